Background: an optimization exercise with open tools, aiming at a short achievable clock period and few clock cycles. Do not read the settings as production practice.
Only simulation tests tie the RTL to the original design; equivalence was not proved.
Runs are listed by start time; runs that overlapped did not see each other's results, and the first one shown may already differ from the original design.
Not every run is shown, and edits may drop behaviour that the tests do not exercise.

`flow/config.mk`:
```
export PLATFORM = sky130hd
export DESIGN_NAME = mips_cpu_harvard
export DESIGN_NICKNAME = mips_cpu_harvard
export VERILOG_FILES = /design/flow/design.v
export SDC_FILE = /design/flow/constraint.sdc
export NUM_CORES = 4
export LEC_CHECK = 0
export CAP_MARGIN = 20
export CORE_MARGIN = 2
export CORE_UTILIZATION = 30
export SETUP_SLACK_MARGIN = 0.3
export SLEW_MARGIN = 20
```
`flow/constraint.sdc`:
```
create_clock -name core_clock -period 11.0 [get_ports {clk}]
set_input_delay 2.2000 -clock core_clock [delete_from_list [all_inputs] [get_ports {clk}]]
set_output_delay 2.2000 -clock core_clock [all_outputs]
set_load 0.01 [all_outputs]
```
`flow/design.v`:
```
`default_nettype none
package mips_pkg;
        typedef logic [31:0] word_t;
        typedef enum logic [5:0] {
                OP_SPECIAL = 6'h00,
                OP_BEQ     = 6'h04,
                OP_BNE     = 6'h05,
                OP_BLEZ    = 6'h06,
                OP_BGTZ    = 6'h07,
                OP_ADDIU   = 6'h09,
                OP_LW      = 6'h23,
                OP_SW      = 6'h2B
        } opcode_t;
        typedef enum logic [5:0] {
                FN_JR   = 6'h08,
                FN_ADDU = 6'h21,
                FN_SUBU = 6'h23,
                FN_AND  = 6'h24,
                FN_OR   = 6'h25,
                FN_SLT  = 6'h2A
        } funct_t;
        typedef enum logic [2:0] {
                ALU_ADD,
                ALU_SUB,
                ALU_AND,
                ALU_OR,
                ALU_SLT
        } alu_op_t;
        typedef enum logic [2:0] {
                BR_NONE,
                BR_EQ,
                BR_NE,
                BR_LEZ,
                BR_GTZ,
                BR_JR
        } branch_t;
        typedef enum logic {
                SRC_RT,
                SRC_IMM
        } alu_src_t;
        localparam logic [4:0] REG_V0 = 5'd2;
endpackage
`default_nettype wire
`timescale 1ns/1ps
`default_nettype none
module mips_control (
        input  mips_pkg::word_t instr,
        input  logic            active,
        output logic            data_write,
        output logic            data_read,
        output mips_pkg::alu_op_t  alu_op,
        output mips_pkg::alu_src_t alu_src,
        output logic               reg_write,
        output logic               reg_dst_rd,
        output logic               mem_to_reg,
        output mips_pkg::branch_t  branch
);
        mips_pkg::opcode_t opcode;
        mips_pkg::funct_t  funct;
        logic    mem_wr;
        logic    mem_rd;
        assign opcode = mips_pkg::opcode_t'(instr[31:26]);
        assign funct  = mips_pkg::funct_t'(instr[5:0]);
        always_comb begin
                alu_op     = mips_pkg::ALU_ADD;
                alu_src    = mips_pkg::SRC_RT;
                reg_write  = 1'b0;
                reg_dst_rd = 1'b0;
                mem_to_reg = 1'b0;
                branch     = mips_pkg::BR_NONE;
                mem_wr          = 1'b0;
                mem_rd          = 1'b0;
                case (opcode)
                        mips_pkg::OP_SPECIAL: begin
                                reg_dst_rd = 1'b1;
                                case (funct)
                                        mips_pkg::FN_ADDU: begin
                                                reg_write = 1'b1;
                                        end
                                        mips_pkg::FN_SUBU: begin
                                                alu_op    = mips_pkg::ALU_SUB;
                                                reg_write = 1'b1;
                                        end
                                        mips_pkg::FN_AND: begin
                                                alu_op    = mips_pkg::ALU_AND;
                                                reg_write = 1'b1;
                                        end
                                        mips_pkg::FN_OR: begin
                                                alu_op    = mips_pkg::ALU_OR;
                                                reg_write = 1'b1;
                                        end
                                        mips_pkg::FN_SLT: begin
                                                alu_op    = mips_pkg::ALU_SLT;
                                                reg_write = 1'b1;
                                        end
                                        mips_pkg::FN_JR: begin
                                                branch = mips_pkg::BR_JR;
                                        end
                                        default: begin
                                                reg_dst_rd = 1'b0;
                                        end
                                endcase
                        end
                        mips_pkg::OP_ADDIU: begin
                                alu_src   = mips_pkg::SRC_IMM;
                                reg_write = 1'b1;
                        end
                        mips_pkg::OP_LW: begin
                                alu_src    = mips_pkg::SRC_IMM;
                                reg_write  = 1'b1;
                                mem_to_reg = 1'b1;
                                mem_rd          = 1'b1;
                        end
                        mips_pkg::OP_SW: begin
                                alu_src = mips_pkg::SRC_IMM;
                                mem_wr       = 1'b1;
                        end
                        mips_pkg::OP_BEQ:  branch = mips_pkg::BR_EQ;
                        mips_pkg::OP_BNE:  branch = mips_pkg::BR_NE;
                        mips_pkg::OP_BLEZ: branch = mips_pkg::BR_LEZ;
                        mips_pkg::OP_BGTZ: branch = mips_pkg::BR_GTZ;
                        default: begin
                                branch = mips_pkg::BR_NONE;
                        end
                endcase
        end
        assign data_write = mem_wr & active;
        assign data_read  = mem_rd & active;
endmodule
`default_nettype wire
`timescale 1ns/1ps
`default_nettype none
module mips_regfile (
        input  logic            clk,
        input  logic            arst_n,
        input  logic            clk_enable,
        input  logic            write_en,
        input  logic [4:0]      rs_addr,
        input  logic [4:0]      rt_addr,
        input  logic [4:0]      rd_addr,
        input  mips_pkg::word_t rd_data,
        output mips_pkg::word_t rs_data,
        output mips_pkg::word_t rt_data,
        output mips_pkg::word_t v0
);
        mips_pkg::word_t regs [32];
        always_ff @(posedge clk or negedge arst_n) begin
                if (!arst_n) begin
                        for (int i = 0; i < 32; i++) begin
                                regs[i] <= '0;
                        end
                end else if (clk_enable && write_en && rd_addr != 5'd0) begin
                        regs[rd_addr] <= rd_data;
                end
        end
        assign rs_data = regs[rs_addr];
        assign rt_data = regs[rt_addr];
        assign v0      = regs[mips_pkg::REG_V0];
endmodule
`default_nettype wire
`timescale 1ns/1ps
`default_nettype none
module mips_alu (
        input  mips_pkg::word_t a,
        input  mips_pkg::word_t b,
        output mips_pkg::word_t result,
        output logic            branch_taken,
        input  mips_pkg::alu_op_t alu_op,
        input  mips_pkg::branch_t branch
);
        always_comb begin
                case (alu_op)
                        mips_pkg::ALU_ADD: result = a + b;
                        mips_pkg::ALU_SUB: result = a - b;
                        mips_pkg::ALU_AND: result = a & b;
                        mips_pkg::ALU_OR:  result = a | b;
                        mips_pkg::ALU_SLT: result = {31'd0, $signed(a) < $signed(b)};
                        default: result = a + b;
                endcase
        end
        always_comb begin
                case (branch)
                        mips_pkg::BR_EQ:   branch_taken = (a == b);
                        mips_pkg::BR_NE:   branch_taken = (a != b);
                        mips_pkg::BR_LEZ:  branch_taken = ($signed(a) <= 32'sd0);
                        mips_pkg::BR_GTZ:  branch_taken = ($signed(a) > 32'sd0);
                        mips_pkg::BR_JR:   branch_taken = 1'b1;
                        default: branch_taken = 1'b0;
                endcase
        end
endmodule
`default_nettype wire
`timescale 1ns/1ps
`default_nettype none
module mips_pc_unit #(
        parameter mips_pkg::word_t RESET_VECTOR = 32'hBFC0_0000
) (
        input  logic            clk,
        input  logic            arst_n,
        input  logic            clk_enable,
        input  logic            branch_taken,
        input  mips_pkg::word_t imm,
        input  mips_pkg::word_t jr_target,
        output mips_pkg::word_t pc,
        output logic            active,
        input  mips_pkg::branch_t branch
);
        mips_pkg::word_t pc_plus4;
        mips_pkg::word_t target;
        mips_pkg::word_t next_pc;
        mips_pkg::word_t pending_target;
        logic  pending;
        assign pc_plus4 = pc + 32'd4;
        assign target = (branch == mips_pkg::BR_JR) ? jr_target
                                               : pc_plus4 + {imm[29:0], 2'b00};
        assign next_pc = pending ? pending_target : pc_plus4;
        always_ff @(posedge clk or negedge arst_n) begin
                if (!arst_n) begin
                        pc      <= RESET_VECTOR;
                        pending <= 1'b0;
                        active  <= 1'b1;
                end else if (clk_enable && active) begin
                        pc      <= next_pc;
                        pending <= branch_taken;
                        if (next_pc == '0) begin
                                active <= 1'b0;
                        end
                end
        end
        always_ff @(posedge clk) begin
                if (clk_enable && active && branch_taken) begin
                        pending_target <= target;
                end
        end
endmodule
`default_nettype wire
`timescale 1ns/1ps
`default_nettype none
module mips_cpu_harvard #(
        parameter mips_pkg::word_t RESET_VECTOR = 32'hBFC0_0000
) (
        input  logic            clk,
        input  logic            arst_n,
        output logic            active,
        output mips_pkg::word_t register_v0,
        input  logic            clk_enable,
        output mips_pkg::word_t instr_address,
        input  mips_pkg::word_t instr_readdata,
        output mips_pkg::word_t data_address,
        output logic            data_write,
        output logic            data_read,
        output mips_pkg::word_t data_writedata,
        input  mips_pkg::word_t data_readdata
);
        mips_pkg::alu_op_t    alu_op;
        mips_pkg::alu_src_t   alu_src;
        logic       reg_write;
        logic       reg_dst_rd;
        logic       mem_to_reg;
        mips_pkg::branch_t    branch;
        mips_pkg::word_t      pc;
        mips_pkg::word_t      rs_data;
        mips_pkg::word_t      rt_data;
        mips_pkg::word_t      imm_ext;
        mips_pkg::word_t      alu_b;
        mips_pkg::word_t      alu_result;
        mips_pkg::word_t      wb_data;
        logic [4:0] dest_reg;
        logic       dec_write;
        logic       reg_we;
        logic       branch_taken;
        assign instr_address = pc;
        assign imm_ext = {{16{instr_readdata[15]}}, instr_readdata[15:0]};
        assign alu_b   = (alu_src == mips_pkg::SRC_IMM) ? imm_ext : rt_data;
        assign dest_reg = reg_dst_rd ? instr_readdata[15:11] : instr_readdata[20:16];
        assign wb_data  = mem_to_reg ? data_readdata : alu_result;
        assign reg_we   = reg_write & active;
        assign data_address   = alu_result;
        assign data_writedata = rt_data;
        assign data_write     = dec_write & clk_enable;
        mips_control u_control (
                .instr      (instr_readdata),
                .active     (active),
                .data_write (dec_write),
                .data_read  (data_read),
                .alu_op     (alu_op),
                .alu_src    (alu_src),
                .reg_write  (reg_write),
                .reg_dst_rd (reg_dst_rd),
                .mem_to_reg (mem_to_reg),
                .branch     (branch)
        );
        mips_regfile u_regfile (
                .clk        (clk),
                .arst_n     (arst_n),
                .clk_enable (clk_enable),
                .write_en   (reg_we),
                .rs_addr    (instr_readdata[25:21]),
                .rt_addr    (instr_readdata[20:16]),
                .rd_addr    (dest_reg),
                .rd_data    (wb_data),
                .rs_data    (rs_data),
                .rt_data    (rt_data),
                .v0         (register_v0)
        );
        mips_alu u_alu (
                .a            (rs_data),
                .b            (alu_b),
                .result       (alu_result),
                .branch_taken (branch_taken),
                .alu_op       (alu_op),
                .branch       (branch)
        );
        mips_pc_unit #(
                .RESET_VECTOR (RESET_VECTOR)
        ) u_pc_unit (
                .clk          (clk),
                .arst_n       (arst_n),
                .clk_enable   (clk_enable),
                .branch_taken (branch_taken),
                .imm          (imm_ext),
                .jr_target    (rs_data),
                .pc           (pc),
                .active       (active),
                .branch       (branch)
        );
endmodule
`default_nettype wire
```
`flow/run.sh`:
```
#!/bin/bash
# synth_recipe.tcl (not shown) runs the flow's synth.tcl, then flattens the netlist and writes it again
# the make line also repeats each setting of config.mk as NAME=value (left out here)
make -C /OpenROAD-flow-scripts/flow DESIGN_CONFIG=/design/flow/config.mk WORK_HOME=/design/flow/orfs CLKGATE_MAP_FILE= SYNTH_SCRIPT=/design/flow/synth_recipe.tcl finish
```
==> run notes, run 1 <==
ys async rst share just under 100%; final hold violation count 0; Post-synth EDFFs 32; final worst slack roughly 0.29 ns; final wirelength about 360000 microns; clock skew around 0.056 ns; clk slew on worst S/H paths 0.06 ns; Pre-antenna DRT Iters 9; Post-Synthesis Cells 6765; Post-Syn Area between 0.05 and 0.06 sq mm; IO Port Bufs just under 200; min-delay worst type flop to flop; H-tree level count 3; worst slew pin tran between 1 and 1.5 ns; Main synth FF type dfrtp_1; clock sink count approximately 1100; DRC Markers 0; Slew Limit Fails 0; vias in the first global route 58800; CP startpoint kind input pin; Setup Viol. Count Final 0; pin count of the biggest net entering global routing about 140; RSZ-0062 raised after global routing yes; vias per cell 6.45; Min Clock Period, post-route ~11 ns; initial antenna violation count 20; first-pass GRT wire length 488000 microns; highest clock rate around 93 MHz; final instance area between 0.07 and 0.08 sq mm; core area roughly 0.20 sq mm; total number of vias between 60000 and 70000; Initial Utilization between 30% and 40%; WL per Instance 36.8 microns; CTS tree done; clock tree buffer depth 3; Row Count between 150 and 200; share of cells above drive strength 1 13.8%; status finished clean; Final Cycle Share between 90 and 100%; launch point of the worst reg-to-reg path u_regfile.regs[7][2]; cts bufs inserted 120; dpl hpwl about 240000 microns; Seq cells post-synth 1090; Final GP Congestion roughly 1.0; Crit Path Category input pin to primary output; setup_tns 0 ns; most common cell after layout, fill and taps aside nand2_1; Max-slew headroom between 10% and 20%; Syn Area/Cell 8.83 sq um; die width around 450 microns; Worst Hold Launch u_regfile.regs[0][2]; clock latency (worst-skew pair) just over 0.8 ns; CP arrival ~8.5 ns; Synthesized Nets approximately 7000; P&R area growth vs syn 20.9%; crit path from instr_readdata[23]; Netlist cell types 104; MaxCap Viol Count 0; io pins 198; GRT Util Overall 34.1%; die area between 0.2 and 0.25 sq mm; Detailed Route Iter0 Violations about 11000; DP Worst Slack 0.0953 ns; FILL cells between 15000 and 20000; most frequent cells in the layout nand2_1 (1136), dfrtp_1 (1048), o21ai_0 (1013); Seq/Total Area, Yosys between 40% and 50%; antenna-violating nets left 0; GRT overflow 0; placed inst area just under 0.07 sq mm; Crit path required time between 8 and 9 ns; maximum fanout along the worst path 22; CP Capture Type primary output; Syn. warnings 5; DIE HEIGHT between 400 and 500 microns; CTS root buffer clkbuf_16; final net count 7142
path summary, 6_finish.rpt:
check / slack (ns) / end / depth (start not counted)
max: 0.29 / data_address[0] / 25
min: 0.41 / u_regfile.regs[0][2] / 0
max reg2reg: 4.75 / u_regfile.regs[27][27] / 22
min reg2reg: 0.41 / u_regfile.regs[0][2] / 0
max in group asynchronous: 7.11 / u_regfile.regs[22][2] / 3
min in group asynchronous: 1.46 / u_regfile.regs[22][29] / 1
Yosys cell counts, drive strengths merged (139+ instances only):
cell type,n,share of area [%]
a21oi,190,1.6
a221oi,201,3.0
a22o,187,2.7
a22oi,423,5.3
and3,149,1.6
clkbuf,583,3.7
dfrtp,1048,44
inv,139,0.87
nand2,1139,7.2
nand3,190,1.6
nand4,180,1.9
nor2,256,1.6
o21ai,1065,8.9
cells by family after synthesis:
logic type	share of synthesized area, %
adder cells (fa/ha/maj)	2.74
AND/OR/NAND/NOR	16.8
XOR/XNOR	0.836
multiplexers	2.09
AO/OA/AOI/OAI	26.3
buffers and inverters	5.27
flip-flops	45.9
sequential cells by signal, indices dropped and copies added, names as in the netlist:
name	flops
u_pc_unit.pending	1
u_pc_unit.active	1
u_regfile.regs	1024
u_pc_unit.pending_target	32
u_pc_unit.pc	32
layout make-up:
class / instances / area [sq um] / area share [%]
clock buffer: 166 / 3480 / 4.82
multi-input combinational: 4877 / 30000 / 41.6
timing repair buffer: 718 / 6500 / 9.00
clock inverter: 63 / 931 / 1.29
sequential: 1090 / 27400 / 38.0
antenna: 8 / 20.0 / 0.0277
inverter: 139 / 522 / 0.722
tap: 2640 / 3300 / 4.57
worst max-delay path, cell delays in order:
cell             delay (ns)
clkbuf_4               0.34
buf_12                 0.27
nand3b_2               0.36
nor2_4                 0.75
buf_4                  0.32
buf_4                  0.28
a2111oi_0              0.16
nand3_1                0.12
nor4_1                 0.07
a21oi_1                0.25
buf_4                  0.33
inv_1                  0.08
ha_1                   0.30
buf_4                  0.14
nor2b_1                0.06
o21ai_0                0.24
a21oi_1                0.15
o21ai_0                0.29
a21oi_1                0.16
buf_4                  0.17
nand4_1                0.10
a41o_1                 0.31
a21oi_1                0.10
nor2_1                 0.20
clkdlybuf4s50_1        0.69
per-layer routing:
layer	global-route usage (%)	part of all wire [%]	wire length (microns)	up-vias
met5	1.04	0.12	425	-
met4	23.5	8.6	30700	26
met1	42.5	37	133000	30300
met3	11.5	13	45700	1714
li1	-	-	-	25200
met2	49.3	41	147000	5320
through the flow:
step | hold WS [ns] | std cells | utilization, %
after global routing | 0.415 | 9693 | 36.5
final | 0.409 | 9701 | 36.6
after global placement | 0.384 | 9431 | 34.0
after detailed placement | 0.389 | 9433 | 34.0
after floorplan | 0.446 | 6765 | -
after CTS | 0.405 | 9662 | 36.3
what timing repair did:
item | 4_1_cts | 5_1_grt
pin swaps | 0 | 10
endpoints found under the setup margin | 18 | 20
hold buffers | 0 | 0
gates resized for setup | 5 | 36
setup buffers | 0 | 27
Testbench counts, summed over its fixed seeds: cycles 21,340.
Power of run 1 is not shown: the default activity estimate is doubtful for this run.
==> inputs of run 2 (changes only) <==
==> flow/design.v (replaced) <==
`default_nettype none
package mips_pkg;
        typedef logic [31:0] word_t;
        localparam logic [5:0] OP_SPECIAL = 6'h00;
        localparam logic [5:0] OP_BEQ     = 6'h04;
        localparam logic [5:0] OP_BNE     = 6'h05;
        localparam logic [5:0] OP_BLEZ    = 6'h06;
        localparam logic [5:0] OP_BGTZ    = 6'h07;
        localparam logic [5:0] OP_ADDIU   = 6'h09;
        localparam logic [5:0] OP_LW      = 6'h23;
        localparam logic [5:0] OP_SW      = 6'h2B;
        localparam logic [5:0] FN_JR   = 6'h08;
        localparam logic [5:0] FN_ADDU = 6'h21;
        localparam logic [5:0] FN_SUBU = 6'h23;
        localparam logic [5:0] FN_AND  = 6'h24;
        localparam logic [5:0] FN_OR   = 6'h25;
        localparam logic [5:0] FN_SLT  = 6'h2A;
        localparam logic [4:0] REG_V0 = 5'd2;
endpackage
`default_nettype wire
`timescale 1ns/1ps
`default_nettype none
module mips_control (
        input  mips_pkg::word_t instr,
        output logic            uses_rs,
        output logic            uses_rt,
        output logic [4:0]      dest,
        output logic            alu_wr,      
        output logic            ld,
        output logic            ld_wr,       
        output logic            st,
        output logic            use_imm,
        output logic            op_sub,
        output logic            op_and,
        output logic            op_or,
        output logic            op_slt,
        output logic            br_eq,
        output logic            br_ne,
        output logic            br_lez,
        output logic            br_gtz,
        output logic            br_jr
);
        logic [5:0] opcode;
        logic [5:0] funct;
        logic       special;
        logic       r_alu;
        logic       alu_i;
        assign opcode  = instr[31:26];
        assign funct   = instr[5:0];
        assign special = (opcode == mips_pkg::OP_SPECIAL);
        always_comb begin
                op_sub = 1'b0;
                op_and = 1'b0;
                op_or  = 1'b0;
                op_slt = 1'b0;
                r_alu  = 1'b0;
                br_jr  = 1'b0;
                case (funct)
                        mips_pkg::FN_ADDU: r_alu = special;
                        mips_pkg::FN_SUBU: begin r_alu = special; op_sub = 1'b1; end
                        mips_pkg::FN_AND:  begin r_alu = special; op_and = 1'b1; end
                        mips_pkg::FN_OR:   begin r_alu = special; op_or  = 1'b1; end
                        mips_pkg::FN_SLT:  begin r_alu = special; op_slt = 1'b1; op_sub = 1'b1; end
                        mips_pkg::FN_JR:   br_jr = special;
                        default: ;
                endcase
                if (!special) begin
                        op_sub = 1'b0;
                        op_and = 1'b0;
                        op_or  = 1'b0;
                        op_slt = 1'b0;
                end
        end
        assign alu_i   = (opcode == mips_pkg::OP_ADDIU);
        assign ld      = (opcode == mips_pkg::OP_LW);
        assign st      = (opcode == mips_pkg::OP_SW);
        assign br_eq   = (opcode == mips_pkg::OP_BEQ);
        assign br_ne   = (opcode == mips_pkg::OP_BNE);
        assign br_lez  = (opcode == mips_pkg::OP_BLEZ);
        assign br_gtz  = (opcode == mips_pkg::OP_BGTZ);
        assign use_imm = !special;
        assign dest    = special ? instr[15:11] : instr[20:16];
        assign alu_wr  = (r_alu | alu_i) & (dest != 5'd0);
        assign ld_wr   = ld & (instr[20:16] != 5'd0);
        assign uses_rs = r_alu | br_jr | alu_i | ld | st | br_eq | br_ne | br_lez | br_gtz;
        assign uses_rt = r_alu | st | br_eq | br_ne;
endmodule
`default_nettype wire
`timescale 1ns/1ps
`default_nettype none
module mips_regfile (
        input  logic            clk,
        input  logic            arst_n,
        input  logic            we_e,
        input  logic [4:0]      wa_e,
        input  mips_pkg::word_t wd_e,
        input  logic            we_m,
        input  logic [4:0]      wa_m,
        input  mips_pkg::word_t wd_m,
        input  logic [4:0]      rs_addr,
        input  logic [4:0]      rt_addr,
        output mips_pkg::word_t rs_data,
        output mips_pkg::word_t rt_data,
        output mips_pkg::word_t v0
);
        mips_pkg::word_t regs [32];
        assign regs[0] = '0;
        for (genvar i = 1; i < 32; i++) begin : g_reg
                always_ff @(posedge clk or negedge arst_n) begin
                        if (!arst_n) begin
                                regs[i] <= '0;
                        end else if (we_e && wa_e == i) begin
                                regs[i] <= wd_e;
                        end else if (we_m && wa_m == i) begin
                                regs[i] <= wd_m;
                        end
                end
        end
        assign rs_data = regs[rs_addr];
        assign rt_data = regs[rt_addr];
        assign v0      = regs[mips_pkg::REG_V0];
endmodule
`default_nettype wire
`timescale 1ns/1ps
`default_nettype none
module mips_alu (
        input  mips_pkg::word_t a,
        input  mips_pkg::word_t b,
        input  mips_pkg::word_t opb,
        input  logic            cin,
        input  logic            op_and,
        input  logic            op_or,
        input  logic            op_slt,
        output mips_pkg::word_t sum,
        output mips_pkg::word_t result
);
        logic lt;
        assign sum = a + opb + {31'd0, cin};
        assign lt  = (a[31] ^ b[31]) ? a[31] : sum[31];
        always_comb begin
                if (op_and)      result = a & b;
                else if (op_or)  result = a | b;
                else if (op_slt) result = {31'd0, lt};
                else             result = sum;
        end
endmodule
`default_nettype wire
`timescale 1ns/1ps
`default_nettype none
module mips_pc_unit #(
        parameter mips_pkg::word_t RESET_VECTOR = 32'hBFC0_0000
) (
        input  logic            clk,
        input  logic            arst_n,
        input  logic            clk_enable,
        input  logic            stall,
        input  logic            taken,
        input  logic            take_jr,
        input  mips_pkg::word_t jr_target,
        input  mips_pkg::word_t offset,
        input  logic            e_mem,
        output mips_pkg::word_t pc,
        output logic            fv,
        output logic            active
);
        mips_pkg::word_t pc_plus4;
        mips_pkg::word_t br_target;
        mips_pkg::word_t next_pc;
        assign pc_plus4  = pc + 32'd4;
        assign br_target = pc + {offset[29:0], 2'b00};
        assign next_pc   = !taken ? pc_plus4 : take_jr ? jr_target : br_target;
        always_ff @(posedge clk or negedge arst_n) begin
                if (!arst_n) begin
                        pc     <= RESET_VECTOR;
                        fv     <= 1'b1;
                        active <= 1'b1;
                end else if (clk_enable) begin
                        if (fv && !stall) begin
                                pc <= next_pc;
                                fv <= (next_pc != '0);
                        end
                        if (!fv && !e_mem) begin
                                active <= 1'b0;
                        end
                end
        end
endmodule
`default_nettype wire
`timescale 1ns/1ps
`default_nettype none
module mips_cpu_harvard #(
        parameter mips_pkg::word_t RESET_VECTOR = 32'hBFC0_0000
) (
        input  logic            clk,
        input  logic            arst_n,
        output logic            active,
        output mips_pkg::word_t register_v0,
        input  logic            clk_enable,
        output mips_pkg::word_t instr_address,
        input  mips_pkg::word_t instr_readdata,
        output mips_pkg::word_t data_address,
        output logic            data_write,
        output logic            data_read,
        output mips_pkg::word_t data_writedata,
        input  mips_pkg::word_t data_readdata
);
        mips_pkg::word_t pc;
        logic            fv;
        logic            d_uses_rs, d_uses_rt;
        logic [4:0]      d_dest;
        logic            d_alu_wr, d_ld, d_ld_wr, d_st, d_use_imm;
        logic            d_sub, d_and, d_or, d_slt;
        logic            d_beq, d_bne, d_blez, d_bgtz, d_jr;
        logic [4:0]      rs, rt;
        mips_pkg::word_t rf_rs, rf_rt;
        mips_pkg::word_t fwd_rs, fwd_rt;
        logic            stall;
        logic            go;
        logic            e_alu_wr, e_ld, e_ld_wr, e_st;
        logic            e_and, e_or, e_slt;
        logic            e_beq, e_bne, e_blez, e_bgtz, e_jr;
        logic [4:0]      e_dest;
        mips_pkg::word_t e_a, e_b, e_opb, e_imm;
        logic            e_cin;
        mips_pkg::word_t alu_sum, alu_res;
        logic            a_zero, eq, taken;
        logic            m_ld, m_ld_wr, m_st;
        logic [4:0]      m_dest;
        mips_pkg::word_t m_addr, m_wdata;
        assign instr_address = pc;
        assign rs = instr_readdata[25:21];
        assign rt = instr_readdata[20:16];
        mips_control u_control (
                .instr   (instr_readdata),
                .uses_rs (d_uses_rs),
                .uses_rt (d_uses_rt),
                .dest    (d_dest),
                .alu_wr  (d_alu_wr),
                .ld      (d_ld),
                .ld_wr   (d_ld_wr),
                .st      (d_st),
                .use_imm (d_use_imm),
                .op_sub  (d_sub),
                .op_and  (d_and),
                .op_or   (d_or),
                .op_slt  (d_slt),
                .br_eq   (d_beq),
                .br_ne   (d_bne),
                .br_lez  (d_blez),
                .br_gtz  (d_bgtz),
                .br_jr   (d_jr)
        );
        mips_regfile u_regfile (
                .clk     (clk),
                .arst_n  (arst_n),
                .we_e    (clk_enable & e_alu_wr),
                .wa_e    (e_dest),
                .wd_e    (alu_res),
                .we_m    (clk_enable & m_ld_wr),
                .wa_m    (m_dest),
                .wd_m    (data_readdata),
                .rs_addr (rs),
                .rt_addr (rt),
                .rs_data (rf_rs),
                .rt_data (rf_rt),
                .v0      (register_v0)
        );
        always_comb begin
                if (e_alu_wr && e_dest == rs)     fwd_rs = alu_res;
                else if (m_ld_wr && m_dest == rs) fwd_rs = data_readdata;
                else                              fwd_rs = rf_rs;
                if (e_alu_wr && e_dest == rt)     fwd_rt = alu_res;
                else if (m_ld_wr && m_dest == rt) fwd_rt = data_readdata;
                else                              fwd_rt = rf_rt;
        end
        assign stall = e_ld_wr && ((d_uses_rs && e_dest == rs) || (d_uses_rt && e_dest == rt));
        assign go    = fv && !stall;
        always_ff @(posedge clk or negedge arst_n) begin
                if (!arst_n) begin
                        e_alu_wr  <= 1'b0;
                        e_ld      <= 1'b0;
                        e_ld_wr   <= 1'b0;
                        e_st      <= 1'b0;
                        e_and     <= 1'b0;
                        e_or      <= 1'b0;
                        e_slt     <= 1'b0;
                        e_beq     <= 1'b0;
                        e_bne     <= 1'b0;
                        e_blez    <= 1'b0;
                        e_bgtz    <= 1'b0;
                        e_jr      <= 1'b0;
                        e_dest    <= '0;
                        e_a       <= '0;
                        e_b       <= '0;
                        e_imm     <= '0;
                        e_opb     <= '0;
                        e_cin     <= 1'b0;
                end else if (clk_enable) begin
                        e_alu_wr  <= go & d_alu_wr;
                        e_ld      <= go & d_ld;
                        e_ld_wr   <= go & d_ld_wr;
                        e_st      <= go & d_st;
                        e_beq     <= go & d_beq;
                        e_bne     <= go & d_bne;
                        e_blez    <= go & d_blez;
                        e_bgtz    <= go & d_bgtz;
                        e_jr      <= go & d_jr;
                        e_and     <= d_and;
                        e_or      <= d_or;
                        e_slt     <= d_slt;
                        e_dest    <= d_dest;
                        e_a       <= fwd_rs;
                        e_b       <= fwd_rt;
                        e_imm     <= {{16{instr_readdata[15]}}, instr_readdata[15:0]};
                        e_opb     <= d_use_imm ? {{16{instr_readdata[15]}}, instr_readdata[15:0]}
                                               : (d_sub ? ~fwd_rt : fwd_rt);
                        e_cin     <= d_sub;
                end
        end
        mips_alu u_alu (
                .a      (e_a),
                .b      (e_b),
                .opb    (e_opb),
                .cin    (e_cin),
                .op_and (e_and),
                .op_or  (e_or),
                .op_slt (e_slt),
                .sum    (alu_sum),
                .result (alu_res)
        );
        assign a_zero = (e_a == '0);
        assign eq     = (e_a == e_b);
        assign taken  = (e_beq & eq) | (e_bne & ~eq) | (e_blez & (e_a[31] | a_zero)) |
                        (e_bgtz & ~e_a[31] & ~a_zero) | e_jr;
        mips_pc_unit #(
                .RESET_VECTOR (RESET_VECTOR)
        ) u_pc_unit (
                .clk        (clk),
                .arst_n     (arst_n),
                .clk_enable (clk_enable),
                .stall      (stall),
                .taken      (taken),
                .take_jr    (e_jr),
                .jr_target  (e_a),
                .offset     (e_imm),
                .e_mem      (e_ld | e_st),
                .pc         (pc),
                .fv         (fv),
                .active     (active)
        );
        always_ff @(posedge clk or negedge arst_n) begin
                if (!arst_n) begin
                        m_ld    <= 1'b0;
                        m_ld_wr <= 1'b0;
                        m_st    <= 1'b0;
                        m_dest  <= '0;
                        m_addr  <= '0;
                        m_wdata <= '0;
                end else if (clk_enable) begin
                        m_ld    <= e_ld;
                        m_ld_wr <= e_ld_wr;
                        m_st    <= e_st;
                        m_dest  <= e_dest;
                        m_addr  <= alu_sum;
                        m_wdata <= e_b;
                end
        end
        assign data_address   = m_addr;
        assign data_writedata = m_wdata;
        assign data_read      = m_ld;
        assign data_write     = m_st & clk_enable;
endmodule
`default_nettype wire
--- a/flow/config.mk
+++ b/flow/config.mk
@@ -9,3 +9,4 @@
 export CORE_MARGIN = 2
-export CORE_UTILIZATION = 30
+export CORE_UTILIZATION = 25
+export PLACE_DENSITY = 0.4
 export SETUP_SLACK_MARGIN = 0.3
==> run 2 against run 1 <==
Still clean. Via count increased by 22%. Maximum frequency increased by 56%. Final cell count rose by 28%. Critical endpoint is now e_opb[2].
==> run notes, run 2 <==
# hold bufs at CTS 0 (unchanged); Syn. warnings 6 (was 5); CTS root buffer clkbuf_16 (unchanged); R2R cell count 10 (was 22); Seq cells post-synth 1228 (was 1090); P&R area growth vs syn 16.4% (was 20.9%); vias in the first global route 71400 (was 58800); Final Cycle Share 62.4% (was 97.4%); clk slew on worst S/H paths 0.06 ns (about the same); cts bufs inserted 168 (was 120); IO Port Bufs 197 (unchanged); Seq/Total Area, Yosys 40.7% (was 45.9%); CP Capture Type flop (was primary output); Min Clock Period, post-route 6.87 ns (was 10.71 ns); min-delay worst type flop to flop (unchanged); leading area contributor after synthesis dfrtp_1 (unchanged); final net count 8522 (was 7142); launch point of the worst reg-to-reg path e_a[19] (was u_regfile.regs[7][2]); clock tree buffer depth 4 (was 3); Resized Gates After CTS 0 (was 5); most common cell after layout, fill and taps aside dfrtp_1 (was nand2_1); Netlist cell types 104 (unchanged); clock skew 0.0785 ns (was 0.0557 ns); Synthesized Nets 8726 (was 6961); vias per cell 6.16 (was 6.45); share of cells above drive strength 1 10.6% (was 13.8%); Post-Synthesis Cells 8532 (was 6765); FF-to-FF setup slack 5.93 ns (was 4.75 ns); CP arrival 7.59 ns (was 8.51 ns); core area 0.300 sq mm (was 0.198 sq mm); clock latency (worst-skew pair) 0.89 ns (was 0.81 ns); FF-to-FF End e_a[0] (was u_regfile.regs[27][27]); MaxCap Viol Count 0 (unchanged); ys async rst share 100% (was 97.1%); initial antenna violation count 40 (was 20); WHS Endpoint u_pc_unit.active (was u_regfile.regs[0][2]); die width 554 microns (was 450 microns); Syn Area/Cell 8.85 sq um (was 8.83 sq um); total number of vias 76400 (was 62600); max reg flops 992 (was 1024); Final GP Congestion 0.972 (was 1.03); die area 0.306 sq mm (was 0.203 sq mm); final hold violation count 0 (unchanged); dpl hpwl 316000 microns (was 240000 microns); worst slew pin tran 1.23 ns (was 1.25 ns); Main synth FF type dfrtp_1 (unchanged); RSZ-0062 raised after global routing no (was yes); Worst Hold Launch u_pc_unit.active (was u_regfile.regs[0][2]); Post-synth EDFFs 0 (was 32); Top reg by flops u_regfile.regs (unchanged); Crit Path Category input pin to flop (was input pin to primary output); H-tree level count 4 (was 3); setup_tns 0 ns (unchanged); Row Count 201 (was 163); final wirelength 497000 microns (was 357000 microns); Fin Hold WS 0.482 ns (was 0.409 ns); status finished clean (unchanged); count leader, synth dfrtp_1 (was nand2_1); maximum fanout along the worst path 29 (was 22); most frequent cells in the layout dfrtp_1 (1216), nand2_1 (1055), mux2i_1 (903) (was nand2_1 (1136), dfrtp_1 (1048), o21ai_0 (1013)); Synth area leaders dfrtp_1 (40%), mux2i_1 (12%), a22oi_1 (8.0%), nand2_1 (5.3%), o21ai_0 (4.9%) (was dfrtp_1 (44%), o21ai_0 (8.5%), nand2_1 (7.2%), a22oi_1 (5.3%), clkbuf_1 (3.6%)); Pre-antenna DRT Iters 13 (was 9); DRC Markers 0 (unchanged); WL per Instance 40.1 microns (was 36.8 microns); GRT overflow 0 (unchanged); CTS tree done (unchanged); DIE HEIGHT 554 microns (was 450 microns); Yosys top cell area share 40.3% (was 43.9%); antenna-violating nets left 0 (unchanged); Post-synth top cells dfrtp_1 (1217), nand2_1 (1066), mux2i_1 (903) (was nand2_1 (1138), dfrtp_1 (1048), o21ai_0 (1018)); Post-Syn Area 0.0755 sq mm (was 0.0597 sq mm); hold depth 1 (was 0); Max-slew headroom 18.2% (was 16.8%); Crit path required time 11.73 ns (was 8.80 ns); Post-CTS Setup Bufs 0 (unchanged); highest clock rate 146 MHz (was 93.3 MHz); pin count of the biggest net entering global routing 154 (was 137); io pins 198 (unchanged); first-pass GRT wire length 661000 microns (was 488000 microns); Setup Viol. Count Final 0 (unchanged); Detailed Route Iter0 Violations 12800 (was 10600); clock sink count 1228 (was 1090); GRT Util Overall 31.3% (was 34.1%); Initial Utilization 25.1% (was 30.2%); Slew Limit Fails 0 (unchanged); CP startpoint kind input pin (unchanged)
==> run 2: cell count changes after synthesis, moves of 185 or more <==
cell	before	now
a22oi_1	423	809
o21ai_0	1018	739
a21oi_1	190	552
nor2_1	252	566
a221oi_1	200	15
mux2i_1	101	903
==> run 2: cell type report <==
class	instances	area, sq um
antenna	14	35.0
clock buffer	242	4880
clock inverter	39	448
fill	31600	212000
inverter	118	443
multi-input combinational	6327	42100
sequential	1228	30700
tap	3958	4950
timing repair buffer	485	4320
==> run 2: cells by family (layout without fill, tap and decap cells) <==
group	after synthesis	count (layout)	share of synthesized area, %
AO/OA/AOI/OAI	2666	2666	22.8
AND/OR/NAND/NOR	2399	2399	14.2
flip-flops	1228	1228	40.7
multiplexers	1042	1042	14.0
buffers and inverters	977	884	4.97
adder cells (fa/ha/maj)	127	127	2.13
XOR/XNOR	93	93	1.08
other	0	14	0
==> run 2: worst max-delay path by stage <==
stage	startpoint	end	slack, ns	cells after the start
2_1_floorplan	clk_enable	data_write	5.71	4
3_3_place_gp	instr_readdata[18]	e_opb[3]	3.59	13
3_5_place_dp	instr_readdata[18]	e_opb[3]	3.71	13
4_1_cts	instr_readdata[18]	e_opb[3]	4.60	13
5_1_grt	instr_readdata[19]	e_opb[5]	4.35	13
6_report	instr_readdata[19]	e_opb[2]	4.13	13
==> run 2: stage by stage <==
step | utilization, % | cells | cell area (sq um) | setup WS, ns
3_3_place_gp | 27.4 | 12100 | 82400 | 3.59
3_5_place_dp | 27.5 | 12100 | 82500 | 3.71
2_1_floorplan | - | 8532 | 75500 | 5.71
4_1_cts | 29.2 | 12400 | 87800 | 4.60
6_report | 29.3 | 12400 | 87900 | 4.13
5_1_grt | 29.3 | 12400 | 87900 | 4.35
==> run 2: per-layer routing <==
metal | global-route usage [%] | wire length [microns]
met1 | 40.3 | 199000
met3 | 8.67 | 52100
met4 | 17.8 | 35000
met2 | 46.6 | 210000
met5 | 1.08 | 571
==> run 2: worst max-delay path, stage by stage <==
cell	delay (ns)
clkdlybuf4s50_1	0.83
nor2b_2	0.36
buf_4	0.29
and2_2	0.39
buf_4	0.44
a2111oi_0	0.55
nand3_1	0.17
nor4_1	0.79
o211ai_1	0.60
o21ai_1	0.36
xnor2_1	0.15
o21ai_0	0.09
mux2_2	0.28
Testbench counts for the RTL of run 2, summed over its fixed seeds: cycles 21,449.
Power of run 2 is not shown: the default activity estimate is doubtful for this run.
==> inputs of run 3 (changes only) <==
--- a/flow/design.v
+++ b/flow/design.v
@@ -93,8 +93,5 @@
         input  logic            arst_n,
-        input  logic            we_e,
-        input  logic [4:0]      wa_e,
-        input  mips_pkg::word_t wd_e,
-        input  logic            we_m,
-        input  logic [4:0]      wa_m,
-        input  mips_pkg::word_t wd_m,
+        input  logic            we,
+        input  logic [4:0]      wa,
+        input  mips_pkg::word_t wd,
         input  logic [4:0]      rs_addr,
@@ -111,6 +108,4 @@
                                 regs[i] <= '0;
-                        end else if (we_e && wa_e == i) begin
-                                regs[i] <= wd_e;
-                        end else if (we_m && wa_m == i) begin
-                                regs[i] <= wd_m;
+                        end else if (we && wa == i) begin
+                                regs[i] <= wd;
                         end
@@ -160,3 +155,3 @@
         input  mips_pkg::word_t offset,
-        input  logic            e_mem,
+        input  logic            e_busy,
         output mips_pkg::word_t pc,
@@ -181,3 +176,3 @@
                         end
-                        if (!fv && !e_mem) begin
+                        if (!fv && !e_busy) begin
                                 active <= 1'b0;
@@ -226,5 +221,5 @@
         logic            a_zero, eq, taken;
-        logic            m_ld, m_ld_wr, m_st;
+        logic            m_ld, m_wr, m_st;
         logic [4:0]      m_dest;
-        mips_pkg::word_t m_addr, m_wdata;
+        mips_pkg::word_t m_addr, m_wdata, m_res, m_val;
         assign instr_address = pc;
@@ -255,8 +250,5 @@
                 .arst_n  (arst_n),
-                .we_e    (clk_enable & e_alu_wr),
-                .wa_e    (e_dest),
-                .wd_e    (alu_res),
-                .we_m    (clk_enable & m_ld_wr),
-                .wa_m    (m_dest),
-                .wd_m    (data_readdata),
+                .we      (clk_enable & m_wr),
+                .wa      (m_dest),
+                .wd      (m_val),
                 .rs_addr (rs),
@@ -269,6 +261,6 @@
                 if (e_alu_wr && e_dest == rs)     fwd_rs = alu_res;
-                else if (m_ld_wr && m_dest == rs) fwd_rs = data_readdata;
+                else if (m_wr && m_dest == rs)    fwd_rs = m_val;
                 else                              fwd_rs = rf_rs;
                 if (e_alu_wr && e_dest == rt)     fwd_rt = alu_res;
-                else if (m_ld_wr && m_dest == rt) fwd_rt = data_readdata;
+                else if (m_wr && m_dest == rt)    fwd_rt = m_val;
                 else                              fwd_rt = rf_rt;
@@ -345,3 +337,3 @@
                 .offset     (e_imm),
-                .e_mem      (e_ld | e_st),
+                .e_busy     (e_ld_wr | e_st | e_alu_wr),
                 .pc         (pc),
@@ -353,3 +345,4 @@
                         m_ld    <= 1'b0;
-                        m_ld_wr <= 1'b0;
+                        m_wr    <= 1'b0;
+                        m_res   <= '0;
                         m_st    <= 1'b0;
@@ -360,3 +353,4 @@
                         m_ld    <= e_ld;
-                        m_ld_wr <= e_ld_wr;
+                        m_wr    <= e_ld_wr | e_alu_wr;
+                        m_res   <= alu_res;
                         m_st    <= e_st;
@@ -367,2 +361,3 @@
         end
+        assign m_val = m_ld ? data_readdata : m_res;
         assign data_address   = m_addr;
==> flow/flow/run.sh (new file) <==
#!/bin/bash
set -euo pipefail
MARGIN=$(cat flow/margin.txt)
bash standard.sh SETUP_SLACK_MARGIN=$MARGIN finish > make_finish.log 2>&1
test -s out/final.def
==> flow/flow/margin.txt (new file) <==
6.3
==> flow/standard.sh (new file) <==
#!/bin/bash
# synth_recipe.tcl (not shown) runs the flow's synth.tcl, then flattens the netlist and writes it again
# the make line also repeats each setting of config.mk as NAME=value (left out here)
make -C /OpenROAD-flow-scripts/flow DESIGN_CONFIG=/design/flow/config.mk WORK_HOME=/design/flow/orfs CLKGATE_MAP_FILE= SYNTH_SCRIPT=/design/flow/synth_recipe.tcl "${@:-finish}"
--- a/flow/config.mk
+++ b/flow/config.mk
@@ -10,4 +10,3 @@
 export CORE_UTILIZATION = 25
-export PLACE_DENSITY = 0.4
-export SETUP_SLACK_MARGIN = 0.3
+export PLACE_DENSITY = 0.45
 export SLEW_MARGIN = 20
removed: flow/run.sh
==> run 3 against run 2 <==
Critical endpoint is now e_opb[1]. Highest routed layer unchanged. Final area down 11%. Synthesized cell count down 18%. Setup slack better by 2.1 ns. Flip-flop and latch count up 32. Critical path depth unchanged.
==> run notes, run 3 <==
status finished clean (unchanged); total number of vias 63600 (was 76400); Final Cycle Share 43.6% (was 62.4%); most common cell after layout, fill and taps aside dfrtp_1 (unchanged); Post-synth top cells dfrtp_1 (1249), nor2_1 (989), a21oi_1 (893) (was dfrtp_1 (1217), nand2_1 (1066), mux2i_1 (903)); vias per cell 6.04 (was 6.16); DP Worst Slack 4.32 ns (was 3.71 ns); IO Port Bufs 197 (unchanged); clock tree buffer depth 3 (was 4); vias in the first global route 59400 (was 71400); Setup Viol. Count Final 0 (unchanged); placed cells 10200 (was 12100); io pins 198 (unchanged); Crit Path Category input pin to flop (unchanged); DRC Markers 0 (unchanged); FF-to-FF End u_pc_unit.fv (was e_a[0]); WHS Endpoint u_pc_unit.active (unchanged); Crit path required time 11.66 ns (was 11.73 ns); Synthesized Nets 7198 (was 8726); dpl hpwl 226000 microns (was 316000 microns); Post-synth EDFFs 0 (unchanged); max reg flops 992 (unchanged); R2R cell count 14 (was 10); Row Count 186 (was 201); MaxCap Viol Count 0 (unchanged); final instance area 0.0779 sq mm (was 0.0879 sq mm); hold depth 2 (was 1); clock skew 0.0535 ns (was 0.0785 ns); Syn Area/Cell 9.20 sq um (was 8.85 sq um); WL per Instance 34.7 microns (was 40.1 microns); die width 512 microns (was 554 microns); H-tree level count 4 (unchanged); Detailed Route Iter0 Violations 11800 (was 12800); final wirelength 365000 microns (was 497000 microns); initial antenna violation count 37 (was 40); final worst slack 6.20 ns (was 4.13 ns); P&R area growth vs syn 21.0% (was 16.4%); setup_tns 0 ns (unchanged); final net count 7203 (was 8522); Min Clock Period, post-route 4.80 ns (was 6.87 ns); Final GP Congestion 0.971 (was 0.972); CP arrival 5.46 ns (was 7.59 ns); core area 0.256 sq mm (was 0.300 sq mm); clock latency (worst-skew pair) 0.86 ns (was 0.89 ns); DIE HEIGHT 512 microns (was 554 microns); Post-Synthesis Cells 7004 (was 8532); Synth area leaders dfrtp_1 (49%), a21oi_1 (6.9%), a22oi_1 (6.4%), nor2_1 (5.8%), clkbuf_1 (3.3%) (was dfrtp_1 (40%), mux2i_1 (12%), a22oi_1 (8.0%), nand2_1 (5.3%), o21ai_0 (4.9%)); ys async rst share 100% (unchanged); highest clock rate 208 MHz (was 146 MHz); Seq/Total Area, Yosys 49.0% (was 40.7%); leading area contributor after synthesis dfrtp_1 (unchanged); Max-slew headroom 15.7% (was 18.2%); Pre-antenna DRT Iters 15 (was 13); count leader, synth dfrtp_1 (unchanged); Netlist cell types 89 (was 104); final hold violation count 0 (unchanged); pin count of the biggest net entering global routing 184 (was 154); clock sink count 1260 (was 1228); launch point of the worst reg-to-reg path e_a[27] (was e_a[19]); Slew Limit Fails 0 (unchanged); CTS root buffer clkbuf_16 (unchanged); first-pass GRT wire length 499000 microns (was 661000 microns); Seq cells post-synth 1260 (was 1228); Syn. warnings 6 (unchanged); RSZ-0062 raised after global routing yes (was no); maximum fanout along the worst path 17 (was 29); CP Capture Type flop (unchanged); FF-to-FF setup slack 6.40 ns (was 5.93 ns); clk slew on worst S/H paths 0.06 ns (about the same); Initial Utilization 25.1% (about the same); Top reg by flops u_regfile.regs (unchanged); most frequent cells in the layout dfrtp_1 (1241), nor2_1 (914), a21oi_1 (888) (was dfrtp_1 (1216), nand2_1 (1055), mux2i_1 (903)); Post-Syn Area 0.0644 sq mm (was 0.0755 sq mm); Yosys top cell area share 48.5% (was 40.3%); CTS tree done (unchanged); share of cells above drive strength 1 12.6% (was 10.6%); min-delay worst type flop to flop (unchanged); cts bufs inserted 153 (was 168); GRT overflow 0 (unchanged); GRT Util Overall 26.9% (was 31.3%); Non-Filler Instances 10500 (was 12400); Worst Hold Launch u_pc_unit.active (unchanged); antenna-violating nets left 0 (unchanged); worst slew pin tran 1.26 ns (was 1.23 ns); CP startpoint kind input pin (unchanged); Main synth FF type dfrtp_1 (unchanged); placed inst area 0.0711 sq mm (was 0.0825 sq mm); die area 0.262 sq mm (was 0.306 sq mm); crit path from instr_readdata[16] (was instr_readdata[19]); # hold bufs at CTS 0 (unchanged)
## run 3: cell types whose count changed after synthesis, moves of 264 or more
| cell | change |
|---|---|
| o21ai_0 | -347 |
| mux2i_1 | -840 |
| nor2_1 | +423 |
| a21oi_1 | +341 |
| nand2_1 | -568 |
| a22oi_1 | -264 |
## run 3: worst max-delay path by stage
stage / end / slack, ns / cells past startpoint
3_5_place_dp: e_opb[19] / 4.32 / 12
4_1_cts: data_write / 6.26 / 3
3_3_place_gp: e_opb[19] / 4.33 / 12
6_report: e_opb[1] / 6.20 / 13
2_1_floorplan: data_write / 5.89 / 5
5_1_grt: u_pc_unit.fv / 6.22 / 14
## run 3: layout make-up
cell class / count / area, sq um
diodes: 15 / 37.5
clock buffers: 212 / 4400
clock inverters: 61 / 813
fillers: 26800 / 179000
inverters: 109 / 413
multi-input cells: 5012 / 31800
flip-flops and latches: 1260 / 31600
well taps: 3384 / 4230
repair buffers: 473 / 4690
## run 3: logic make-up after synthesis
kind of cell	Yosys count	synth area share (%)
AOI/OAI and AO/OA	2590	26.4
xor gates and xnor gates	102	1.39
adders and majority gates	127	2.50
buffers and inverters	733	4.33
DFF	1260	49.0
muxes	175	2.94
and+or+nand+nor	2017	13.4
## run 3: critical path, cell delays in order
cell	delay (ns)
buf_2	0.26
nor3b_2	0.35
and2_2	0.47
buf_6	0.44
buf_4	0.38
a221oi_1	0.15
nand3_1	0.11
nor4_2	0.07
o221ai_1	0.35
o21ai_0	0.24
mux2i_1	0.17
a21oi_1	0.15
a21oi_1	0.09
## run 3: stage by stage
stage	util [%]	hold slack [ns]
finish	30.4	0.467
global route	30.4	0.502
CTS	30.2	0.469
detailed placement	27.7	0.460
global placement	27.7	0.461
floorplan	-	0.432
## run 3: routing by layer
layer	track usage, %	routed length (microns)	vias up
met1	36.1	149000	31500
met5	0.511	488	-
met4	12.3	20500	30
met2	38.9	151000	4845
met3	8.68	44100	1366
li1	-	-	25800
## run 3: timing repair
item | in CTS | in global routing
setup buffers | 49 | 9
gates cloned | 3 | 2
resized for setup | 145 | 62
endpoints found under the setup margin | 107 | 72
pin swaps | 27 | 9
Testbench counts for the RTL of run 3, summed over its fixed seeds: cycles 21,497.
Power of run 3 is not shown: the default activity estimate is doubtful for this run.
==> inputs of run 4 (changes only) <==
--- a/flow/design.v
+++ b/flow/design.v
@@ -150,3 +150,2 @@
         input  logic            clk_enable,
-        input  logic            stall,
         input  logic            taken,
@@ -172,3 +171,3 @@
                 end else if (clk_enable) begin
-                        if (fv && !stall) begin
+                        if (fv) begin
                                 pc <= next_pc;
@@ -211,4 +210,3 @@
         mips_pkg::word_t fwd_rs, fwd_rt;
-        logic            stall;
-        logic            go;
+        logic            ld_rs, ld_rt;
         logic            e_alu_wr, e_ld, e_ld_wr, e_st;
@@ -219,5 +217,8 @@
         logic            e_cin;
+        logic            e_a_ld, e_b_ld, e_opb_ld;
+        mips_pkg::word_t x_a, x_b, x_opb;
         mips_pkg::word_t alu_sum, alu_res;
         logic            a_zero, eq, taken;
-        logic            m_ld, m_wr, m_st;
+        logic            m_ld, m_wr, m_st, m_v0;
+        mips_pkg::word_t rf_v0;
         logic [4:0]      m_dest;
@@ -257,3 +258,3 @@
                 .rt_data (rf_rt),
-                .v0      (register_v0)
+                .v0      (rf_v0)
         );
@@ -267,4 +268,4 @@
         end
-        assign stall = e_ld_wr && ((d_uses_rs && e_dest == rs) || (d_uses_rt && e_dest == rt));
-        assign go    = fv && !stall;
+        assign ld_rs = e_ld_wr && e_dest == rs;
+        assign ld_rt = e_ld_wr && e_dest == rt;
         always_ff @(posedge clk or negedge arst_n) begin
@@ -289,12 +290,15 @@
                         e_cin     <= 1'b0;
+                        e_a_ld    <= 1'b0;
+                        e_b_ld    <= 1'b0;
+                        e_opb_ld  <= 1'b0;
                 end else if (clk_enable) begin
-                        e_alu_wr  <= go & d_alu_wr;
-                        e_ld      <= go & d_ld;
-                        e_ld_wr   <= go & d_ld_wr;
-                        e_st      <= go & d_st;
-                        e_beq     <= go & d_beq;
-                        e_bne     <= go & d_bne;
-                        e_blez    <= go & d_blez;
-                        e_bgtz    <= go & d_bgtz;
-                        e_jr      <= go & d_jr;
+                        e_alu_wr  <= fv & d_alu_wr;
+                        e_ld      <= fv & d_ld;
+                        e_ld_wr   <= fv & d_ld_wr;
+                        e_st      <= fv & d_st;
+                        e_beq     <= fv & d_beq;
+                        e_bne     <= fv & d_bne;
+                        e_blez    <= fv & d_blez;
+                        e_bgtz    <= fv & d_bgtz;
+                        e_jr      <= fv & d_jr;
                         e_and     <= d_and;
@@ -309,8 +313,14 @@
                         e_cin     <= d_sub;
+                        e_a_ld    <= ld_rs;
+                        e_b_ld    <= ld_rt;
+                        e_opb_ld  <= ld_rt & ~d_use_imm;
                 end
         end
+        assign x_a   = e_a_ld ? data_readdata : e_a;
+        assign x_b   = e_b_ld ? data_readdata : e_b;
+        assign x_opb = e_opb_ld ? (data_readdata ^ {32{e_cin}}) : e_opb;
         mips_alu u_alu (
-                .a      (e_a),
-                .b      (e_b),
-                .opb    (e_opb),
+                .a      (x_a),
+                .b      (x_b),
+                .opb    (x_opb),
                 .cin    (e_cin),
@@ -322,6 +332,6 @@
         );
-        assign a_zero = (e_a == '0);
-        assign eq     = (e_a == e_b);
-        assign taken  = (e_beq & eq) | (e_bne & ~eq) | (e_blez & (e_a[31] | a_zero)) |
-                        (e_bgtz & ~e_a[31] & ~a_zero) | e_jr;
+        assign a_zero = (x_a == '0);
+        assign eq     = (x_a == x_b);
+        assign taken  = (e_beq & eq) | (e_bne & ~eq) | (e_blez & (x_a[31] | a_zero)) |
+                        (e_bgtz & ~x_a[31] & ~a_zero) | e_jr;
         mips_pc_unit #(
@@ -332,8 +342,7 @@
                 .clk_enable (clk_enable),
-                .stall      (stall),
                 .taken      (taken),
                 .take_jr    (e_jr),
-                .jr_target  (e_a),
+                .jr_target  (x_a),
                 .offset     (e_imm),
-                .e_busy     (e_ld_wr | e_st | e_alu_wr),
+                .e_busy     (e_ld | e_st),
                 .pc         (pc),
@@ -346,2 +355,3 @@
                         m_wr    <= 1'b0;
+                        m_v0    <= 1'b0;
                         m_res   <= '0;
@@ -354,2 +364,3 @@
                         m_wr    <= e_ld_wr | e_alu_wr;
+                        m_v0    <= e_alu_wr && e_dest == mips_pkg::REG_V0;
                         m_res   <= alu_res;
@@ -358,3 +369,3 @@
                         m_addr  <= alu_sum;
-                        m_wdata <= e_b;
+                        m_wdata <= x_b;
                 end
@@ -362,2 +373,3 @@
         assign m_val = m_ld ? data_readdata : m_res;
+        assign register_v0 = m_v0 ? m_res : rf_v0;
         assign data_address   = m_addr;
==> run 4 against run 3 <==
Synthesized cell count rose by 8.4%. Wire length up 8.5%. Still clean. Sequential share of layout area is 2.4 points lower. Largest cell class unchanged.
==> run notes, run 4 <==
# hold bufs at CTS 0 (unchanged); Top reg by flops u_regfile.regs (unchanged); CP arrival 5.76 ns (was 5.46 ns); CP Capture Type flop (unchanged); crit path from data_readdata[27] (was instr_readdata[16]); FF-to-FF setup slack 6.05 ns (was 6.40 ns); GRT overflow 0 (unchanged); Main synth FF type dfrtp_1 (unchanged); most common cell after layout, fill and taps aside dfrtp_1 (unchanged); count leader, synth dfrtp_1 (unchanged); Yosys top cell area share 46.6% (was 48.5%); clk slew on worst S/H paths 0.06 ns (about the same); Synthesized Nets 7788 (was 7198); MaxCap Viol Count 0 (unchanged); pin count of the biggest net entering global routing 166 (was 184); Final GP Congestion 0.956 (was 0.971); Max-slew headroom 22.6% (was 15.7%); IO Port Bufs 197 (unchanged); Seq/Total Area, Yosys 47.0% (was 49.0%); Min Clock Period, post-route 5.04 ns (was 4.80 ns); dpl hpwl 246000 microns (was 226000 microns); final net count 7874 (was 7203); Netlist cell types 89 (unchanged); P&R area growth vs syn 23.5% (was 21.0%); launch point of the worst reg-to-reg path e_b_ld (was e_a[27]); FILL cells 27900 (was 26800); Slew Limit Fails 0 (unchanged); leading area contributor after synthesis dfrtp_1 (unchanged); Syn. warnings 6 (unchanged); setup_tns 0 ns (unchanged); Register Area 0.0317 sq mm (was 0.0316 sq mm); worst slew pin tran 1.15 ns (was 1.26 ns); GRT Util Overall 28.1% (was 26.9%); Post-synth EDFFs 0 (unchanged); max reg flops 992 (unchanged); final instance area 0.0831 sq mm (was 0.0779 sq mm); Synth area leaders dfrtp_1 (47%), a22oi_1 (8.6%), a21oi_1 (7.3%), nor2_1 (5.8%), nand2_1 (3.7%) (was dfrtp_1 (49%), a21oi_1 (6.9%), a22oi_1 (6.4%), nor2_1 (5.8%), clkbuf_1 (3.3%)); Syn Area/Cell 8.87 sq um (was 9.20 sq um); CTS root buffer clkbuf_16 (unchanged); WL per Instance 34.9 microns (was 34.7 microns); io pins 198 (unchanged); CP startpoint kind input pin (unchanged); Setup Viol. Count Final 0 (unchanged); maximum fanout along the worst path 11 (was 17); clock tree buffer depth 3 (unchanged); CP endpoint u_pc_unit.fv (was e_opb[1]); Crit Path Category input pin to flop (unchanged); highest clock rate 199 MHz (was 208 MHz); Row Count 190 (was 186); Seq cells post-synth 1264 (was 1260); antenna-violating nets left 0 (unchanged); total number of vias 67600 (was 63600); clock sink count 1264 (was 1260); initial antenna violation count 20 (was 37); Final Cycle Share 45.8% (was 43.6%); status finished clean (unchanged); vias per cell 5.95 (was 6.04); final wirelength 396000 microns (was 365000 microns); die width 523 microns (was 512 microns); DIE HEIGHT 523 microns (was 512 microns); Crit path required time 11.72 ns (was 11.66 ns); Post-Syn Area 0.0673 sq mm (was 0.0644 sq mm); R2R cell count 13 (was 14); most frequent cells in the layout dfrtp_1 (1246), nor2_1 (987), a21oi_1 (941) (was dfrtp_1 (1241), nor2_1 (914), a21oi_1 (888)); clock skew 0.0479 ns (was 0.0535 ns); DRC Markers 0 (unchanged); ys async rst share 100% (unchanged); Post-Synthesis Cells 7594 (was 7004); FF-to-FF End u_pc_unit.fv (unchanged); vias in the first global route 63200 (was 59400); cts bufs inserted 148 (was 153); Post-synth top cells dfrtp_1 (1253), nor2_1 (1049), a21oi_1 (980) (was dfrtp_1 (1249), nor2_1 (989), a21oi_1 (893)); first-pass GRT wire length 539000 microns (was 499000 microns); H-tree level count 4 (unchanged); RSZ-0062 raised after global routing yes (unchanged); footprint of the multi-input gates 0.0358 sq mm (was 0.0318 sq mm); Fin Hold WS 0.479 ns (was 0.467 ns); min-delay worst type flop to flop (unchanged); Detailed Route Iter0 Violations 10800 (was 11800); share of cells above drive strength 1 16.8% (was 12.6%); Initial Utilization 25.1% (about the same); clock latency (worst-skew pair) 0.86 ns (about the same); placed inst area 0.0741 sq mm (was 0.0711 sq mm); core area 0.268 sq mm (was 0.256 sq mm); die area 0.274 sq mm (was 0.262 sq mm); Pre-antenna DRT Iters 11 (was 15); final hold violation count 0 (unchanged); CTS tree done (unchanged)
run 4: per-stage QoR:
stage               utilization, %  worst slack [ns]  instances
floorplan                        -              5.88       7594
global placement              27.7              3.46      10900
detailed placement            27.7              3.47      10900
CTS                           30.6              6.08      11300
global route                  31.0              5.94      11300
finish                        31.0              5.96      11400
run 4: critical path, cell delays in order:
cell	delay, ns
buf_2	0.17
mux2_4	0.30
inv_2	0.12
ha_1	0.27
nor4_4	0.22
nand4_1	0.14
buf_4	0.18
or4_4	0.52
a21oi_4	0.28
mux2i_4	0.19
nor3_1	0.43
o2111ai_1	0.21
nor4_2	0.35
a41oi_1	0.17
run 4: how the worst min path moves through the flow:
stage	startpoint	end	slack, ns	cells past startpoint
global placement	e_opb[10]	e_opb[10]	0.46	1
CTS	e_opb[9]	e_opb[9]	0.48	1
floorplan	e_b[30]	e_b[30]	0.45	1
global route	u_pc_unit.active	u_pc_unit.active	0.51	1
finish	m_addr[26]	m_addr[26]	0.48	1
detailed placement	e_opb[5]	e_opb[5]	0.47	1
run 4: per-layer routing:
metal  vias to the layer above  global-route usage (%)  wire [microns]
met5                         -                       0              80
met4                        10                    16.3           28200
met3                      1411                    7.83           43700
met2                      4999                    42.8          172000
met1                     33400                    35.6          153000
li1                      27700                       -               -
run 4: area by class of cell:
class | instances | share of cell area (%)
multi-input cells | 5543 | 43.0
well taps | 3552 | 5.35
clock buffers | 210 | 5.19
clock inverters | 55 | 0.920
diodes | 17 | 0.0512
repair buffers | 594 | 6.79
flip-flops and latches | 1264 | 38.1
inverters | 129 | 0.584
run 4: timing repair:
action	CTS	global route
pin swaps	79	59
cloned	11	1
setup endpoints to repair	209	113
setup buffers	121	50
resized for setup	549	194
run 4: cell families (layout without fill, tap and decap cells):
family / after synthesis / count (layout) / share of synthesized area (%)
mux: 263 / 265 / 4.23
xor+xnor: 129 / 129 / 1.68
buf+inv: 794 / 988 / 4.51
other cells: 0 / 17 / 0
simple gates: 2376 / 2380 / 15.4
compound gates: 2641 / 2642 / 24.8
fa+ha+maj: 127 / 127 / 2.39
flops: 1264 / 1264 / 47.0
Testbench counts for the RTL of run 4, summed over its fixed seeds: cycles 21,388.
Power of run 4 is not shown: the default activity estimate is doubtful for this run.
==> inputs of run 5 (changes only) <==
==> flow/flow/margin.txt (replaced) <==
6.7
==> run 5 against run 4 <==
Still clean. First-iteration DRC count grew 9.1%. Synthesized cell count unchanged. Worst hold slack worse by 0.00096 ns. Flip-flop and latch count is the same. Register-to-register slack gained 0.14 ns. Clock-buffer cell count grew 14. Global-route usage is 1.2 points higher. Synthesized area unchanged. Wire length increased by 4.8%. Clock skew is 0.0035 ns higher. Non-clock buffer count up 234. Die area unchanged. Critical path type unchanged.
==> run notes, run 5 <==
Main synth FF type dfrtp_1 (unchanged); ys async rst share 100% (unchanged); dpl hpwl 249000 microns (was 246000 microns); Synth area leaders dfrtp_1 (47%), a22oi_1 (8.6%), a21oi_1 (7.3%), nor2_1 (5.8%), nand2_1 (3.7%) (unchanged); max reg flops 992 (unchanged); most frequent cells in the layout dfrtp_1 (1245), nor2_1 (979), a21oi_1 (922) (was dfrtp_1 (1246), nor2_1 (987), a21oi_1 (941)); CP startpoint kind input pin (unchanged); min-delay worst type flop to flop (unchanged); GRT overflow 0 (unchanged); Syn Area/Cell 8.87 sq um (unchanged); total number of vias 69400 (was 67600); clock tree buffer depth 3 (unchanged); Fin Hold WS 0.478 ns (was 0.479 ns); antenna-violating nets left 0 (unchanged); CP Capture Type flop (unchanged); Final Cycle Share 44.5% (was 45.8%); IO Port Bufs 197 (unchanged); FILL cells 27200 (was 27900); final net count 8111 (was 7874); final hold violation count 0 (unchanged); Min Clock Period, post-route 4.89 ns (was 5.04 ns); leading area contributor after synthesis dfrtp_1 (unchanged); vias per cell 5.98 (was 5.95); Top reg by flops u_regfile.regs (unchanged); Syn. warnings 6 (unchanged); Post-Syn Area 0.0673 sq mm (unchanged); Crit Path Category input pin to flop (unchanged); CTS root buffer clkbuf_16 (unchanged); initial antenna violation count 32 (was 20); Seq/Total Area, Yosys 47.0% (unchanged); Synthesized Nets 7788 (unchanged); status finished clean (unchanged); worst slew pin tran 1.07 ns (was 1.15 ns); DRC Markers 0 (unchanged); Max-slew headroom 28.8% (was 22.6%); Netlist cell types 89 (unchanged); WL per Instance 35.8 microns (was 34.9 microns); Row Count 190 (unchanged); setup_tns 0 ns (unchanged); Final GP Congestion 0.956 (about the same); Setup Viol. Count Final 0 (unchanged); DIE HEIGHT 523 microns (unchanged); vias in the first global route 65000 (was 63200); Post-synth top cells dfrtp_1 (1253), nor2_1 (1049), a21oi_1 (980) (unchanged); CP arrival 5.62 ns (was 5.76 ns); core area 0.268 sq mm (unchanged); highest clock rate 205 MHz (was 199 MHz); die width 523 microns (unchanged); Detailed Route Iter0 Violations 11800 (was 10800); GRT Util Overall 29.3% (was 28.1%); final wirelength 415000 microns (was 396000 microns); Slew Limit Fails 0 (unchanged); pin count of the biggest net entering global routing 150 (was 166); first-pass GRT wire length 560000 microns (was 539000 microns); clk slew on worst S/H paths 0.06 ns (about the same); P&R area growth vs syn 31.8% (was 23.5%); share of cells above drive strength 1 22.5% (was 16.8%); most common cell after layout, fill and taps aside dfrtp_1 (unchanged); Pre-antenna DRT Iters 19 (was 11); Layout Utilization 33.1% (was 31.0%); io pins 198 (unchanged); Initial Utilization 25.1% (unchanged); CTS tree done (unchanged); Crit path required time 11.73 ns (was 11.72 ns); clock skew 0.0513 ns (was 0.0479 ns); Post-Synthesis Cells 7594 (unchanged); RSZ-0062 raised after global routing yes (unchanged); count leader, synth dfrtp_1 (unchanged); MaxCap Viol Count 0 (unchanged); clock latency (worst-skew pair) 0.86 ns (about the same); maximum fanout along the worst path 24 (was 11); Yosys top cell area share 46.6% (unchanged); Seq cells post-synth 1264 (unchanged); clock sink count 1264 (unchanged); cts bufs inserted 150 (was 148); Post-synth EDFFs 0 (unchanged); H-tree level count 4 (unchanged); die area 0.274 sq mm (unchanged)
## run 5: kinds of logic (layout without fill, tap and decap cells)
| kind of cell | after synthesis | in the layout | share of synthesized area, % |
|---|---|---|---|
| flops | 1264 | 1264 | 47.0 |
| simple gates | 2376 | 2382 | 15.4 |
| mux | 263 | 265 | 4.23 |
| fa+ha+maj | 127 | 127 | 2.39 |
| xor+xnor | 129 | 129 | 1.68 |
| compound gates | 2641 | 2641 | 24.8 |
| other cells | 0 | 23 | 0 |
| buf+inv | 794 | 1232 | 4.51 |
## run 5: path summary, 6_finish.rpt
check | slack [ns] | cells past startpoint | end | start
worst max-delay path | 6.11 | 15 | u_pc_unit.fv | data_readdata[23]
worst min-delay path | 0.48 | 1 | m_addr[26] | m_addr[26]
worst max register to register | 6.19 | 15 | u_pc_unit.fv | e_b_ld
worst min register to register | 0.48 | 1 | m_addr[26] | m_addr[26]
max in group asynchronous | 7.28 | 3 | u_regfile.regs[27][21] | arst_n
min in group asynchronous | 1.31 | 1 | u_pc_unit.pc[3] | arst_n
## run 5: area by class of cell
class / count / area, sq um / share of cell area [%]
diodes: 23 / 57.6 / 0.0648
flip-flops and latches: 1264 / 31700 / 35.7
clock inverters: 51 / 691 / 0.778
clock buffers: 224 / 4390 / 4.94
multi-input cells: 5544 / 38200 / 43.0
inverters: 129 / 509 / 0.574
repair buffers: 828 / 8810 / 9.93
well taps: 3552 / 4440 / 5.01
## run 5: metrics by stage
step,instance area [sq um],setup WS [ns],instances
after global routing,88700,6.05,11600
after CTS,86100,6.20,11500
after global placement,74300,3.37,10900
after floorplan,68000,5.88,7594
after detailed placement,74400,3.56,10900
final,88800,6.11,11600
## run 5: what timing repair did
item | in CTS | in global routing
endpoints found under the hold margin | 0 | 0
hold buffers | 0 | 0
resized for setup | 1173 | 337
setup buffers | 290 | 93
cloned | 19 | 6
pin swaps | 217 | 163
endpoints found under the setup margin | 459 | 232
## run 5: per-layer routing
layer | share of wire [%] | track usage [%] | up-vias
li1 | - | - | 28300
met1 | 38 | 37.1 | 34500
met2 | 42 | 43.6 | 5145
met3 | 11 | 8.25 | 1469
met4 | 8.2 | 19.0 | 24
met5 | 0.11 | 0.0347 | -
## run 5: worst max-delay path, stage by stage
cell       delay [ns]
buf_6            0.12
mux2i_2          0.31
ha_4             0.27
nor4_4           0.28
nand4_1          0.27
buf_4            0.23
o21ai_4          0.19
a21oi_4          0.12
mux2i_4          0.29
buf_12           0.22
o21ai_0          0.13
nor4_2           0.30
o2111ai_2        0.20
nor4_2           0.32
a41oi_1          0.16
Power of run 5 is not shown: the default activity estimate is doubtful for this run.
==> inputs of run 6 (changes only) <==
--- a/flow/design.v
+++ b/flow/design.v
@@ -150,2 +150,3 @@
         input  logic            clk_enable,
+        input  logic            stall,
         input  logic            taken,
@@ -153,4 +154,5 @@
         input  mips_pkg::word_t jr_target,
+        input  logic            jr_zero,       
         input  mips_pkg::word_t offset,
-        input  logic            e_busy,
+        input  logic            busy,          
         output mips_pkg::word_t pc,
@@ -162,2 +164,5 @@
         mips_pkg::word_t next_pc;
+        logic            seq_zero;
+        logic            br_zero;
+        logic            next_zero;
         assign pc_plus4  = pc + 32'd4;
@@ -165,2 +170,5 @@
         assign next_pc   = !taken ? pc_plus4 : take_jr ? jr_target : br_target;
+        assign seq_zero  = (pc == 32'hFFFF_FFFC);
+        assign br_zero   = (br_target == '0);
+        assign next_zero = !taken ? seq_zero : take_jr ? jr_zero : br_zero;
         always_ff @(posedge clk or negedge arst_n) begin
@@ -171,7 +179,7 @@
                 end else if (clk_enable) begin
-                        if (fv) begin
+                        if (fv && !stall) begin
                                 pc <= next_pc;
-                                fv <= (next_pc != '0);
+                                fv <= !next_zero;
                         end
-                        if (!fv && !e_busy) begin
+                        if (!fv && !busy) begin
                                 active <= 1'b0;
@@ -210,3 +218,4 @@
         mips_pkg::word_t fwd_rs, fwd_rt;
-        logic            ld_rs, ld_rt;
+        logic            stall;
+        logic            go;
         logic            e_alu_wr, e_ld, e_ld_wr, e_st;
@@ -215,6 +224,4 @@
         logic [4:0]      e_dest;
-        mips_pkg::word_t e_a, e_b, e_opb, e_imm;
-        logic            e_cin;
-        logic            e_a_ld, e_b_ld, e_opb_ld;
-        mips_pkg::word_t x_a, x_b, x_opb;
+        mips_pkg::word_t e_a, e_b, e_imm, opb;
+        logic            e_sub, e_use_imm;
         mips_pkg::word_t alu_sum, alu_res;
@@ -268,4 +275,4 @@
         end
-        assign ld_rs = e_ld_wr && e_dest == rs;
-        assign ld_rt = e_ld_wr && e_dest == rt;
+        assign stall = e_ld_wr && ((d_uses_rs && e_dest == rs) || (d_uses_rt && e_dest == rt));
+        assign go    = fv && !stall;
         always_ff @(posedge clk or negedge arst_n) begin
@@ -288,17 +295,14 @@
                         e_imm     <= '0;
-                        e_opb     <= '0;
-                        e_cin     <= 1'b0;
-                        e_a_ld    <= 1'b0;
-                        e_b_ld    <= 1'b0;
-                        e_opb_ld  <= 1'b0;
+                        e_sub     <= 1'b0;
+                        e_use_imm <= 1'b0;
                 end else if (clk_enable) begin
-                        e_alu_wr  <= fv & d_alu_wr;
-                        e_ld      <= fv & d_ld;
-                        e_ld_wr   <= fv & d_ld_wr;
-                        e_st      <= fv & d_st;
-                        e_beq     <= fv & d_beq;
-                        e_bne     <= fv & d_bne;
-                        e_blez    <= fv & d_blez;
-                        e_bgtz    <= fv & d_bgtz;
-                        e_jr      <= fv & d_jr;
+                        e_alu_wr  <= go & d_alu_wr;
+                        e_ld      <= go & d_ld;
+                        e_ld_wr   <= go & d_ld_wr;
+                        e_st      <= go & d_st;
+                        e_beq     <= go & d_beq;
+                        e_bne     <= go & d_bne;
+                        e_blez    <= go & d_blez;
+                        e_bgtz    <= go & d_bgtz;
+                        e_jr      <= go & d_jr;
                         e_and     <= d_and;
@@ -310,18 +314,12 @@
                         e_imm     <= {{16{instr_readdata[15]}}, instr_readdata[15:0]};
-                        e_opb     <= d_use_imm ? {{16{instr_readdata[15]}}, instr_readdata[15:0]}
-                                               : (d_sub ? ~fwd_rt : fwd_rt);
-                        e_cin     <= d_sub;
-                        e_a_ld    <= ld_rs;
-                        e_b_ld    <= ld_rt;
-                        e_opb_ld  <= ld_rt & ~d_use_imm;
+                        e_sub     <= d_sub;
+                        e_use_imm <= d_use_imm;
                 end
         end
-        assign x_a   = e_a_ld ? data_readdata : e_a;
-        assign x_b   = e_b_ld ? data_readdata : e_b;
-        assign x_opb = e_opb_ld ? (data_readdata ^ {32{e_cin}}) : e_opb;
+        assign opb = e_use_imm ? e_imm : (e_sub ? ~e_b : e_b);
         mips_alu u_alu (
-                .a      (x_a),
-                .b      (x_b),
-                .opb    (x_opb),
-                .cin    (e_cin),
+                .a      (e_a),
+                .b      (e_b),
+                .opb    (opb),
+                .cin    (e_sub),
                 .op_and (e_and),
@@ -332,6 +330,6 @@
         );
-        assign a_zero = (x_a == '0);
-        assign eq     = (x_a == x_b);
-        assign taken  = (e_beq & eq) | (e_bne & ~eq) | (e_blez & (x_a[31] | a_zero)) |
-                        (e_bgtz & ~x_a[31] & ~a_zero) | e_jr;
+        assign a_zero = (e_a == '0);
+        assign eq     = (e_a == e_b);
+        assign taken  = (e_beq & eq) | (e_bne & ~eq) | (e_blez & (e_a[31] | a_zero)) |
+                        (e_bgtz & ~e_a[31] & ~a_zero) | e_jr;
         mips_pc_unit #(
@@ -342,7 +340,9 @@
                 .clk_enable (clk_enable),
+                .stall      (stall),
                 .taken      (taken),
                 .take_jr    (e_jr),
-                .jr_target  (x_a),
+                .jr_target  (e_a),
+                .jr_zero    (a_zero),
                 .offset     (e_imm),
-                .e_busy     (e_ld | e_st),
+                .busy       (e_ld | e_st),
                 .pc         (pc),
@@ -369,3 +369,3 @@
                         m_addr  <= alu_sum;
-                        m_wdata <= x_b;
+                        m_wdata <= e_b;
                 end
==> run 6 against run 5 <==
Worst hold slack better by 0.0067 ns. Synthesized cell count shrank 5.6%. Global-route usage down 0.39 points. Still clean on timing, DRC and antenna. Utilization shrank 2.4 points.
==> run notes, run 6 <==
status finished clean (unchanged); Seq cells post-synth 1230 (was 1264); mux share of post-synthesis cell area 3.54% (was 4.23%); highest clock rate 211 MHz (was 205 MHz); final hold violation count 0 (unchanged); Top reg by flops u_regfile.regs (unchanged); Worst Hold Launch e_bne (was m_addr[26]); min-delay worst type flop to flop (unchanged); clock tree buffer depth 3 (unchanged); most common cell after layout, fill and taps aside dfrtp_1 (unchanged); vias in the first global route 59400 (was 65000); clk slew on worst S/H paths 0.06 ns (about the same); Final Cycle Share 43.2% (was 44.5%); antenna-violating nets left 0 (unchanged); adder-cell area share of the yosys netlist 2.52% (was 2.39%); Seq/Total Area, Yosys 48.2% (was 47.0%); maximum fanout along the worst path 4 (was 24); Syn Area/Cell 8.92 sq um (was 8.87 sq um); DIE HEIGHT 510 microns (was 523 microns); Post-synth top cells dfrtp_1 (1219), nor2_1 (950), a21oi_1 (886), a22oi_1 (886), nand2_1 (766) (was dfrtp_1 (1253), nor2_1 (1049), a21oi_1 (980)); clock skew 0.0376 ns (was 0.0513 ns); setup_tns 0 ns (unchanged); die area 0.260 sq mm (was 0.274 sq mm); io pins 198 (unchanged); combinational family with the most area after synthesis compound AO/OA/AOI/OAI gates (unchanged); worst slew pin tran 1.19 ns (was 1.07 ns); leading area contributor after synthesis dfrtp_1 (unchanged); clock sink count 1230 (was 1264); IO Port Bufs 197 (unchanged); MaxCap Viol Count 0 (unchanged); Initial Utilization 25.2% (was 25.1%); final net count 7423 (was 8111); total number of vias 63700 (was 69400); # hold bufs at CTS 0 (unchanged); share of cells above drive strength 1 14.4% (was 22.5%); WL per Instance 36.0 microns (was 35.8 microns); CTS root buffer clkbuf_16 (unchanged); H-tree level count 4 (unchanged); Syn. warnings 6 (unchanged); dpl hpwl 238000 microns (was 249000 microns); Crit Path Category input pin to primary output (was input pin to flop); Layout Utilization 30.7% (was 33.1%); Main synth FF type dfrtp_1 (unchanged); core area 0.254 sq mm (was 0.268 sq mm); Fin Hold WS 0.485 ns (was 0.478 ns); Min Clock Period, post-route 4.75 ns (was 4.89 ns); CP arrival 2.55 ns (was 5.62 ns); vias per cell 5.94 (was 5.98); Final GP Congestion 0.967 (was 0.956); DRC Markers 0 (unchanged); die width 510 microns (was 523 microns); max reg flops 992 (unchanged); Post-Syn Area 0.0640 sq mm (was 0.0673 sq mm); Yosys top cell area share 47.7% (was 46.6%); Max-slew headroom 20.4% (was 28.8%); Slew Limit Fails 0 (unchanged); CP startpoint kind input pin (unchanged); first-pass GRT wire length 523000 microns (was 560000 microns); Synth area leaders dfrtp_1 (48%), a22oi_1 (10%), a21oi_1 (6.9%), nor2_1 (5.6%), nand2_1 (4.5%) (was dfrtp_1 (47%), a22oi_1 (8.6%), a21oi_1 (7.3%), nor2_1 (5.8%), nand2_1 (3.7%)); cts bufs inserted 149 (was 150); count leader, synth dfrtp_1 (unchanged); GRT overflow 0 (unchanged); P&R area growth vs syn 22.2% (was 31.8%); most frequent cells in the layout dfrtp_1 (1213), a22oi_1 (886), a21oi_1 (875) (was dfrtp_1 (1245), nor2_1 (979), a21oi_1 (922)); Row Count 185 (was 190); Crit path required time 8.80 ns (was 11.73 ns); placed cells 10300 (was 10900); Netlist cell types 78 (was 89); launch point of the worst reg-to-reg path e_sub (was e_b_ld); Non-Filler Instances 10700 (was 11600); crit path from clk_enable (was data_readdata[23]); Detailed Route Iter0 Violations 10700 (was 11800); RSZ-0062 raised after global routing yes (unchanged); area fraction in compound gates after synthesis 25.5% (was 24.8%); Post-synth EDFFs 0 (unchanged); Synthesized Nets 7361 (was 7788); GRT Util Overall 28.9% (was 29.3%); CTS tree done (unchanged); Post-Synthesis Cells 7167 (was 7594); pin count of the biggest net entering global routing 155 (was 150); final wirelength 386000 microns (was 415000 microns); ys async rst share 100% (unchanged); Pre-antenna DRT Iters 10 (was 19); Simple-Gate Fraction of Synth Area 14.4% (was 15.4%); Setup Viol. Count Final 0 (unchanged); xor/xnor share of the synthesized area 1.49% (was 1.68%); clock latency (worst-skew pair) 0.85 ns (was 0.86 ns); CP Capture Type primary output (was flop); initial antenna violation count 27 (was 32)
-- run 6: cell types whose count changed in the layout (fill, tap and decap cells not counted), sizes merged, moves of 42 or more --
cell	delta
buf	-332
and3	-127
a22oi	+115
nand2	+101
nor2	-100
a21oi	-92
mux2i	-43
and2	-42
-- run 6: metal layers --
layer | vias up | track usage [%] | share of wire (%)
li1 | 26200 | - | -
met1 | 31600 | 38.3 | 40
met2 | 4636 | 42.3 | 42
met3 | 1210 | 8.81 | 11
met4 | 14 | 14.9 | 6.2
met5 | - | 0 | 0.024
-- run 6: metrics by stage --
step           worst slack [ns]  cell area (sq um)
6_report                   6.25              78100
5_1_grt                    6.24              78100
4_1_cts                    6.25              77500
3_5_place_dp               4.32              70200
3_3_place_gp               4.34              70200
2_1_floorplan              6.04              64000
-- run 6: final timing paths --
check | depth (start not counted) | slack [ns] | end
max | 3 | 6.25 | data_write
min | 1 | 0.48 | e_bne
max reg2reg | 15 | 6.82 | e_b[24]
min reg2reg | 1 | 0.48 | e_bne
max in group asynchronous | 3 | 7.34 | e_imm[15]
min in group asynchronous | 1 | 1.34 | u_regfile.regs[3][3]
-- run 6: logic make-up after synthesis --
logic type | Yosys count
buf+inv | 721
flops | 1230
xor+xnor | 109
compound gates | 2580
mux | 207
fa+ha+maj | 127
simple gates | 2193
-- run 6: layout make-up --
class	instances	area, sq um
fillers	26500	176000
repair buffers	528	5510
diodes	13	32.5
clock inverters	68	816
clock buffers	202	4250
inverters	103	390
flip-flops and latches	1230	30800
multi-input cells	5217	32100
well taps	3366	4210
-- run 6: critical path, stage by stage --
cell and delay [ns]:
buf_16 0.11, and2_4 0.13, buf_6 0.11
-- run 6: timing repair --
action	in CTS	in global routing
gates cloned	9	0
setup buffers	112	28
hold endpoints to repair	0	0
pin swaps	58	16
gates resized for setup	408	141
endpoints found under the setup margin	516	249
Testbench counts for the RTL of run 6, summed over its fixed seeds: cycles 21,449.
Power of run 6 is not shown: the default activity estimate is doubtful for this run.
==> inputs of run 7 (changes only) <==
==> flow/run.sh (new file) <==
#!/bin/bash
# synth_recipe.tcl (not shown) runs the flow's synth.tcl, then flattens the netlist and writes it again
# the make line also repeats each setting of config.mk as NAME=value (left out here)
make -C /OpenROAD-flow-scripts/flow DESIGN_CONFIG=/design/flow/config.mk WORK_HOME=/design/flow/orfs CLKGATE_MAP_FILE= SYNTH_SCRIPT=/design/flow/synth_recipe.tcl finish
--- a/flow/config.mk
+++ b/flow/config.mk
@@ -11,2 +11,3 @@
 export PLACE_DENSITY = 0.45
+export SETUP_SLACK_MARGIN = 5
 export SLEW_MARGIN = 20
removed: flow/flow/run.sh
removed: flow/flow/margin.txt
removed: flow/standard.sh
==> run 7 against run 6 <==
Non-clock buffer count shrank 146. Synthesized cell count stayed put. Critical path depth grew 9. Utilization is 1.1 points lower. Clock-buffer cell count stayed put. Highest routed layer unchanged. Die area unchanged. Final area fell by 3.7%. Wire length shrank 2.4%. Via count decreased by 1.3%. Register-to-register slack lost 1.4 ns. Setup slack got worse by 1.4 ns. Worst hold slack about the same. Still clean.
==> run notes, run 7 <==
CP Capture Type flop (was primary output); Syn. warnings 6 (unchanged); clock latency (worst-skew pair) 0.84 ns (was 0.85 ns); GRT overflow 0 (unchanged); MaxCap Viol Count 0 (unchanged); vias in the first global route 59000 (was 59400); CP arrival 6.84 ns (was 2.55 ns); Post-Syn Area 0.0640 sq mm (unchanged); Final GP Congestion 0.980 (was 0.967); Post-synth top cells dfrtp_1 (1219), nor2_1 (950), a21oi_1 (886), a22oi_1 (886), nand2_1 (766) (unchanged); Setup Viol. Count Final 0 (unchanged); most common cell after layout, fill and taps aside dfrtp_1 (unchanged); first-pass GRT wire length 510000 microns (was 523000 microns); CTS tree done (unchanged); total number of vias 62800 (was 63700); count leader, synth dfrtp_1 (unchanged); final hold violation count 0 (unchanged); Seq/Total Area, Yosys 48.2% (unchanged); Crit path required time 11.73 ns (was 8.80 ns); adder-cell area share of the yosys netlist 2.52% (unchanged); min-delay worst type flop to flop (unchanged); Syn Area/Cell 8.92 sq um (unchanged); DRC Markers 0 (unchanged); Post-Synthesis Cells 7167 (unchanged); # hold bufs at CTS 0 (unchanged); footprint of the multi-input gates 0.0314 sq mm (was 0.0321 sq mm); Synth area leaders dfrtp_1 (48%), a22oi_1 (10%), a21oi_1 (6.9%), nor2_1 (5.6%), nand2_1 (4.5%) (unchanged); highest clock rate 164 MHz (was 211 MHz); Seq cells post-synth 1230 (unchanged); Netlist cell types 78 (unchanged); DIE HEIGHT 510 microns (unchanged); Register Area 0.0308 sq mm (about the same); mux share of post-synthesis cell area 3.54% (unchanged); Pre-antenna DRT Iters 12 (was 10); area fraction in compound gates after synthesis 25.5% (unchanged); P&R area growth vs syn 17.7% (was 22.2%); Initial Utilization 25.2% (unchanged); final worst slack 4.90 ns (was 6.25 ns); pin count of the biggest net entering global routing 169 (was 155); Post-synth EDFFs 0 (unchanged); core area 0.254 sq mm (unchanged); clk slew on worst S/H paths 0.07 ns (was 0.06 ns); Slew Limit Fails 0 (unchanged); CTS root buffer clkbuf_16 (unchanged); GRT Util Overall 28.2% (was 28.9%); die area 0.260 sq mm (unchanged); xor/xnor share of the synthesized area 1.49% (unchanged); initial antenna violation count 29 (was 27); RSZ-0062 raised after global routing no (was yes); Top reg by flops u_regfile.regs (unchanged); share of cells above drive strength 1 10.5% (was 14.4%); CP startpoint kind input pin (unchanged); vias per cell 5.94 (about the same); WL per Instance 35.6 microns (was 36.0 microns); Main synth FF type dfrtp_1 (unchanged); cts bufs inserted 147 (was 149); Row Count 185 (unchanged); Yosys top cell area share 47.7% (unchanged); setup_tns 0 ns (unchanged); io pins 198 (unchanged); IO Port Bufs 197 (unchanged); die width 510 microns (unchanged); status finished clean (unchanged); leading area contributor after synthesis dfrtp_1 (unchanged); antenna-violating nets left 0 (unchanged); clock sink count 1230 (unchanged); worst slew pin tran 1.29 ns (was 1.19 ns); combinational family with the most area after synthesis compound AO/OA/AOI/OAI gates (unchanged); Crit Path Category input pin to flop (was input pin to primary output); max reg flops 992 (unchanged); final net count 7274 (was 7423); Simple-Gate Fraction of Synth Area 14.4% (unchanged); Synthesized Nets 7361 (unchanged); FILL cells 26700 (was 26500); Detailed Route Iter0 Violations 9849 (was 10700); DP Worst Slack 4.24 ns (was 4.32 ns); final wirelength 377000 microns (was 386000 microns); ys async rst share 100% (unchanged); Min Clock Period, post-route 6.10 ns (was 4.75 ns); clock skew 0.0361 ns (was 0.0376 ns); most frequent cells in the layout dfrtp_1 (1214), a22oi_1 (886), a21oi_1 (885) (was dfrtp_1 (1213), a22oi_1 (886), a21oi_1 (875)); Final Cycle Share 55.5% (was 43.2%); dpl hpwl 248000 microns (was 238000 microns); clock tree buffer depth 3 (unchanged); Max-slew headroom 13.6% (was 20.4%); H-tree level count 4 (unchanged); maximum fanout along the worst path 18 (was 4)
==> run 7: cell types whose count changed in the layout (fill, tap and decap cells not counted), sizes merged, moves of 4 or more <==
| cell | change |
|---|---|
| diode | +7 |
| clkdlybuf4s50 | +60 |
| clkinv | -8 |
| clkbuf | -11 |
| buf | -175 |
| dlygate4sd2 | -8 |
| bufbuf | -5 |
| clkdlybuf4s15 | -4 |
| clkinvlp | -8 |
==> run 7: final timing paths <==
path	from	endpoint	slack [ns]	cells after the start
worst max-delay path	instr_readdata[18]	e_b[24]	4.90	12
worst min-delay path	m_addr[25]	m_addr[25]	0.48	2
worst max register to register	e_use_imm	e_b[0]	5.40	14
worst min register to register	m_addr[25]	m_addr[25]	0.48	2
max in group asynchronous	arst_n	m_v0	7.26	3
min in group asynchronous	arst_n	u_regfile.regs[12][3]	1.31	1
==> run 7: kinds of logic after synthesis <==
family | Yosys count
xor gates and xnor gates | 109
buffers and inverters | 721
AOI/OAI and AO/OA | 2580
muxes | 207
adders and majority gates | 127
DFF | 1230
and+or+nand+nor | 2193
==> run 7: repair_timing <==
action	4_1_cts	5_1_grt
setup endpoints to repair	0	3
endpoints found under the hold margin	0	0
setup buffers	0	5
gates resized for setup	0	1
==> run 7: per-stage QoR <==
| stage | instances | utilization, % | cell area, sq um | hold slack (ns) |
|---|---|---|---|---|
| final | 10600 | 29.6 | 75300 | 0.485 |
| after detailed placement | 10300 | 27.6 | 70200 | 0.474 |
| after global routing | 10600 | 29.6 | 75200 | 0.507 |
| after floorplan | 7167 | - | 64000 | 0.455 |
| after global placement | 10300 | 27.6 | 70200 | 0.471 |
| after CTS | 10500 | 29.6 | 75100 | 0.491 |
==> run 7: final cells by class <==
type                    instances  share of cell area [%]
diodes                         20                  0.0665
multi-input cells            5216                    41.7
repair buffers                382                    4.62
clock buffers                 202                    5.49
clock inverters                54                    1.04
flip-flops and latches       1230                    40.9
inverters                     103                   0.514
well taps                    3366                    5.60
==> run 7: metal layers <==
metal	up-vias	part of all wire, %	global-route usage, %
li1	25900	-	-
met1	31400	41	37.3
met2	4364	42	41.5
met3	1130	11	8.81
met4	14	5.7	13.6
met5	-	0.028	0
==> run 7: worst max-delay path, stage by stage <==
cell and delay (ns):
clkdlybuf4s50_1 0.71, nand2b_1 0.56, nor2_4 1.17, buf_4 0.54
a22oi_1 0.12, nand2_1 0.10, nor2_1 0.05, nand4_1 0.11
nor4_1 0.07, mux2i_1 0.78, nand2_1 0.18, a31oi_1 0.20
Power of run 7 is not shown: the default activity estimate is doubtful for this run.
==> inputs of run 8 (changes only) <==
--- a/flow/design.v
+++ b/flow/design.v
@@ -218,3 +218,2 @@
         mips_pkg::word_t fwd_rs, fwd_rt;
-        logic            stall;
         logic            go;
@@ -227,2 +226,4 @@
         mips_pkg::word_t alu_sum, alu_res;
+        logic            e_a_ld, e_b_ld, e_a_m, e_b_m, e_late, e_alu_late;
+        mips_pkg::word_t x_a, x_b, opb_fwd, alu_fwd;
         logic            a_zero, eq, taken;
@@ -268,6 +269,6 @@
         always_comb begin
-                if (e_alu_wr && e_dest == rs)     fwd_rs = alu_res;
+                if (e_alu_wr && e_dest == rs)     fwd_rs = alu_fwd;
                 else if (m_wr && m_dest == rs)    fwd_rs = m_val;
                 else                              fwd_rs = rf_rs;
-                if (e_alu_wr && e_dest == rt)     fwd_rt = alu_res;
+                if (e_alu_wr && e_dest == rt)     fwd_rt = alu_fwd;
                 else if (m_wr && m_dest == rt)    fwd_rt = m_val;
@@ -275,4 +276,5 @@
         end
-        assign stall = e_ld_wr && ((d_uses_rs && e_dest == rs) || (d_uses_rt && e_dest == rt));
-        assign go    = fv && !stall;
+        assign e_late     = e_a_ld | e_b_ld | e_a_m | e_b_m;
+        assign e_alu_late = e_alu_wr & e_late;
+        assign go         = fv;
         always_ff @(posedge clk or negedge arst_n) begin
@@ -294,2 +296,6 @@
                         e_b       <= '0;
+                        e_a_ld    <= 1'b0;
+                        e_b_ld    <= 1'b0;
+                        e_a_m     <= 1'b0;
+                        e_b_m     <= 1'b0;
                         e_imm     <= '0;
@@ -313,2 +319,6 @@
                         e_b       <= fwd_rt;
+                        e_a_ld    <= e_ld_wr && e_dest == rs;
+                        e_b_ld    <= e_ld_wr && e_dest == rt;
+                        e_a_m     <= e_alu_late && e_dest == rs;
+                        e_b_m     <= e_alu_late && e_dest == rt;
                         e_imm     <= {{16{instr_readdata[15]}}, instr_readdata[15:0]};
@@ -318,6 +328,8 @@
         end
-        assign opb = e_use_imm ? e_imm : (e_sub ? ~e_b : e_b);
+        assign x_a = e_a_ld ? data_readdata : e_a_m ? m_res : e_a;
+        assign x_b = e_b_ld ? data_readdata : e_b_m ? m_res : e_b;
+        assign opb = e_use_imm ? e_imm : (e_sub ? ~x_b : x_b);
         mips_alu u_alu (
-                .a      (e_a),
-                .b      (e_b),
+                .a      (x_a),
+                .b      (x_b),
                 .opb    (opb),
@@ -330,6 +342,18 @@
         );
-        assign a_zero = (e_a == '0);
-        assign eq     = (e_a == e_b);
-        assign taken  = (e_beq & eq) | (e_bne & ~eq) | (e_blez & (e_a[31] | a_zero)) |
-                        (e_bgtz & ~e_a[31] & ~a_zero) | e_jr;
+        assign opb_fwd = e_use_imm ? e_imm : (e_sub ? ~e_b : e_b);
+        mips_alu u_alu_fwd (
+                .a      (e_a),
+                .b      (e_b),
+                .opb    (opb_fwd),
+                .cin    (e_sub),
+                .op_and (e_and),
+                .op_or  (e_or),
+                .op_slt (e_slt),
+                .sum    (),
+                .result (alu_fwd)
+        );
+        assign a_zero = (x_a == '0);
+        assign eq     = (x_a == x_b);
+        assign taken  = (e_beq & eq) | (e_bne & ~eq) | (e_blez & (x_a[31] | a_zero)) |
+                        (e_bgtz & ~x_a[31] & ~a_zero) | e_jr;
         mips_pc_unit #(
@@ -340,6 +364,6 @@
                 .clk_enable (clk_enable),
-                .stall      (stall),
+                .stall      (1'b0),
                 .taken      (taken),
                 .take_jr    (e_jr),
-                .jr_target  (e_a),
+                .jr_target  (x_a),
                 .jr_zero    (a_zero),
@@ -369,3 +393,3 @@
                         m_addr  <= alu_sum;
-                        m_wdata <= e_b;
+                        m_wdata <= x_b;
                 end
==> flow/flow/run.sh (new file) <==
#!/bin/bash
set -euo pipefail
MARGIN=$(cat flow/margin.txt)
bash standard.sh SETUP_SLACK_MARGIN=$MARGIN finish > make_finish.log 2>&1
test -s out/final.def
==> flow/flow/margin.txt (new file) <==
6.7
==> flow/standard.sh (new file) <==
#!/bin/bash
# synth_recipe.tcl (not shown) runs the flow's synth.tcl, then flattens the netlist and writes it again
# the make line also repeats each setting of config.mk as NAME=value (left out here)
make -C /OpenROAD-flow-scripts/flow DESIGN_CONFIG=/design/flow/config.mk WORK_HOME=/design/flow/orfs CLKGATE_MAP_FILE= SYNTH_SCRIPT=/design/flow/synth_recipe.tcl "${@:-finish}"
--- a/flow/config.mk
+++ b/flow/config.mk
@@ -11,3 +11,2 @@
 export PLACE_DENSITY = 0.45
-export SETUP_SLACK_MARGIN = 5
 export SLEW_MARGIN = 20
removed: flow/run.sh
==> run 8 against run 7 <==
Synthesized cell count grew 6.0%. Critical path type unchanged. Worst hold slack improved by 0.017 ns. Still clean on timing, DRC and antenna. Critical endpoint is now m_res[19]. Clock skew grew 0.026 ns. Wire length grew 5.1%. Utilization grew 1.5 points.
==> run notes, run 8 <==
final wirelength 396000 microns (was 377000 microns); Final Cycle Share 44.6% (was 55.5%); most frequent cell on the critical path a21oi_4 (was nand2_1); die area 0.276 sq mm (was 0.260 sq mm); WL per Instance 34.7 microns (was 35.6 microns); Main synth FF type dfrtp_1 (unchanged); Post-Synthesis Cells 7598 (was 7167); clock tree buffer depth 3 (unchanged); # hold bufs at CTS 0 (unchanged); met2 usage 41.1% (was 41.5%); critical-path cell list buf_8 -> nand2_4 -> o21a_1 -> xnor2_1 -> o21a_1 -> fa_2 -> buf_4 -> buf_6 -> a211oi_4 -> o21ai_2 -> a21oi_4 -> buf_12 -> a21oi_4 -> a21oi_4 -> buf_6 -> o21bai_4 -> a2111oi_4 -> nor3_1 -> xor2_1 -> a221oi_2 -> nor2_1 (was clkdlybuf4s50_1 -> nand2b_1 -> nor2_4 -> buf_4 -> a22oi_1 -> nand2_1 -> nor2_1 -> nand4_1 -> nor4_1 -> mux2i_1 -> nand2_1 -> a31oi_1); RSZ-0062 raised after global routing yes (was no); Min Clock Period, post-route 4.91 ns (was 6.10 ns); highest clock rate 204 MHz (was 164 MHz); clock skew 0.0626 ns (was 0.0361 ns); Fin Hold WS 0.502 ns (was 0.485 ns); Largest stage delay, worst path 0.38 ns (was 1.17 ns); core area 0.271 sq mm (was 0.254 sq mm); Seq/Total Area, Yosys 45.4% (was 48.2%); die width 526 microns (was 510 microns); CP startpoint kind input pin (unchanged); Buf/Inv on CP 5 (was 2); FILL cells 28000 (was 26700); IO Port Bufs 197 (unchanged); count leader, synth dfrtp_1 (unchanged); most frequent cells in the layout dfrtp_1 (1213), nor2_1 (973), a21oi_1 (900) (was dfrtp_1 (1214), a22oi_1 (886), a21oi_1 (885)); cts bufs inserted 149 (was 147); Detailed Route Iter0 Violations 11600 (was 9849); Crit path required time 11.72 ns (was 11.73 ns); Post-Syn Area 0.0681 sq mm (was 0.0640 sq mm); DRC Markers 0 (unchanged); worst slew pin tran 1.33 ns (was 1.29 ns); Initial Utilization 25.1% (was 25.2%); Crit path max-delay family compound AO/OA/AOI/OAI gates (was simple AND/OR/NAND/NOR gates); io pins 198 (unchanged); met3 Use GR 8.95% (was 8.81%); MaxCap Viol Count 0 (unchanged); Post-synth top cells dfrtp_1 (1223), nor2_1 (1064), a21oi_1 (914) (was dfrtp_1 (1219), nor2_1 (950), a21oi_1 (886), a22oi_1 (886), nand2_1 (766)); CTS root buffer clkbuf_16 (unchanged); pin count of the biggest net entering global routing 152 (was 169); DIE HEIGHT 526 microns (was 510 microns); final net count 7931 (was 7274); Pre-antenna DRT Iters 14 (was 12); H-tree level count 4 (unchanged); ys async rst share 100% (unchanged); GRT overflow 0 (unchanged); vias in the first global route 65100 (was 59000); placed cells 10900 (was 10300); first-pass GRT wire length 541000 microns (was 510000 microns); Row Count 191 (was 185); Synthesized Nets 7826 (was 7361); min-delay worst type flop to flop (unchanged); clk slew on worst S/H paths 0.06 ns (was 0.07 ns); Top reg by flops u_regfile.regs (unchanged); leading area contributor after synthesis dfrtp_1 (unchanged); placed inst area 0.0750 sq mm (was 0.0702 sq mm); setup_tns 0 ns (unchanged); Setup Viol. Count Final 0 (unchanged); layer with the highest usage met2 (unchanged); GRT Util Overall 27.5% (was 28.2%); Seq cells post-synth 1234 (was 1230); CTS tree done (unchanged); clock latency (worst-skew pair) 0.86 ns (was 0.84 ns); most common cell after layout, fill and taps aside dfrtp_1 (unchanged); Max-slew headroom 11.0% (was 13.6%); final instance area 0.0844 sq mm (was 0.0753 sq mm); share of cells above drive strength 1 16.9% (was 10.5%); Slew Limit Fails 0 (unchanged); Yosys top cell area share 45.0% (was 47.7%); CP arrival 5.63 ns (was 6.84 ns); Slowest-stage cell, CP fa_2 (was nor2_4); vias per cell 6.04 (was 5.94); Syn. warnings 6 (unchanged); total number of vias 68900 (was 62800); Syn Area/Cell 8.96 sq um (was 8.92 sq um); M1 GR Usage 34.9% (was 37.3%); max reg flops 992 (unchanged); P&R area growth vs syn 23.9% (was 17.7%); Crit Path Category input pin to flop (unchanged); initial antenna violation count 32 (was 29); dpl hpwl 245000 microns (was 248000 microns); Netlist cell types 84 (was 78); Synth area leaders dfrtp_1 (45%), a21oi_1 (6.7%), nor2_1 (5.9%), a22oi_1 (5.2%), o21ai_0 (3.6%) (was dfrtp_1 (48%), a22oi_1 (10%), a21oi_1 (6.9%), nor2_1 (5.6%), nand2_1 (4.5%)); Post-synth EDFFs 0 (unchanged); Final GP Congestion 0.986 (was 0.980); clock sink count 1234 (was 1230); maximum fanout along the worst path 3 (was 18); final hold violation count 0 (unchanged); antenna-violating nets left 0 (unchanged); CP Capture Type flop (unchanged); Non-Filler Instances 11400 (was 10600); status finished clean (unchanged)
run 8: layout make-up:
class,instances,area [sq um],area share (%)
repair buffers,605,6030,7.15
well taps,3570,4470,5.30
flip-flops and latches,1234,30900,36.7
multi-input cells,5574,37300,44.2
diodes,19,47.5,0.0564
clock inverters,55,683,0.810
inverters,139,526,0.623
clock buffers,216,4360,5.17
run 8: stage by stage:
| stage | worst slack (ns) | util (%) |
|---|---|---|
| after floorplan | 5.73 | - |
| after global placement | 3.69 | 27.7 |
| after detailed placement | 3.59 | 27.7 |
| after CTS | 6.17 | 30.5 |
| after global routing | 6.02 | 31.1 |
| final | 6.09 | 31.2 |
run 8: what timing repair did:
action	in CTS	in global routing
endpoints found under the setup margin	191	564
cloned	7	5
pin swaps	105	102
endpoints found under the hold margin	0	0
gates resized for setup	609	252
setup buffers	122	78
run 8: path summary, 6_finish.rpt:
path | cells past startpoint | endpoint | slack, ns | start
max in group asynchronous | 3 | e_b_m | 7.34 | arst_n
min reg2reg | 1 | e_b_ld | 0.50 | e_b_ld
max reg2reg | 19 | m_addr[30] | 6.35 | e_b_m
min | 1 | e_b_ld | 0.50 | e_b_ld
min in group asynchronous | 1 | u_regfile.regs[11][8] | 1.33 | arst_n
max | 21 | m_res[19] | 6.09 | data_readdata[0]
run 8: cell families (layout without fill, tap and decap cells):
logic type | after synthesis | count (layout) | synth area share [%]
buffers and inverters | 799 | 1015 | 4.51
AND/OR/NAND/NOR | 2181 | 2190 | 13.7
XOR/XNOR | 158 | 158 | 2.03
AO/OA/AOI/OAI | 2772 | 2772 | 26.7
flip-flops | 1234 | 1234 | 45.4
other | 0 | 19 | 0
multiplexers | 293 | 293 | 4.63
adder cells (fa/ha/maj) | 161 | 161 | 3.01
run 8: metal layers:
| layer | up-vias | wire length (microns) | part of all wire (%) |
|---|---|---|---|
| li1 | 28200 | - | - |
| met1 | 33900 | 154000 | 39 |
| met2 | 5161 | 168000 | 42 |
| met3 | 1579 | 46600 | 12 |
| met4 | 26 | 27300 | 6.9 |
| met5 | - | 195 | 0.049 |
run 8: worst register-to-register path: stages, from the launching register on:
cell	delay, ns
dfrtp_4	0.84
mux2i_1	0.39
o21a_1	0.20
xnor2_1	0.12
o21a_1	0.14
fa_2	0.24
inv_2	0.05
fa_2	0.41
nor2b_2	0.15
o21ai_2	0.09
a21boi_2	0.17
o211ai_1	0.11
a21boi_2	0.24
nor4b_4	0.08
buf_6	0.16
or3_4	0.42
a31oi_4	0.18
a221oi_2	0.11
xnor2_2	0.16
mux2_4	0.26
Testbench counts for the RTL of run 8, summed over its fixed seeds: cycles 21,388.
Power of run 8 is not shown: the default activity estimate is doubtful for this run.
==> inputs of run 9 (changes only) <==
==> flow/flow/run.sh (replaced) <==
#!/bin/bash
set -euo pipefail
MARGIN=$(cat flow/margin.txt)
bash standard.sh SETUP_SLACK_MARGIN=$MARGIN ADDER_MAP_FILE= finish > make_finish.log 2>&1
test -s out/final.def
==> run 9 against run 8 <==
Global-route usage up 1.2 points. Clock-buffer cell count down 10. Utilization up 0.73 points. Register-to-register slack about the same. Clock skew down 0.018 ns. Critical endpoint is now m_addr[29]. Highest routed layer unchanged. Synthesized area down 0.14%. Still clean on timing, DRC and antenna. Synthesized cell count up 0.83%.
==> run notes, run 9 <==
Seq/Total Area, Yosys 45.5% (was 45.4%); CP Capture Type flop (unchanged); highest clock rate 210 MHz (was 204 MHz); Netlist cell types 97 (was 84); io pins 198 (unchanged); FF-to-FF setup slack 6.35 ns (about the same); CTS tree done (unchanged); die width 525 microns (was 526 microns); clock latency (worst-skew pair) 0.87 ns (was 0.86 ns); WL per Instance 36.0 microns (was 34.7 microns); die area 0.276 sq mm (about the same); min-delay worst type flop to flop (unchanged); Post-synth top cells dfrtp_1 (1223), nor2_1 (1024), a21oi_1 (942) (was dfrtp_1 (1223), nor2_1 (1064), a21oi_1 (914)); FF-to-FF End m_addr[29] (was m_addr[30]); Main synth FF type dfrtp_1 (unchanged); most common cell after layout, fill and taps aside dfrtp_1 (unchanged); max reg flops 992 (unchanged); DRC Markers 0 (unchanged); clk slew on worst S/H paths 0.06 ns (about the same); Min Clock Period, post-route 4.75 ns (was 4.91 ns); ys async rst share 100% (unchanged); final wirelength 416000 microns (was 396000 microns); most frequent cells in the layout dfrtp_1 (1188), nor2_1 (930), a21oi_1 (899) (was dfrtp_1 (1213), nor2_1 (973), a21oi_1 (900)); Yosys top cell area share 45.0% (about the same); vias in the first global route 66200 (was 65100); Post-Syn Area 0.0680 sq mm (was 0.0681 sq mm); Post-Synthesis Cells 7661 (was 7598); R2R cell count 15 (was 19); DIE HEIGHT 525 microns (was 526 microns); Synth area leaders dfrtp_1 (45%), a21oi_1 (6.9%), nor2_1 (5.7%), a22oi_1 (4.5%), o21ai_0 (3.9%) (was dfrtp_1 (45%), a21oi_1 (6.7%), nor2_1 (5.9%), a22oi_1 (5.2%), o21ai_0 (3.6%)); Detailed Route Iter0 Violations 12300 (was 11600); GRT Util Overall 28.7% (was 27.5%); Max-slew headroom 19.7% (was 11.0%); hold depth 1 (unchanged); leading area contributor after synthesis dfrtp_1 (unchanged); maximum fanout along the worst path 3 (unchanged); H-tree level count 4 (unchanged); share of cells above drive strength 1 20.1% (was 16.9%); vias per cell 6.19 (was 6.04); Slew Limit Fails 0 (unchanged); launch point of the worst reg-to-reg path e_b_ld (was e_b_m); IO Port Bufs 197 (unchanged); CP startpoint kind input pin (unchanged); dpl hpwl 250000 microns (was 245000 microns); first-pass GRT wire length 563000 microns (was 541000 microns); final hold violation count 0 (unchanged); antenna-violating nets left 0 (unchanged); Post-synth EDFFs 0 (unchanged); Synthesized Nets 7728 (was 7826); clock sink count 1234 (unchanged); Top reg by flops u_regfile.regs (unchanged); Seq cells post-synth 1234 (unchanged); Row Count 191 (unchanged); GRT overflow 0 (unchanged); CP arrival 5.48 ns (was 5.63 ns); clock skew 0.0449 ns (was 0.0626 ns); initial antenna violation count 35 (was 32); setup_tns 0 ns (unchanged); RSZ-0062 raised after global routing yes (unchanged); Syn Area/Cell 8.87 sq um (was 8.96 sq um); Final Cycle Share 43.2% (was 44.6%); total number of vias 71600 (was 68900); P&R area growth vs syn 26.9% (was 23.9%); final net count 7926 (was 7931); Crit Path Category input pin to flop (unchanged); # hold bufs at CTS 0 (unchanged); Syn. warnings 6 (unchanged); clock tree buffer depth 3 (unchanged); Pre-antenna DRT Iters 14 (unchanged); status finished clean (unchanged); MaxCap Viol Count 0 (unchanged); Initial Utilization 25.1% (about the same); core area 0.271 sq mm (about the same); WHS Endpoint u_pc_unit.active (was e_b_ld); pin count of the biggest net entering global routing 153 (was 152); worst slew pin tran 1.20 ns (was 1.33 ns); count leader, synth dfrtp_1 (unchanged); Crit path required time 11.72 ns (about the same); Setup Viol. Count Final 0 (unchanged); Worst Hold Launch u_pc_unit.active (was e_b_ld); Final GP Congestion 0.953 (was 0.986); cts bufs inserted 147 (was 149); CTS root buffer clkbuf_16 (unchanged)
==> run 9: worst max path at each step <==
| stage | end | depth (start not counted) | slack (ns) | from |
|---|---|---|---|---|
| 3_5_place_dp | u_pc_unit.pc[24] | 12 | 4.07 | data_readdata[15] |
| 2_1_floorplan | m_addr[29] | 13 | 5.95 | data_readdata[1] |
| 5_1_grt | m_res[29] | 16 | 6.18 | data_readdata[11] |
| 3_3_place_gp | u_pc_unit.pc[24] | 12 | 3.62 | data_readdata[15] |
| 4_1_cts | data_write | 3 | 6.25 | clk_enable |
| 6_report | m_addr[29] | 15 | 6.25 | data_readdata[12] |
==> run 9: kinds of logic (layout without fill, tap and decap cells) <==
| logic type | Yosys count | count (layout) | synth area share, % |
|---|---|---|---|
| compound gates | 2879 | 2879 | 27.7 |
| simple gates | 2169 | 2177 | 13.9 |
| flops | 1234 | 1234 | 45.5 |
| buf+inv | 788 | 1098 | 4.51 |
| xor+xnor | 277 | 277 | 3.60 |
| mux | 258 | 258 | 4.06 |
| fa+ha+maj | 56 | 56 | 0.839 |
| other cells | 0 | 16 | 0 |
==> run 9: worst max-delay path: stages <==
cell and delay [ns]:
buf_4 0.14, nand2_2 0.07, o21a_1 0.15, o211a_1 0.26, xnor2_2 0.16, and4_4 0.22, a211oi_4 0.28, o21ai_4 0.13
a211o_4 0.39, a21o_1 0.23, buf_6 0.13, maj3_2 0.31, maj3_2 0.35, xor2_4 0.18, mux2_4 0.27
==> run 9: layout make-up <==
type,count,area (sq um)
Antenna cell,16,40.0
Fill cell,27900,184000
Sequential cell,1234,30900
Multi-Input combinational cell,5647,37900
Tap cell,3570,4470
Clock inverter,63,820
Clock buffer,206,4220
Timing Repair Buffer,764,7560
Inverter,65,254
==> run 9: through the flow <==
stage	utilization, %	worst slack [ns]	hold WS (ns)	std cells	instance area (sq um)
detailed placement	27.7	4.07	0.463	11000	74800
finish	31.9	6.25	0.477	11600	86300
global route	31.9	6.18	0.494	11600	86200
floorplan	-	5.95	0.470	7661	68300
global placement	27.6	3.62	0.454	10900	74800
CTS	31.0	6.25	0.473	11400	83800
==> run 9: metal layers <==
layer  part of all wire [%]  global-route usage [%]  up-vias
li1                       -                       -    28800
met1                     39                    36.8    35300
met2                     42                    41.8     5784
met3                     13                    9.75     1655
met4                    7.1                    16.6       39
met5                   0.12                   0.554        -
==> run 9: what timing repair did <==
| action | CTS | global route |
|---|---|---|
| pin swaps | 148 | 153 |
| cloned | 11 | 15 |
| gates resized for setup | 632 | 416 |
| setup buffers | 194 | 110 |
| endpoints found under the setup margin | 453 | 279 |
Power of run 9 is not shown: the default activity estimate is doubtful for this run.

what the ideal ports hide:
In the flow no input, the clock included, has a driving cell. The finished layouts below were timed again as built, in two steps. Step 1 sets driving cells, clkbuf_16 on the clock port and buf_2 on the other inputs (assumed; they add their load-dependent delay and slew). Step 2 times the ports against the registers' clock, not the clock port: input delays grow and output delays shrink by t, the midpoint of the rising clock arrivals with the driver on. a / b / c = ideal ports / drivers / drivers and shift; a / b = the first two.
run | t, ns | setup slack, ns | slew at the worst register clock pin (ns)
run 1 | 0.871 | 0.287 / 0.239 / 0.239 | 0.07 / 0.07
run 2 | 0.956 | 4.135 / 4.216 / 3.260 | 0.07 / 0.07
run 3 | 0.916 | 6.203 / 6.130 / 5.248 | 0.07 / 0.07
run 4 | 0.930 | 5.964 / 5.914 / 5.076 | 0.07 / 0.07
run 5 | 0.931 | 6.110 / 5.967 / 5.156 | 0.07 / 0.07
run 6 | 0.921 | 6.253 / 5.969 / 5.538 | 0.07 / 0.07
run 7 | 0.910 | 4.896 / 4.735 / 3.825 | 0.07 / 0.07
run 8 | 0.929 | 6.091 / 6.073 / 5.144 | 0.07 / 0.07
run 9 | 0.946 | 6.248 / 6.015 / 5.281 | 0.07 / 0.07
After both steps every run listed still meets setup and hold. The setup slack of run 7, which loses most, moves by -0.161 ns with the drivers and by -1.071 ns with both steps.
